Source: an optimization exercise on an open RTL-to-GDS flow (aim: small area, a short achievable clock period and few clock cycles per item). Production flows keep margins and buffers that such runs may drop.
The RTL was checked by simulation tests, not by an equivalence proof against the original design.
The runs stand in the order in which they began. Some may have run side by side, so a run need not build on the results above it, and the first need not be the original design.
Some runs may be left out. An edit can pass the tests and still lose a function that they never use.

==> design.v <==
`default_nettype none
module huff_encoder #(
  parameter int SYM_W  = 5,
  parameter int LEN_W  = 6,
  parameter int CODE_W = 32
) (
  input  logic                            clk,
  input  logic                            rst,
  input  logic [LEN_W+SYM_W+CODE_W-1:0]   cb_data,
  input  logic                            cb_valid,
  output logic                            cb_ready,
  input  logic                            start,
  input  logic                            flush,
  input  logic [SYM_W-1:0]                sym_in,
  input  logic                            sym_valid,
  output logic                            sym_ready,
  output logic [CODE_W-1:0]               data_out,
  output logic                            out_valid,
  input  logic                            out_ready,
  output logic [LEN_W-1:0]                out_bits,
  output logic                            out_last,
  output logic                            busy,
  output logic                            err
);
  localparam int DEPTH  = 1 << SYM_W;
  localparam int ACC_W  = 2 * CODE_W;
  localparam int FILL_W = $clog2(ACC_W + 1);
  localparam logic [FILL_W-1:0] c_word_fill = FILL_W'(CODE_W);
  localparam logic [LEN_W-1:0]  c_word_len  = LEN_W'(CODE_W);
  typedef enum logic [1:0] {
    S_IDLE   = 2'd0,
    S_ENCODE = 2'd1,
    S_FLUSH  = 2'd2
  } state_t;
  state_t              r_state;
  state_t              w_state_nxt;
  logic [DEPTH-1:0]    r_tbl_vld;
  logic [LEN_W-1:0]    r_tbl_len  [DEPTH];
  logic [CODE_W-1:0]   r_tbl_code [DEPTH];
  logic [ACC_W-1:0]    r_acc;
  logic [FILL_W-1:0]   r_fill;
  logic                r_err;
  logic [LEN_W-1:0]    w_cb_len;
  logic [SYM_W-1:0]    w_cb_sym;
  logic [CODE_W-1:0]   w_cb_code;
  logic                w_cb_len_ok;
  logic                w_cb_fire;
  assign w_cb_len    = cb_data[LEN_W+SYM_W+CODE_W-1 -: LEN_W];
  assign w_cb_sym    = cb_data[SYM_W+CODE_W-1 -: SYM_W];
  assign w_cb_code   = cb_data[CODE_W-1:0];
  assign w_cb_len_ok = (w_cb_len != '0) && (w_cb_len <= c_word_len);
  assign w_cb_fire   = (r_state == S_IDLE) && cb_valid && !start;
  assign cb_ready    = (r_state == S_IDLE);
  logic                w_full_word;
  logic                w_enc_word;
  logic                w_emit;
  logic [FILL_W-1:0]   w_fill_post;
  logic [ACC_W-1:0]    w_acc_post;
  assign w_full_word = (r_fill >= c_word_fill);
  assign w_enc_word  = (r_fill > c_word_fill);
  assign out_valid = ((r_state == S_ENCODE) && w_enc_word) ||
                     ((r_state == S_FLUSH)  && (r_fill != '0));
  assign data_out  = r_acc[ACC_W-1 -: CODE_W];
  assign out_bits  = !out_valid  ? '0 :
                     w_full_word ? c_word_len : r_fill[LEN_W-1:0];
  assign out_last  = (r_state == S_FLUSH) && (r_fill != '0) &&
                     (r_fill <= c_word_fill);
  assign w_emit      = out_valid && out_ready;
  assign w_fill_post = !w_emit     ? r_fill :
                       w_full_word ? (r_fill - c_word_fill) : '0;
  assign w_acc_post  = w_emit ? (r_acc << CODE_W) : r_acc;
  logic                w_sym_fire;
  logic                w_sym_hit;
  logic [LEN_W-1:0]    w_sym_len;
  logic [CODE_W-1:0]   w_code_mask;
  logic [ACC_W-1:0]    w_ins;
  logic [ACC_W-1:0]    w_acc_nxt;
  logic [FILL_W-1:0]   w_fill_nxt;
  logic                w_err_nxt;
  assign sym_ready   = (r_state == S_ENCODE) && (w_fill_post <= c_word_fill);
  assign w_sym_fire  = sym_valid && sym_ready;
  assign w_sym_hit   = r_tbl_vld[sym_in];
  assign w_sym_len   = r_tbl_len[sym_in];
  assign w_code_mask = ~({CODE_W{1'b1}} >> w_sym_len);
  assign w_ins       = {r_tbl_code[sym_in] & w_code_mask, {CODE_W{1'b0}}} >> w_fill_post;
  always_comb begin
    w_acc_nxt  = w_acc_post;
    w_fill_nxt = w_fill_post;
    if (w_sym_fire && w_sym_hit) begin
      w_acc_nxt  = w_acc_post | w_ins;
      w_fill_nxt = w_fill_post + FILL_W'(w_sym_len);
    end
  end
  always_comb begin
    w_err_nxt = start ? 1'b0 : r_err;
    if (w_cb_fire && !w_cb_len_ok) begin
      w_err_nxt = 1'b1;
    end
    if (w_sym_fire && !w_sym_hit) begin
      w_err_nxt = 1'b1;
    end
  end
  always_comb begin
    w_state_nxt = r_state;
    case (r_state)
      S_IDLE: begin
        if (start) begin
          w_state_nxt = S_ENCODE;
        end
      end
      S_ENCODE: begin
        if (flush) begin
          w_state_nxt = S_FLUSH;
        end
      end
      S_FLUSH: begin
        if (r_fill == '0) begin
          w_state_nxt = S_IDLE;
        end else if (w_emit && out_last) begin
          w_state_nxt = S_IDLE;
        end
      end
      default: w_state_nxt = S_IDLE;
    endcase
  end
  always_ff @(posedge clk or posedge rst) begin
    if (rst) begin
      r_state <= S_IDLE;
    end else begin
      r_state <= w_state_nxt;
    end
  end
  always_ff @(posedge clk or posedge rst) begin
    if (rst) begin
      r_acc  <= '0;
      r_fill <= '0;
      r_err  <= 1'b0;
    end else begin
      r_acc  <= w_acc_nxt;
      r_fill <= w_fill_nxt;
      r_err  <= w_err_nxt;
    end
  end
  always_ff @(posedge clk or posedge rst) begin
    if (rst) begin
      r_tbl_vld <= '0;
      for (int i = 0; i < DEPTH; i++) begin
        r_tbl_len[i]  <= '0;
        r_tbl_code[i] <= '0;
      end
    end else if (w_cb_fire && w_cb_len_ok) begin
      r_tbl_vld[w_cb_sym]  <= 1'b1;
      r_tbl_len[w_cb_sym]  <= w_cb_len;
      r_tbl_code[w_cb_sym] <= w_cb_code;
    end
  end
  assign busy = (r_state != S_IDLE);
  assign err  = r_err;
endmodule
`default_nettype wire
==> run.sh <==
#!/bin/bash
# synth_recipe.tcl (not shown) runs the flow's synth.tcl, then flattens the netlist and writes it again
# the make line also repeats each setting of config.mk as NAME=value (left out here)
make -C /OpenROAD-flow-scripts/flow DESIGN_CONFIG=/design/flow/config.mk WORK_HOME=/design/flow/orfs CLKGATE_MAP_FILE= SYNTH_SCRIPT=/design/flow/synth_recipe.tcl finish
==> config.mk <==
export PLATFORM = sky130hd
export DESIGN_NAME = huff_encoder
export DESIGN_NICKNAME = huff_encoder
export VERILOG_FILES = /design/flow/design.v
export SDC_FILE = /design/flow/constraint.sdc
export NUM_CORES = 4
export LEC_CHECK = 0
export CAP_MARGIN = 20
export CORE_MARGIN = 2
export CORE_UTILIZATION = 40
export SLEW_MARGIN = 20
==> constraint.sdc <==
create_clock -name core_clock -period 7.0 [get_ports {clk}]
set_input_delay 1.4000 -clock core_clock [delete_from_list [all_inputs] [get_ports {clk}]]
set_output_delay 1.4000 -clock core_clock [all_outputs]
set_load 0.01 [all_outputs]
==> results of run 1 <==
==> synth_stat cells (18+ instances only) <==
cell type,instances,area [um^2]
dfrtp_1,1322,33100
mux2_2,1230,13900
nand3_1,616,3080
clkbuf_1,336,1260
nor2_1,218,818
nand2_1,212,796
a22oi_1,170,1280
nand4_1,170,1060
a21oi_1,113,566
buf_1,112,420
and3_1,106,663
buf_2,64,320
o21ai_0,55,275
nor4_1,50,313
mux2i_1,49,490
buf_4,40,300
o22ai_1,38,238
nor3_1,30,150
o211ai_1,30,225
a21o_1,27,203
a2111oi_0,25,219
a31oi_1,21,131
nor2b_1,21,131
inv_1,19,71.3
a22o_1,18,158
==> cells by family (layout without fill, tap and decap cells) <==
logic type               Yosys count  after routing
adder cells (fa/ha/maj)           13             13
AO/OA/AOI/OAI                    684            684
multiplexers                    1293           1293
other                              0              1
AND/OR/NAND/NOR                 1535           1535
buffers and inverters            587            606
XOR/XNOR                           5              5
flip-flops                      1322           1322
==> routing by layer <==
metal	up-vias	global-route usage, %
met5	-	0
met4	4	11.4
met3	501	5.05
met2	2440	43.5
met1	25300	39.8
li1	19800	-
==> how the worst max path moves through the flow <==
stage	end	slack, ns	cells after the start
global route	r_acc[23]	1.05	16
detailed placement	r_acc[6]	0.50	17
finish	r_acc[23]	1.06	16
floorplan	r_acc[0]	-12.68	1
global placement	r_acc[6]	0.52	17
CTS	r_acc[12]	1.32	17
==> sequential cells by signal (all words and copies together), names as in the netlist <==
register	cells
r_tbl_code	1024
r_tbl_len	192
r_acc	64
r_tbl_vld	32
r_fill	7
r_state	2
r_err	1
==> metrics by stage <==
stage	hold slack, ns	cell area, um^2	worst slack (ns)	instances	util (%)
2_1_floorplan	0.423	63300	-12.68	5439	-
3_3_place_gp	0.433	67100	0.522	7252	42.8
3_5_place_dp	0.440	67100	0.499	7252	42.8
4_1_cts	0.454	71900	1.32	7516	45.9
5_1_grt	0.466	71800	1.05	7516	45.9
6_report	0.455	71900	1.06	7517	45.9
==> area by class of cell <==
type,instances,area [um^2]
Fill cell,14100,84700
Multi-Input combinational cell,3530,28100
Tap cell,2058,2570
Timing Repair Buffer,314,3110
Inverter,28,109
Antenna cell,1,2.50
Sequential cell,1322,33100
Clock inverter,58,626
Clock buffer,206,4240
==> cells in the final DEF, fill, tap and decap left out, types with 19 or more instances in the layout <==
cell type	n
o22ai_1	38
mux2_2	1230
nor3_1	28
clkinv_2	30
a21o_1	27
o21ai_0	55
and3_1	105
dfrtp_1	1322
nand3_1	608
nor4_1	49
clkdlybuf4s50_1	72
mux2i_1	49
clkbuf_8	34
o211ai_1	30
clkbuf_1	25
buf_4	165
nand4_1	170
a22oi_1	170
clkbuf_16	147
nor2_1	186
a21oi_1	113
a31oi_1	21
a2111oi_0	25
nor2b_1	19
nand2_1	199
buf_2	26
buf_12	51
==> worst max-delay path, cell delays in order <==
cell	delay, ns
buf_2	0.32
buf_4	0.31
nor3_2	0.70
buf_4	0.25
buf_4	0.56
nand3_1	0.14
nand4_1	0.13
nor4_1	0.06
a21oi_1	0.57
mux2i_1	0.30
a311oi_1	0.76
nand2_1	0.12
o21a_1	0.17
mux2_2	0.31
mux2_2	0.29
o221ai_1	0.17
==> results.yml, run 1 <==
status:
  status: "finished clean"
synthesis:
  yosysWarningCount: 3
  yosys_most_used_dff: "dfrtp_1"
  synth-edff-count: 0
  yosys.area_share.simple_pct: 12.5
  async_flop_share_pct: 100
  synth.area.mux_share_pct: 23.1
  synth_compound_area_share_pct: 7.83
  ys_ff_latch: 1322
  synth_fa_ha_area_share_pct: 0.269
  yosysUniqueCellTypes: 99
  avgSynthCellArea_um2: 11.6
  syn_area_um2: 63300
  synth_comb_area_leader: "multiplexers"
  yosysSeqAreaShare_pct: 52.3
  synth_xor_area_share_pct: 0.0692
  synthesis.nets: 5507
  syn_inst: 5439
detailed_routing:
  drt_wl_total_mm: 233
  via_per_inst: 6.40
  num_vias: 48100
  wl_met1_mm: 98.8
  top_layer: "met5"
  ant_nets: 0
  wl_per_cell_um: 31.0
  dr_wl_met3_mm: 19.6
  first_iter_violations: 6570
  wl_met2_mm: 104
  drtPass1Iterations: 8
  post-route-drc-count: 0
floorplan:
  start_util_pct: 40.4
  fp.dieH_um: 402
  die_x_um: 402
  dieArea_um2: 161000
  ios: 99
  core-area_um2: 157000
  rows: 145
worst_setup_path:
  rrSetupSlack_ns: 2.00
  end_kind: "register"
  rr_worst_depth: 14
  startpoint_type: "primary input"
  critPathKind: "in -> reg"
  cp_max_fo: 35
  cp-startpoint: "sym_in[2]"
  arrival_ns: 6.63
  required_ns: 7.69
  rr_endpoint: "r_acc[3]"
  r2r-start: "r_fill[5]"
timing:
  slew_viol_final: 0
  tightest_slew_ns: 1.17
  min_period_ns: 5.94
  finalHoldViolations: 0
  rsz0062_at_grt: "false"
  max_freq_ghz: 0.168
  setup_viol: 0
  relSlewSlack_pct: 22.1
  setup-tns-final_ns: 0
  fin_crit_sh_pct: 84.8
  finClkSkew_ns: 0.0267
clock_tree:
  root_buffer: "clkbuf_16"
  cts.sinks: 1322
  post_cts_buffers: 0
  ctsHoldBuffers: 0
  cts_buffer_depth: 3
  cts_tree: "built"
  insertion_delay_ns: 0.80
  cts_max_level: 4
  numCtsBuffers: 144
  cts.clk_slew.worst_paths_ns: 0.06
  post_cts_resized: 0
layout:
  nNetsFinal: 5408
  syn2layout_area_growth_pct: 13.6
  drive_above_1_share_pct: 33.4
place:
  dp_hpwl_mm: 135
  place_congestion: 0.948
  port_buffers: 98
global_route:
  grt_first_pass_wirelength_mm: 338
  grt_pass1_vias: 46400
  globalRouteOverflowTotal: 0
  grt_max_degree: 167
  track_usage_pct: 28.4
  antenna_found_initial: 13
hold_path:
  holdPathEnd: "r_tbl_vld[23]"
  hold_depth: 1
  worstHoldStart: "r_tbl_vld[23]"
  hold_class: "reg -> reg"
flow_run:
  max_cap_viol_count: 0
Testbench counts, summed over its fixed seeds: cycles 12,032, items 12,000.
Power of run 1 is not shown: the default activity estimate is doubtful for this run.
==> run 2, diff against run 1 <==
==> design.v (replaced) <==
`default_nettype none
module huff_encoder #(
  parameter int SYM_W  = 5,
  parameter int LEN_W  = 6,
  parameter int CODE_W = 32
) (
  input  logic                            clk,
  input  logic                            rst,
  input  logic [LEN_W+SYM_W+CODE_W-1:0]   cb_data,
  input  logic                            cb_valid,
  output logic                            cb_ready,
  input  logic                            start,
  input  logic                            flush,
  input  logic [SYM_W-1:0]                sym_in,
  input  logic                            sym_valid,
  output logic                            sym_ready,
  output logic [CODE_W-1:0]               data_out,
  output logic                            out_valid,
  input  logic                            out_ready,
  output logic [LEN_W-1:0]                out_bits,
  output logic                            out_last,
  output logic                            busy,
  output logic                            err
);
  localparam int DEPTH = 1 << SYM_W;
  localparam int ENT_W = CODE_W + 1;
  localparam int RB_N  = 8;
  localparam int RB_W  = $clog2(RB_N);
  logic                r_busy;
  logic                r_cb_rdy;
  logic                r_sym_rdy;
  logic                r_flush;
  logic                r_err;
  logic [LEN_W-1:0]    w_cb_len;
  logic                w_cb_len_ok;
  logic                w_cb_fire;
  logic                r_cbw_v;
  logic [SYM_W-1:0]    r_cbw_sym;
  logic [LEN_W-1:0]    r_cbw_len;
  logic [CODE_W-1:0]   r_cbw_code;
  logic [ENT_W-1:0]    w_cbw_ent;
  assign w_cb_len    = cb_data[LEN_W+SYM_W+CODE_W-1 -: LEN_W];
  assign w_cb_len_ok = (w_cb_len != '0) && (w_cb_len <= LEN_W'(CODE_W));
  assign w_cb_fire   = !r_busy && cb_valid && !start;
  always_ff @(posedge clk or posedge rst) begin
    if (rst) begin
      r_cbw_v <= 1'b0;
    end else begin
      r_cbw_v <= w_cb_fire && w_cb_len_ok;
    end
  end
  always_ff @(posedge clk) begin
    r_cbw_sym  <= cb_data[SYM_W+CODE_W-1 -: SYM_W];
    r_cbw_len  <= w_cb_len;
    r_cbw_code <= cb_data[CODE_W-1:0];
  end
  always_comb begin
    for (int i = 0; i < ENT_W; i++) begin
      if (i == 0) begin
        w_cbw_ent[i] = (r_cbw_len == LEN_W'(CODE_W));
      end else begin
        w_cbw_ent[i] = ((LEN_W+1)'(i) >  (LEN_W+1)'(CODE_W) - {1'b0, r_cbw_len}) ? r_cbw_code[i-1] :
                       ((LEN_W+1)'(i) == (LEN_W+1)'(CODE_W) - {1'b0, r_cbw_len});
      end
    end
  end
  logic [DEPTH-1:0]    r_tbl_vld;
  logic [DEPTH-1:0][ENT_W-1:0] r_tbl;
  always_ff @(posedge clk or posedge rst) begin
    if (rst) begin
      r_tbl_vld <= '0;
    end else if (r_cbw_v) begin
      r_tbl_vld[r_cbw_sym] <= 1'b1;
    end
  end
  always_ff @(posedge clk) begin
    for (int i = 0; i < DEPTH; i++) begin
      if (r_cbw_v && (r_cbw_sym == SYM_W'(i))) begin
        r_tbl[i] <= w_cbw_ent;
      end
    end
  end
  logic                w_take;
  logic                w_issue;
  logic                w_squash;
  logic                w_commit;
  logic [SYM_W-1:0]    w_s1_sym;
  logic [RB_N-1:0][SYM_W-1:0] r_rb;
  logic [RB_W-1:0]     r_rb_wr;
  logic [RB_W-1:0]     r_rb_cm;
  logic [RB_W-1:0]     r_rb_is;
  logic                r_rep;
  assign w_take   = sym_valid && r_sym_rdy;
  assign w_issue  = r_rep && !out_valid && (r_rb_is != r_rb_wr);
  assign w_s1_sym = r_rep ? r_rb[r_rb_is] : sym_in;
  always_ff @(posedge clk) begin
    for (int i = 0; i < RB_N; i++) begin
      if (w_take && (r_rb_wr == RB_W'(i))) begin
        r_rb[i] <= sym_in;
      end
    end
  end
  logic                r_s1_v;
  logic [DEPTH-1:0]    r_s1_oh;
  logic                r_s2_v;
  logic                r_s2_hit;
  logic [ENT_W-1:0]    r_s2_ent;
  logic                r_s3_v;
  logic [CODE_W-1:0]   r_s3_code;
  logic [LEN_W-1:0]    r_s3_len;
  logic                r_s4_v;
  logic [CODE_W-1:0]   r_s4_rot;
  logic [LEN_W-1:0]    r_s4_pos;
  logic                r_s4_emit;
  logic [LEN_W-1:0]    r_pos;
  logic [CODE_W-1:0]   r_cur;
  logic [CODE_W-1:0]   r_od;
  logic [LEN_W-1:0]    r_ob;
  logic                r_ol;
  logic                r_ov;
  logic [ENT_W-1:0]    w_rd_ent;
  logic                w_rd_hit;
  always_comb begin
    w_rd_ent = '0;
    w_rd_hit = 1'b0;
    for (int i = 0; i < DEPTH; i++) begin
      w_rd_ent = w_rd_ent | ({ENT_W{r_s1_oh[i]}} & r_tbl[i]);
      w_rd_hit = w_rd_hit | (r_s1_oh[i] & r_tbl_vld[i]);
    end
  end
  logic [LEN_W-1:0]    w_len;
  always_comb begin
    w_len = '0;
    for (int i = ENT_W - 1; i >= 0; i--) begin
      if (r_s2_ent[i]) begin
        w_len = LEN_W'(CODE_W - i);
      end
    end
    if (!r_s2_hit) begin
      w_len = '0;
    end
  end
  logic [LEN_W:0]      w_pos_sum;
  logic                w_s3_emit;
  logic [LEN_W-1:0]    w_pos_nxt;
  logic [CODE_W-1:0]   w_rot;
  assign w_pos_sum = {1'b0, r_pos} + {1'b0, r_s3_len};
  assign w_s3_emit = (w_pos_sum > (LEN_W+1)'(CODE_W));
  assign w_pos_nxt = w_s3_emit ? LEN_W'(w_pos_sum - (LEN_W+1)'(CODE_W)) : LEN_W'(w_pos_sum);
  assign w_rot     = CODE_W'({r_s3_code, r_s3_code} >> r_pos[LEN_W-2:0]);
  logic [CODE_W-1:0]   w_take_rot;
  logic [CODE_W-1:0]   w_word;
  logic [CODE_W-1:0]   w_keep;
  logic                w_out_free;
  logic                w_final;
  logic                w_pipe_empty;
  always_comb begin
    for (int i = 0; i < CODE_W; i++) begin
      w_take_rot[i] = ((LEN_W+1)'(CODE_W - 1 - i) >= {1'b0, r_s4_pos});
      w_keep[i]     = ((LEN_W+1)'(CODE_W - 1 - i) <  {1'b0, r_pos});
    end
  end
  assign w_word       = (w_take_rot & r_s4_rot) | (~w_take_rot & r_cur);
  assign w_out_free   = !r_ov || out_ready;
  assign w_squash     = r_s4_v && r_s4_emit && !w_out_free;
  assign w_commit     = r_s4_v && !w_squash;
  assign w_pipe_empty = !r_s1_v && !r_s2_v && !r_s3_v && !r_s4_v && !r_rep;
  assign w_final      = r_flush && w_pipe_empty && w_out_free && (r_pos != '0);
  logic                w_rep_nxt;
  logic                w_busy_nxt;
  logic                w_flush_nxt;
  always_comb begin
    w_rep_nxt = r_rep;
    if (w_squash) begin
      w_rep_nxt = 1'b1;
    end else if (w_issue && (r_rb_is + RB_W'(1) == r_rb_wr)) begin
      w_rep_nxt = 1'b0;
    end
  end
  always_comb begin
    w_busy_nxt  = r_busy;
    w_flush_nxt = r_flush;
    if (!r_busy) begin
      if (start) begin
        w_busy_nxt  = 1'b1;
        w_flush_nxt = 1'b0;
      end
    end else begin
      if (flush) begin
        w_flush_nxt = 1'b1;
      end
      if (r_ov && out_ready && r_ol) begin
        w_busy_nxt = 1'b0;
      end
      if (r_flush && w_pipe_empty && !r_ov && (r_pos == '0)) begin
        w_busy_nxt = 1'b0;
      end
    end
  end
  always_ff @(posedge clk or posedge rst) begin
    if (rst) begin
      r_busy    <= 1'b0;
      r_cb_rdy  <= 1'b1;
      r_sym_rdy <= 1'b0;
      r_flush   <= 1'b0;
      r_rep     <= 1'b0;
      r_s1_v    <= 1'b0;
      r_s2_v    <= 1'b0;
      r_s3_v    <= 1'b0;
      r_s4_v    <= 1'b0;
      r_ov      <= 1'b0;
    end else begin
      r_busy    <= w_busy_nxt;
      r_cb_rdy  <= !w_busy_nxt;
      r_sym_rdy <= w_busy_nxt && !w_flush_nxt && !w_rep_nxt;
      r_flush   <= w_flush_nxt;
      r_rep     <= w_rep_nxt;
      r_s1_v    <= !w_squash && (w_take || w_issue);
      r_s2_v    <= !w_squash && r_s1_v;
      r_s3_v    <= !w_squash && r_s2_v;
      r_s4_v    <= !w_squash && r_s3_v;
      if (w_commit && r_s4_emit) begin
        r_ov <= 1'b1;
      end else if (w_final) begin
        r_ov <= 1'b1;
      end else if (out_ready) begin
        r_ov <= 1'b0;
      end
    end
  end
  always_ff @(posedge clk or posedge rst) begin
    if (rst) begin
      r_err <= 1'b0;
    end else begin
      if (!r_busy && start) begin
        r_err <= 1'b0;
      end else if (w_cb_fire && !w_cb_len_ok) begin
        r_err <= 1'b1;
      end else if (r_s2_v && !r_s2_hit) begin
        r_err <= 1'b1;
      end
    end
  end
  always_ff @(posedge clk) begin
    if (!r_busy) begin
      r_rb_wr <= '0;
      r_rb_cm <= '0;
      r_rb_is <= '0;
    end else begin
      if (w_take) begin
        r_rb_wr <= r_rb_wr + RB_W'(1);
      end
      if (w_commit) begin
        r_rb_cm <= r_rb_cm + RB_W'(1);
      end
      if (w_squash) begin
        r_rb_is <= r_rb_cm;
      end else if (w_issue) begin
        r_rb_is <= r_rb_is + RB_W'(1);
      end
    end
  end
  always_ff @(posedge clk) begin
    for (int i = 0; i < DEPTH; i++) begin
      r_s1_oh[i] <= (w_s1_sym == SYM_W'(i));
    end
    r_s2_ent  <= w_rd_ent;
    r_s2_hit  <= w_rd_hit;
    r_s3_code <= r_s2_ent[ENT_W-1:1];
    r_s3_len  <= w_len;
    r_s4_rot  <= w_rot;
    r_s4_pos  <= r_pos;
    r_s4_emit <= w_s3_emit;
    if (!r_busy) begin
      r_pos <= '0;
    end else if (w_squash) begin
      r_pos <= r_s4_pos;
    end else if (w_final) begin
      r_pos <= '0;
    end else if (r_s3_v) begin
      r_pos <= w_pos_nxt;
    end
    if (w_commit) begin
      r_cur <= (w_take_rot | {CODE_W{r_s4_emit}}) & r_s4_rot |
               ~(w_take_rot | {CODE_W{r_s4_emit}}) & r_cur;
    end
    if (w_commit && r_s4_emit) begin
      r_od <= w_word;
      r_ob <= LEN_W'(CODE_W);
      r_ol <= 1'b0;
    end else if (w_final) begin
      r_od <= r_cur & w_keep;
      r_ob <= r_pos;
      r_ol <= 1'b1;
    end
  end
  assign cb_ready  = r_cb_rdy;
  assign sym_ready = r_sym_rdy;
  assign data_out  = r_od;
  assign out_valid = r_ov;
  assign out_bits  = r_ob;
  assign out_last  = r_ol;
  assign busy      = r_busy;
  assign err       = r_err;
endmodule
`default_nettype wire
==> results.yml, run 2 <==
status:
  status: "finished clean"
worst_setup_path:
  slowest_delay_ns: 0.80
  worst-path-buf-inv: 1
  required_ns: 5.60
  path_cells: "clkdlybuf4s50_1"
  end_kind: "output pin"
  critPathKind: "reg -> out"
  arrival_ns: 2.23
  crit_slowest_cell: "dfrtp_1"
  cp_max_fo: 22
  startpoint_type: "register"
  cp_top_family: "flip-flops"
detailed_routing:
  via_per_inst: 6.30
  drt_wl_total_mm: 172
  first_iter_violations: 5019
  post-route-drc-count: 0
  num_vias: 33200
  ant_nets: 0
  drtPass1Iterations: 6
  wl_per_cell_um: 32.7
timing:
  min_period_ns: 3.63
  tightest_slew_ns: 1.14
  max_freq_ghz: 0.275
  fin_crit_sh_pct: 51.9
  rsz0062_at_grt: "false"
  setup_ws_ns: 3.37
  relSlewSlack_pct: 23.2
  finClkSkew_ns: 0.0311
  setup_viol: 0
  slew_viol_final: 0
  finalHoldViolations: 0
  setup-tns-final_ns: 0
layout:
  syn2layout_area_growth_pct: 15.3
  layout_commonest_cell: "edfxtp_1"
  top_register: "r_tbl"
  nNetsFinal: 3480
  most-common-layout-cells: "edfxtp_1 (1,160), a22oi_1 (558), dfxtp_1 (172)"
  top_regs: "r_tbl: 1056 flops, r_rb: 40 flops, r_s2_ent: 33 flops"
  drive_above_1_share_pct: 13.7
  largest_reg_flops: 1056
synthesis:
  synth_top_cell_area_share_pct: 66.3
  synthesis.nets: 3361
  synth.most_common_cell: "edfxtp_1"
  netlist_top_cells_area: "edfxtp_1 (66%), a22oi_1 (8.0%), dfxtp_1 (7.9%)"
  ys_top_cells_by_count: "edfxtp_1 (1,160), a22oi_1 (558), dfxtp_1 (208)"
  ys_ff_latch: 1412
  syn_inst: 3280
  syn_area_um2: 52600
  avgSynthCellArea_um2: 16.0
  async_flop_share_pct: 3.12
  yosys_most_used_dff: "edfxtp_1"
  yosysWarningCount: 1
  yosysSeqAreaShare_pct: 76.3
  yosysUniqueCellTypes: 75
  yosysTopAreaCell: "edfxtp_1"
  synth-edff-count: 1160
clock_tree:
  cts_tree: "built"
  cts_buffer_depth: 3
  ctsHoldBuffers: 0
  cts_max_level: 4
  cts.sinks: 1412
  insertion_delay_ns: 0.78
  cts.clk_slew.worst_paths_ns: 0.06
  root_buffer: "clkbuf_16"
  post_cts_buffers: 0
  post_cts_resized: 0
  numCtsBuffers: 142
place:
  port_buffers: 98
  pre_cts_slack_ns: 3.06
  dp_hpwl_mm: 87.9
  place_congestion: 0.882
hold_path:
  hold_class: "reg -> reg"
flow_run:
  max_cap_viol_count: 0
global_route:
  track_usage_pct: 25.1
  grt_first_pass_wirelength_mm: 240
  grt_pass1_vias: 31000
  antenna_found_initial: 9
  grt_max_degree: 45
  globalRouteOverflowTotal: 0
floorplan:
  ios: 99
  core-area_um2: 131000
  rows: 133
  fp.dieH_um: 367
  die_x_um: 367
  start_util_pct: 40.1
  dieArea_um2: 134000
[run 2: cell types whose count changed in the layout (fill, tap and decap cells not counted), sizes merged, moves of 89 or more]
cell	change
dfrtp	-1279
mux2	-1210
edfxtp	+1160
nand3	-592
a22oi	+386
dfxtp	+208
buf	-161
nand2	-96
and3	-89
[run 2: metal layers]
metal | global-route usage [%] | vias up | share of wire [%] | wire length [um]
met3 | 5.93 | 379 | 12 | 21000
met2 | 38.5 | 2300 | 45 | 77500
met5 | 0 | - | 0.020 | 35
met4 | 8.59 | 4 | 3.4 | 5920
met1 | 35.1 | 17100 | 39 | 67900
li1 | - | 13400 | - | -
[run 2: final timing paths]
path | slack (ns) | cells past startpoint | start | to
setup reg to reg | 3.50 | 6 | r_cbw_len[0] | r_tbl[545]
min in group asynchronous | 1.12 | 2 | rst | r_rep
hold / removal | 0.37 | 0 | r_s2_ent[32] | r_s3_code[31]
setup / recovery | 3.37 | 1 | r_busy | busy
max in group asynchronous | 5.37 | 2 | rst | r_tbl_vld[7]
hold reg to reg | 0.37 | 0 | r_s2_ent[32] | r_s3_code[31]
[run 2: layout make-up]
type	count	area [um^2]
flip-flops and latches	1412	40200
clock inverters	67	623
well taps	1755	2200
repair buffers	179	1590
clock buffers	191	3990
diodes	1	2.50
multi-input cells	1631	11900
inverters	33	125
fillers	11300	70300
[run 2: cells by family after synthesis]
group | count (synthesis) | share of synthesized area [%]
flip-flops | 1412 | 76.3
AO/OA/AOI/OAI | 847 | 11.6
AND/OR/NAND/NOR | 613 | 5.93
buffers and inverters | 237 | 1.75
multiplexers | 121 | 3.45
adder cells (fa/ha/maj) | 26 | 0.633
XOR/XNOR | 24 | 0.400
[run 2: per-stage QoR]
step | cells | hold slack (ns) | cell area [um^2] | util [%]
5_1_grt | 5268 | 0.367 | 60600 | 46.3
4_1_cts | 5268 | 0.361 | 60600 | 46.3
2_1_floorplan | 3280 | 0.310 | 52600 | -
3_5_place_dp | 5010 | 0.346 | 56000 | 42.7
3_3_place_gp | 5009 | 0.359 | 56000 | 42.7
6_report | 5269 | 0.372 | 60600 | 46.3
Testbench counts for the RTL of run 2, summed over its fixed seeds: cycles 12,064, items 12,000.
Power of run 2 is not shown: the default activity estimate is doubtful for this run.
==> run 3, diff against run 2 <==
--- a/config.mk
+++ b/config.mk
@@ -7,5 +7,7 @@
 export LEC_CHECK = 0
 export CAP_MARGIN = 20
 export CORE_MARGIN = 2
-export CORE_UTILIZATION = 40
+export CORE_UTILIZATION = 55
+export SETUP_SLACK_MARGIN = 4.0
 export SLEW_MARGIN = 20
+export TNS_END_PERCENT = 20
==> results.yml, run 3 <==
floorplan:
  core-area_um2: 94900
  die_x_um: 313
  ios: 99
  fp.dieH_um: 313
  start_util_pct: 55.4
  rows: 113
  dieArea_um2: 98100
timing:
  finClkSkew_ns: 0.0309
  max_freq_ghz: 0.320
  setup_viol: 0
  finalHoldViolations: 0
  fin_crit_sh_pct: 44.6
  setup_ws_ns: 3.88
  rsz0062_at_grt: "true"
  min_period_ns: 3.12
  setup-tns-final_ns: 0
  relSlewSlack_pct: 26.5
  tightest_slew_ns: 1.10
  slew_viol_final: 0
layout:
  largest_reg_flops: 1056
  layout_commonest_cell: "edfxtp_1"
  top_regs: "r_tbl: 1056 flops, r_rb: 40 flops, r_s2_ent: 33 flops"
  top_register: "r_tbl"
  multi_input_area_um2: 12100
  seq_area_um2: 40200
  most-common-layout-cells: "edfxtp_1 (1,160), a22oi_1 (558), dfxtp_1 (171)"
  finish.utilization_pct: 63.5
  drive_above_1_share_pct: 14.3
  nNetsFinal: 3480
  syn2layout_area_growth_pct: 14.6
  n_fill_cell: 6749
synthesis:
  synth-edff-count: 1160
  netlist_top_cells_area: "edfxtp_1 (66%), a22oi_1 (8.0%), dfxtp_1 (7.9%)"
  synth_top_cell_area_share_pct: 66.3
  yosysTopAreaCell: "edfxtp_1"
  syn_inst: 3280
  synthesis.nets: 3361
  syn_area_um2: 52600
  yosysSeqAreaShare_pct: 76.3
  yosysUniqueCellTypes: 75
  ys_ff_latch: 1412
  ys_top_cells_by_count: "edfxtp_1 (1,160), a22oi_1 (558), dfxtp_1 (208)"
  async_flop_share_pct: 3.12
  synth.most_common_cell: "edfxtp_1"
  avgSynthCellArea_um2: 16.0
  yosysWarningCount: 1
  yosys_most_used_dff: "edfxtp_1"
clock_tree:
  cts_buffer_depth: 3
  cts_tree: "built"
  ctsHoldBuffers: 0
  insertion_delay_ns: 0.76
  cts.sinks: 1412
  cts.clk_slew.worst_paths_ns: 0.06
  numCtsBuffers: 143
  cts_max_level: 4
  root_buffer: "clkbuf_16"
hold_path:
  hold_depth: 0
  holdPathEnd: "r_s3_code[31]"
  hold_class: "reg -> reg"
  worstHoldStart: "r_s2_ent[32]"
global_route:
  grtUsageMet1_pct: 48.7
  busiest_layer: "met2"
  met2_usage_pct: 54.0
  grt_pass1_vias: 31600
  globalRouteOverflowTotal: 0
  track_usage_pct: 34.7
  grt_first_pass_wirelength_mm: 237
  antenna_found_initial: 5
  grtUsageMet3_pct: 7.95
  grt_max_degree: 53
worst_setup_path:
  rr_endpoint: "r_tbl[688]"
  r2r-start: "r_cbw_len[0]"
  startpoint_type: "register"
  rrSetupSlack_ns: 4.02
  cp_top_family: "buffers and inverters"
  end_kind: "output pin"
  crit_slowest_cell: "clkdlybuf4s50_1"
  arrival_ns: 1.72
  critPathKind: "reg -> out"
  required_ns: 5.60
  worst-path-buf-inv: 1
  cp_max_fo: 7
  slowest_delay_ns: 0.55
  rr_worst_depth: 6
  path_cells: "clkdlybuf4s50_1"
place:
  pre_cts_slack_ns: 3.12
  place_congestion: 0.896
  port_buffers: 98
  dp_hpwl_mm: 84.0
detailed_routing:
  via_per_inst: 6.94
  post-route-drc-count: 0
  wl_per_cell_um: 35.9
  drt_wl_total_mm: 172
  num_vias: 33200
  ant_nets: 0
  first_iter_violations: 5440
  drtPass1Iterations: 8
flow_run:
  max_cap_viol_count: 0
status:
  status: "finished clean"
[run 3: cell count changes in the layout (fill, tap and decap cells not counted), sizes merged, moves of 2 or more]
cell / change
a21oi: +4
buf: -6
bufinv: +3
clkbuf: -2
clkinv: +9
inv: -2
[run 3: cell families after synthesis]
group / Yosys count / synth area share (%)
fa+ha+maj: 26 / 0.633
xor+xnor: 24 / 0.400
buf+inv: 237 / 1.75
compound gates: 847 / 11.6
simple gates: 613 / 5.93
mux: 121 / 3.45
flops: 1412 / 76.3
[run 3: cell type report]
type	instances	share of cell area [%]
Multi-Input combinational cell	1636	20.1
Timing Repair Buffer	173	2.59
Sequential cell	1412	66.7
Tap cell	1265	2.63
Antenna cell	2	0.00830
Clock buffer	189	6.57
Clock inverter	77	1.19
Inverter	33	0.206
[run 3: what timing repair did]
item	in CTS	in global routing
pin swaps	2	2
setup buffers	4	1
gates resized for setup	19	25
endpoints found under the setup margin	624	960
cloned	1	4
[run 3: per-stage QoR]
step,instances,cell area (um^2),hold slack [ns]
3_5_place_dp,4509,55300,0.327
5_1_grt,4785,60300,0.339
3_3_place_gp,4509,55300,0.322
2_1_floorplan,3280,52600,0.310
6_report,4787,60300,0.329
4_1_cts,4780,60100,0.332
[run 3: worst max path at each step]
stage | startpoint | to | slack [ns] | depth (start not counted)
5_1_grt | r_ov | out_valid | 3.81 | 1
2_1_floorplan | r_cbw_sym[0] | r_tbl[132] | 3.48 | 4
4_1_cts | r_busy | busy | 3.75 | 1
3_5_place_dp | out_ready | r_od[18] | 3.12 | 7
3_3_place_gp | out_ready | r_od[18] | 3.18 | 7
6_report | r_ov | out_valid | 3.88 | 1
[run 3: layer usage]
metal / share of wire, % / vias to the layer above
met1: 38 / 17000
met3: 13 / 409
li1: - / 13400
met2: 46 / 2412
met4: 3.8 / 6
met5: 0.024 / -
Power of run 3 is not shown: the default activity estimate is doubtful for this run.
==> run 4, diff against run 3 <==
==> flow/run.sh (new file) <==
#!/bin/bash
set -euo pipefail
export BUFFER_PORTS_ARGS="-buffer_cell sky130_fd_sc_hd__buf_2"
bash standard.sh > standard_flow.log 2>&1
==> standard.sh (new file) <==
#!/bin/bash
# synth_recipe.tcl (not shown) runs the flow's synth.tcl, then flattens the netlist and writes it again
# the make line also repeats each setting of config.mk as NAME=value (left out here)
make -C /OpenROAD-flow-scripts/flow DESIGN_CONFIG=/design/flow/config.mk WORK_HOME=/design/flow/orfs CLKGATE_MAP_FILE= SYNTH_SCRIPT=/design/flow/synth_recipe.tcl "${@:-finish}"
removed: run.sh
==> results.yml, run 4 <==
timing:
  setup_viol: 0
  tightest_slew_ns: 1.06
  relSlewSlack_pct: 29.4
  setup-tns-final_ns: 0
  slew_viol_final: 0
  finClkSkew_ns: 0.0286
  finalHoldViolations: 0
  max_freq_ghz: 0.322
  min_period_ns: 3.10
  fin_crit_sh_pct: 44.3
  rsz0062_at_grt: "true"
global_route:
  globalRouteOverflowTotal: 0
  track_usage_pct: 34.6
  grt_first_pass_wirelength_mm: 236
  grt_pass1_vias: 31300
  grt_max_degree: 55
  antenna_found_initial: 6
worst_setup_path:
  required_ns: 5.60
  cp_max_fo: 22
  arrival_ns: 1.70
  cp_top_family: "flip-flops"
  worst-path-buf-inv: 1
  startpoint_type: "register"
  critPathKind: "reg -> out"
  critical_path_depth: 1
  cp-startpoint: "r_busy"
  crit_slowest_cell: "dfrtp_1"
  path_cells: "buf_2"
  r2r-start: "r_cbw_len[0]"
  end_kind: "output pin"
  slowest_delay_ns: 0.73
  rr_worst_depth: 8
hold_path:
  hold_class: "reg -> reg"
  hold_depth: 0
  worstHoldStart: "r_s2_ent[32]"
synthesis:
  yosysSeqAreaShare_pct: 76.3
  syn_inst: 3280
  synth_top_cell_area_share_pct: 66.3
  avgSynthCellArea_um2: 16.0
  yosysWarningCount: 1
  synthesis.nets: 3361
  yosys_most_used_dff: "edfxtp_1"
  ys_top_cells_by_count: "edfxtp_1 (1,160), a22oi_1 (558), dfxtp_1 (208)"
  yosysUniqueCellTypes: 75
  async_flop_share_pct: 3.12
  synth.most_common_cell: "edfxtp_1"
  ys_ff_latch: 1412
  syn_area_um2: 52600
  netlist_top_cells_area: "edfxtp_1 (66%), a22oi_1 (8.0%), dfxtp_1 (7.9%)"
  yosysTopAreaCell: "edfxtp_1"
  synth-edff-count: 1160
layout:
  most-common-layout-cells: "edfxtp_1 (1,160), a22oi_1 (558), dfxtp_1 (171)"
  top_register: "r_tbl"
  syn2layout_area_growth_pct: 13.0
  layout_commonest_cell: "edfxtp_1"
  top_regs: "r_tbl: 1056 flops, r_rb: 40 flops, r_s2_ent: 33 flops"
  largest_reg_flops: 1056
  drive_above_1_share_pct: 16.4
  nNetsFinal: 3473
floorplan:
  die_x_um: 313
  start_util_pct: 55.4
  ios: 99
  core-area_um2: 94900
  rows: 113
  dieArea_um2: 98100
  fp.dieH_um: 313
detailed_routing:
  wl_per_cell_um: 35.7
  first_iter_violations: 5508
  drtPass1Iterations: 6
  post-route-drc-count: 0
  ant_nets: 0
  via_per_inst: 6.95
  drt_wl_total_mm: 170
  num_vias: 33200
clock_tree:
  numCtsBuffers: 142
  insertion_delay_ns: 0.75
  cts_buffer_depth: 3
  cts.clk_slew.worst_paths_ns: 0.06
  cts_tree: "built"
  cts.sinks: 1412
  ctsHoldBuffers: 0
  cts_max_level: 4
  root_buffer: "clkbuf_16"
flow_run:
  max_cap_viol_count: 0
place:
  place_congestion: 0.921
  port_buffers: 98
  dp_hpwl_mm: 84.2
status:
  status: "finished clean"
==> run 4: cell types whose count changed in the layout (fill, tap and decap cells not counted), sizes merged <==
cell / delta
diode: +2
a21oi: -3
dlymetal6s2s: -1
clkinv: -14
bufinv: -5
clkdlybuf4s50: -97
clkbuf: +14
nor2: -1
buf: +96
==> run 4: per-stage QoR <==
step	hold slack (ns)	instances	util, %	instance area [um^2]	worst slack [ns]
floorplan	0.310	3280	-	52600	3.48
global placement	0.332	4511	57.8	54800	3.55
detailed placement	0.328	4511	57.8	54800	3.43
CTS	0.349	4774	62.6	59400	3.78
global route	0.356	4774	62.6	59400	3.72
finish	0.351	4778	62.6	59400	3.90
==> run 4: worst paths after layout <==
kind / to / slack (ns)
min in group asynchronous: r_tbl_vld[10] / 0.88
min reg2reg: r_s3_code[31] / 0.35
max reg2reg: r_tbl[915] / 3.92
max in group asynchronous: r_busy / 5.52
max: busy / 3.90
min: r_s3_code[31] / 0.35
==> run 4: repair_timing <==
action	in CTS	in global routing
gates cloned	1	0
resized for setup	14	4
setup endpoints to repair	705	545
setup buffers	1	0
pin swaps	1	0
==> run 4: layout make-up <==
cell class | instances | area [um^2]
Clock buffer | 203 | 4050
Sequential cell | 1412 | 40200
Fill cell | 6833 | 35400
Inverter | 33 | 124
Tap cell | 1265 | 1580
Multi-Input combinational cell | 1632 | 12000
Clock inverter | 58 | 433
Antenna cell | 4 | 10.0
Timing Repair Buffer | 171 | 1050
==> run 4: kinds of logic (layout without fill, tap and decap cells) <==
logic type	after synthesis	count (layout)	share of synthesized area, %
DFF	1412	1412	76.3
AOI/OAI and AO/OA	847	848	11.6
and+or+nand+nor	613	613	5.93
buffers and inverters	237	465	1.75
muxes	121	121	3.45
adders and majority gates	26	26	0.633
xor gates and xnor gates	24	24	0.400
other	0	4	0
==> run 4: routing by layer <==
layer  global-route usage [%]  wire, um  up-vias
li1                         -         -    13400
met1                     48.9     64300    16900
met2                     53.4     77600     2534
met3                     7.29     21700      391
met4                     13.1      6740        2
met5                        0        12        -
Power of run 4 is not shown: the default activity estimate is doubtful for this run.
==> run 5, diff against run 4 <==
--- a/design.v
+++ b/design.v
@@ -36,8 +36,9 @@
   logic                w_cb_fire;
   logic                r_cbw_v;
   logic [SYM_W-1:0]    r_cbw_sym;
-  logic [LEN_W-1:0]    r_cbw_len;
-  logic [CODE_W-1:0]   r_cbw_code;
+  logic [ENT_W-1:0]    r_cbw_ent;
+  logic [LEN_W-1:0]    w_cbw_len;
+  logic [CODE_W-1:0]   w_cbw_code;
   logic [ENT_W-1:0]    w_cbw_ent;
   assign w_cb_len    = cb_data[LEN_W+SYM_W+CODE_W-1 -: LEN_W];
   assign w_cb_len_ok = (w_cb_len != '0) && (w_cb_len <= LEN_W'(CODE_W));
@@ -49,18 +50,19 @@
       r_cbw_v <= w_cb_fire && w_cb_len_ok;
     end
   end
+  assign w_cbw_len  = w_cb_len;
+  assign w_cbw_code = cb_data[CODE_W-1:0];
   always_ff @(posedge clk) begin
-    r_cbw_sym  <= cb_data[SYM_W+CODE_W-1 -: SYM_W];
-    r_cbw_len  <= w_cb_len;
-    r_cbw_code <= cb_data[CODE_W-1:0];
+    r_cbw_sym <= cb_data[SYM_W+CODE_W-1 -: SYM_W];
+    r_cbw_ent <= w_cbw_ent;
   end
   always_comb begin
     for (int i = 0; i < ENT_W; i++) begin
       if (i == 0) begin
-        w_cbw_ent[i] = (r_cbw_len == LEN_W'(CODE_W));
+        w_cbw_ent[i] = (w_cbw_len == LEN_W'(CODE_W));
       end else begin
-        w_cbw_ent[i] = ((LEN_W+1)'(i) >  (LEN_W+1)'(CODE_W) - {1'b0, r_cbw_len}) ? r_cbw_code[i-1] :
-                       ((LEN_W+1)'(i) == (LEN_W+1)'(CODE_W) - {1'b0, r_cbw_len});
+        w_cbw_ent[i] = ((LEN_W+1)'(i) >  (LEN_W+1)'(CODE_W) - {1'b0, w_cbw_len}) ? w_cbw_code[i-1] :
+                       ((LEN_W+1)'(i) == (LEN_W+1)'(CODE_W) - {1'b0, w_cbw_len});
       end
     end
   end
@@ -76,7 +78,7 @@
   always_ff @(posedge clk) begin
     for (int i = 0; i < DEPTH; i++) begin
       if (r_cbw_v && (r_cbw_sym == SYM_W'(i))) begin
-        r_tbl[i] <= w_cbw_ent;
+        r_tbl[i] <= r_cbw_ent;
       end
     end
   end
--- a/config.mk
+++ b/config.mk
@@ -7,7 +7,7 @@
 export LEC_CHECK = 0
 export CAP_MARGIN = 20
 export CORE_MARGIN = 2
-export CORE_UTILIZATION = 55
-export SETUP_SLACK_MARGIN = 4.0
+export CORE_UTILIZATION = 60
+export SETUP_SLACK_MARGIN = 4.2
 export SLEW_MARGIN = 20
-export TNS_END_PERCENT = 20
+export TNS_END_PERCENT = 100
==> results.yml, run 5 <==
status:
  status: "finished clean"
clock_tree:
  insertion_delay_ns: 0.76
  root_buffer: "clkbuf_16"
  cts_tree: "built"
  numCtsBuffers: 140
  cts_max_level: 4
  cts_buffer_depth: 3
  cts.sinks: 1407
  cts.clk_slew.worst_paths_ns: 0.07
synthesis:
  yosysWarningCount: 1
  yosysTopAreaCell: "edfxtp_1"
  ys_ff_latch: 1407
  avgSynthCellArea_um2: 16.0
  yosys_most_used_dff: "edfxtp_1"
  synth.most_common_cell: "edfxtp_1"
  async_flop_share_pct: 3.13
  yosysSeqAreaShare_pct: 76.4
  yosysUniqueCellTypes: 69
  ys_top_cells_by_count: "edfxtp_1 (1,160), a22oi_1 (423), dfxtp_1 (203)"
  synth_top_cell_area_share_pct: 66.5
  synthesis.nets: 3359
  netlist_top_cells_area: "edfxtp_1 (67%), dfxtp_1 (7.8%), a22oi_1 (6.1%)"
  synth-edff-count: 1160
  syn_inst: 3278
  syn_area_um2: 52400
detailed_routing:
  wl_per_cell_um: 36.1
  via_per_inst: 7.13
  num_vias: 33200
  ant_nets: 0
  post-route-drc-count: 0
  drtPass1Iterations: 6
  first_iter_violations: 5189
  drt_wl_total_mm: 168
layout:
  layout_commonest_cell: "edfxtp_1"
  top_register: "r_tbl"
  largest_reg_flops: 1056
  syn2layout_area_growth_pct: 12.9
  drive_above_1_share_pct: 16.5
  top_regs: "r_tbl: 1056 flops, r_rb: 40 flops"
  most-common-layout-cells: "edfxtp_1 (1,160), a22oi_1 (423), nor2_1 (160)"
  nNetsFinal: 3470
global_route:
  grt_first_pass_wirelength_mm: 232
  grt_max_degree: 54
  track_usage_pct: 37.3
  antenna_found_initial: 5
  globalRouteOverflowTotal: 0
  grt_pass1_vias: 31400
timing:
  slew_viol_final: 0
  rsz0062_at_grt: "true"
  relSlewSlack_pct: 22.0
  finClkSkew_ns: 0.0266
  min_period_ns: 2.77
  finalHoldViolations: 0
  setup-tns-final_ns: 0
  setup_viol: 0
  tightest_slew_ns: 1.17
  fin_crit_sh_pct: 39.5
  max_freq_ghz: 0.361
worst_setup_path:
  required_ns: 5.60
  arrival_ns: 1.37
  cp_top_family: "flip-flops"
  startpoint_type: "register"
  crit_slowest_cell: "dfstp_2"
  path_cells: "buf_6"
  end_kind: "output pin"
  slowest_delay_ns: 0.53
  worst-path-buf-inv: 1
  cp_max_fo: 1
  critPathKind: "reg -> out"
floorplan:
  core-area_um2: 86600
  dieArea_um2: 89700
  rows: 108
  start_util_pct: 60.5
  fp.dieH_um: 299
  ios: 99
  die_x_um: 299
place:
  port_buffers: 98
  dp_hpwl_mm: 85.0
  place_congestion: 0.897
flow_run:
  max_cap_viol_count: 0
hold_path:
  hold_class: "reg -> reg"
run 5: cell types whose count changed after synthesis, moves of 16 or more:
cell,before,now
a221oi_1,2,69
a22o_1,6,70
a22oi_1,558,423
a31o_2,20,36
nand3_1,24,100
nand4_1,136,71
run 5: area by class of cell:
type                    instances  area, um^2
repair buffers                179        1210
fillers                      5804       27500
multi-input cells            1624       11800
clock inverters                70         624
flip-flops and latches       1407       40100
clock buffers                 180        3830
diodes                          3        7.51
well taps                    1155        1450
inverters                      37         139
run 5: worst paths after layout:
| kind | start | endpoint | slack (ns) | cells after the start |
|---|---|---|---|---|
| worst max register to register | r_pos[1] | r_pos[5] | 4.25 | 8 |
| worst min-delay path | r_s2_ent[32] | r_s3_code[31] | 0.33 | 0 |
| min in group asynchronous | rst | r_tbl_vld[22] | 0.88 | 2 |
| worst max-delay path | r_cb_rdy | cb_ready | 4.23 | 1 |
| max in group asynchronous | rst | r_busy | 5.43 | 2 |
| worst min register to register | r_s2_ent[32] | r_s3_code[31] | 0.33 | 0 |
run 5: worst register-to-register path: cells and delay by family, from the launching register on:
family / cells / cell delay (ns)
DFF: 1 / 0.58
and+or+nand+nor: 1 / 0.64
adders and majority gates: 1 / 0.21
buffers and inverters: 1 / 0.32
AOI/OAI and AO/OA: 5 / 0.94
run 5: repair_timing:
item / 4_1_cts / 5_1_grt
hold buffers: 0 / 0
setup endpoints to repair: 88 / 126
setup buffers: 7 / 2
pin swaps: 4 / 0
resized for setup: 8 / 17
run 5: kinds of logic after synthesis:
kind of cell / count (synthesis) / synth area share [%]
mux: 120 / 3.34
buf+inv: 247 / 1.80
fa+ha+maj: 26 / 0.635
compound gates: 843 / 11.8
flops: 1407 / 76.4
xor+xnor: 22 / 0.368
simple gates: 613 / 5.65
run 5: through the flow:
stage               hold slack, ns  setup WS [ns]  area, um^2  cells  utilization [%]
floorplan                    0.310           4.17       52500   3278                -
global placement             0.314           3.37       54400   4391             62.8
detailed placement           0.315           3.36       54400   4391             62.8
CTS                          0.328           4.05       59000   4648             68.1
global route                 0.332           4.11       59100   4652             68.3
finish                       0.327           4.23       59100   4655             68.3
run 5: metal layers:
metal | routed length, um | vias to the layer above | part of all wire [%] | global-route usage [%]
met5 | 47 | - | 0.028 | 0
met4 | 8570 | 6 | 5.1 | 17.4
li1 | - | 13400 | - | -
met1 | 59700 | 16700 | 36 | 50.2
met3 | 22300 | 497 | 13 | 9.03
met2 | 77200 | 2566 | 46 | 58.0
Testbench counts for the RTL of run 5, summed over its fixed seeds: cycles 12,064, items 12,000.
Power of run 5 is not shown: the default activity estimate is doubtful for this run.
==> run 6, diff against run 5 <==
--- a/config.mk
+++ b/config.mk
@@ -8,6 +8,9 @@
 export CAP_MARGIN = 20
 export CORE_MARGIN = 2
 export CORE_UTILIZATION = 60
+export CTS_BUF_LIST = sky130_fd_sc_hd__clkbuf_16
+export CTS_CLUSTER_DIAMETER = 60
+export CTS_CLUSTER_SIZE = 24
 export SETUP_SLACK_MARGIN = 4.2
 export SLEW_MARGIN = 20
 export TNS_END_PERCENT = 100
==> results.yml, run 6 <==
detailed_routing:
  post-route-drc-count: 0
  wl_per_cell_um: 36.5
  num_vias: 32900
  via_per_inst: 7.20
  drtPass1Iterations: 8
  ant_nets: 0
  first_iter_violations: 5174
  drt_wl_total_mm: 167
clock_tree:
  cts.sinks: 1407
  cts_buffer_depth: 3
  ctsHoldBuffers: 0
  insertion_delay_ns: 0.69
  cts_max_level: 3
  root_buffer: "clkbuf_16"
  cts_tree: "built"
  numCtsBuffers: 89
  cts.clk_slew.worst_paths_ns: 0.09
synthesis:
  ys_top_cells_by_count: "edfxtp_1 (1,160), a22oi_1 (423), dfxtp_1 (203)"
  synth-edff-count: 1160
  netlist_top_cells_area: "edfxtp_1 (67%), dfxtp_1 (7.8%), a22oi_1 (6.1%)"
  syn_inst: 3278
  yosys_most_used_dff: "edfxtp_1"
  ys_ff_latch: 1407
  yosysTopAreaCell: "edfxtp_1"
  synth.most_common_cell: "edfxtp_1"
  avgSynthCellArea_um2: 16.0
  yosysUniqueCellTypes: 69
  syn_area_um2: 52400
  yosysSeqAreaShare_pct: 76.4
  synth_top_cell_area_share_pct: 66.5
  yosysWarningCount: 1
  synthesis.nets: 3359
  async_flop_share_pct: 3.13
layout:
  drive_above_1_share_pct: 15.6
  top_regs: "r_tbl: 1056 flops, r_rb: 40 flops"
  syn2layout_area_growth_pct: 10.3
  layout_commonest_cell: "edfxtp_1"
  most-common-layout-cells: "edfxtp_1 (1,160), a22oi_1 (423), nor2_1 (158)"
  largest_reg_flops: 1056
  nNetsFinal: 3420
  seq_area_um2: 40100
  n_fill_cell: 5942
  top_register: "r_tbl"
  multi_input_area_um2: 11800
worst_setup_path:
  cp_top_family: "flip-flops"
  slowest_delay_ns: 0.47
  critPathKind: "reg -> out"
  startpoint_type: "register"
  arrival_ns: 1.33
  cp_max_fo: 7
  worst-path-buf-inv: 1
  end_kind: "output pin"
  path_cells: "buf_2"
  crit_slowest_cell: "dfrtp_1"
  required_ns: 5.60
global_route:
  antenna_found_initial: 14
  grt_max_degree: 54
  track_usage_pct: 36.9
  grtUsageMet1_pct: 49.8
  grt_pass1_vias: 30800
  globalRouteOverflowTotal: 0
  met2_usage_pct: 58.0
  grtUsageMet3_pct: 8.68
  busiest_layer: "met2"
  grt_first_pass_wirelength_mm: 230
place:
  place_congestion: 0.897
  dp_hpwl_mm: 85.0
  port_buffers: 98
floorplan:
  die_x_um: 299
  start_util_pct: 60.5
  dieArea_um2: 89700
  rows: 108
  core-area_um2: 86600
  fp.dieH_um: 299
  ios: 99
hold_path:
  hold_class: "reg -> reg"
status:
  status: "finished clean"
timing:
  finalHoldViolations: 0
  hold_ws_ns: 0.334
  max_freq_ghz: 0.366
  finClkSkew_ns: 0.0309
  fin_crit_sh_pct: 39.0
  rsz0062_at_grt: "true"
  slew_viol_final: 0
  min_period_ns: 2.73
  relSlewSlack_pct: 20.9
  setup_viol: 0
  setup-tns-final_ns: 0
  tightest_slew_ns: 1.18
flow_run:
  max_cap_viol_count: 0
[run 6: cell counts after synthesis]
No cell type changed its count.
[run 6: final cells by class]
type,count,share of cell area (%)
multi-input cells,1624,20.4
well taps,1155,2.50
flip-flops and latches,1407,69.4
inverters,37,0.240
clock buffers,90,3.90
repair buffers,180,2.12
diodes,5,0.0217
clock inverters,75,1.45
[run 6: cells by family after synthesis]
logic type	share of synthesized area (%)
flops	76.4
compound gates	11.8
simple gates	5.65
buf+inv	1.80
mux	3.34
fa+ha+maj	0.635
xor+xnor	0.368
[run 6: path summary, 6_finish.rpt]
check | start | end | slack, ns | cells after the start
worst max-delay path | r_ov | out_valid | 4.27 | 1
worst min-delay path | r_s2_ent[32] | r_s3_code[31] | 0.33 | 0
worst max register to register | r_rep | r_pos[4] | 4.30 | 6
worst min register to register | r_s2_ent[32] | r_s3_code[31] | 0.33 | 0
max in group asynchronous | rst | r_busy | 5.37 | 2
min in group asynchronous | rst | r_tbl_vld[22] | 0.93 | 2
[run 6: per-layer routing]
metal	share of wire, %	vias up
li1	-	13300
met1	35	16600
met2	46	2575
met3	14	487
met4	5.2	12
met5	0.048	-
[run 6: through the flow]
step / area [um^2] / utilization (%) / cells / setup WS (ns)
2_1_floorplan: 52500 / - / 3278 / 4.17
3_3_place_gp: 54400 / 62.8 / 4391 / 3.37
3_5_place_dp: 54400 / 62.8 / 4391 / 3.36
4_1_cts: 57600 / 66.5 / 4563 / 4.11
5_1_grt: 57800 / 66.7 / 4569 / 4.16
6_report: 57800 / 66.7 / 4573 / 4.27
[run 6: what timing repair did]
item	CTS	global route
pin swaps	4	0
gates resized for setup	7	17
cloned	0	1
setup endpoints to repair	83	156
setup buffers	7	2
Power of run 6 is not shown: the default activity estimate is doubtful for this run.
==> run 7, diff against run 6 <==
--- a/design.v
+++ b/design.v
@@ -24,9 +24,11 @@
 );
   localparam int DEPTH = 1 << SYM_W;
   localparam int ENT_W = CODE_W + 1;
-  localparam int RB_N  = 8;
+  localparam int RB_N  = 6;
   localparam int RB_W  = $clog2(RB_N);
   logic                r_busy;
+  logic                r_enc;
+  logic                w_idle;
   logic                r_cb_rdy;
   logic                r_sym_rdy;
   logic                r_flush;
@@ -42,7 +44,8 @@
   logic [ENT_W-1:0]    w_cbw_ent;
   assign w_cb_len    = cb_data[LEN_W+SYM_W+CODE_W-1 -: LEN_W];
   assign w_cb_len_ok = (w_cb_len != '0) && (w_cb_len <= LEN_W'(CODE_W));
-  assign w_cb_fire   = !r_busy && cb_valid && !start;
+  assign w_idle      = !r_enc && !r_flush;
+  assign w_cb_fire   = w_idle && cb_valid && !start;
   always_ff @(posedge clk or posedge rst) begin
     if (rst) begin
       r_cbw_v <= 1'b0;
@@ -92,6 +95,13 @@
   logic [RB_W-1:0]     r_rb_cm;
   logic [RB_W-1:0]     r_rb_is;
   logic                r_rep;
+  function automatic logic [RB_W-1:0] f_rb_inc(input logic [RB_W-1:0] p);
+    if (p == RB_W'(RB_N - 1)) begin
+      f_rb_inc = '0;
+    end else begin
+      f_rb_inc = p + RB_W'(1);
+    end
+  endfunction
   assign w_take   = sym_valid && r_sym_rdy;
   assign w_issue  = r_rep && !out_valid && (r_rb_is != r_rb_wr);
   assign w_s1_sym = r_rep ? r_rb[r_rb_is] : sym_in;
@@ -170,38 +180,40 @@
   assign w_final      = r_flush && w_pipe_empty && w_out_free && (r_pos != '0);
   logic                w_rep_nxt;
   logic                w_busy_nxt;
+  logic                w_enc_nxt;
   logic                w_flush_nxt;
   always_comb begin
     w_rep_nxt = r_rep;
     if (w_squash) begin
       w_rep_nxt = 1'b1;
-    end else if (w_issue && (r_rb_is + RB_W'(1) == r_rb_wr)) begin
+    end else if (w_issue && (f_rb_inc(r_rb_is) == r_rb_wr)) begin
       w_rep_nxt = 1'b0;
     end
   end
   always_comb begin
-    w_busy_nxt  = r_busy;
+    w_enc_nxt   = r_enc;
     w_flush_nxt = r_flush;
-    if (!r_busy) begin
+    if (w_idle) begin
       if (start) begin
-        w_busy_nxt  = 1'b1;
-        w_flush_nxt = 1'b0;
+        w_enc_nxt = 1'b1;
       end
-    end else begin
+    end else if (r_enc) begin
       if (flush) begin
+        w_enc_nxt   = 1'b0;
         w_flush_nxt = 1'b1;
       end
-      if (r_ov && out_ready && r_ol) begin
-        w_busy_nxt = 1'b0;
-      end
-      if (r_flush && w_pipe_empty && !r_ov && (r_pos == '0)) begin
-        w_busy_nxt = 1'b0;
+    end else begin
+      if ((r_ov && out_ready && r_ol) ||
+          (w_pipe_empty && !r_ov && (r_pos == '0))) begin
+        w_flush_nxt = 1'b0;
       end
     end
   end
+  assign w_busy_nxt = w_enc_nxt || w_flush_nxt;
   always_ff @(posedge clk or posedge rst) begin
     if (rst) begin
       r_busy    <= 1'b0;
+      r_enc     <= 1'b0;
       r_cb_rdy  <= 1'b1;
       r_sym_rdy <= 1'b0;
       r_flush   <= 1'b0;
@@ -213,8 +225,9 @@
       r_ov      <= 1'b0;
     end else begin
       r_busy    <= w_busy_nxt;
+      r_enc     <= w_enc_nxt;
       r_cb_rdy  <= !w_busy_nxt;
-      r_sym_rdy <= w_busy_nxt && !w_flush_nxt && !w_rep_nxt;
+      r_sym_rdy <= w_enc_nxt && !w_rep_nxt;
       r_flush   <= w_flush_nxt;
       r_rep     <= w_rep_nxt;
       r_s1_v    <= !w_squash && (w_take || w_issue);
@@ -234,7 +247,7 @@
     if (rst) begin
       r_err <= 1'b0;
     end else begin
-      if (!r_busy && start) begin
+      if (w_idle && start) begin
         r_err <= 1'b0;
       end else if (w_cb_fire && !w_cb_len_ok) begin
         r_err <= 1'b1;
@@ -244,21 +257,21 @@
     end
   end
   always_ff @(posedge clk) begin
-    if (!r_busy) begin
+    if (w_idle) begin
       r_rb_wr <= '0;
       r_rb_cm <= '0;
       r_rb_is <= '0;
     end else begin
       if (w_take) begin
-        r_rb_wr <= r_rb_wr + RB_W'(1);
+        r_rb_wr <= f_rb_inc(r_rb_wr);
       end
       if (w_commit) begin
-        r_rb_cm <= r_rb_cm + RB_W'(1);
+        r_rb_cm <= f_rb_inc(r_rb_cm);
       end
       if (w_squash) begin
         r_rb_is <= r_rb_cm;
       end else if (w_issue) begin
-        r_rb_is <= r_rb_is + RB_W'(1);
+        r_rb_is <= f_rb_inc(r_rb_is);
       end
     end
   end
@@ -273,7 +286,7 @@
     r_s4_rot  <= w_rot;
     r_s4_pos  <= r_pos;
     r_s4_emit <= w_s3_emit;
-    if (!r_busy) begin
+    if (w_idle) begin
       r_pos <= '0;
     end else if (w_squash) begin
       r_pos <= r_s4_pos;
--- a/config.mk
+++ b/config.mk
@@ -11,6 +11,6 @@
 export CTS_BUF_LIST = sky130_fd_sc_hd__clkbuf_16
 export CTS_CLUSTER_DIAMETER = 60
 export CTS_CLUSTER_SIZE = 24
-export SETUP_SLACK_MARGIN = 4.2
+export SETUP_SLACK_MARGIN = 4.4
 export SLEW_MARGIN = 20
 export TNS_END_PERCENT = 100
==> results.yml, run 7 <==
status:
  status: "finished clean"
synthesis:
  synth.most_common_cell: "edfxtp_1"
  yosysUniqueCellTypes: 72
  syn_area_um2: 52100
  syn_inst: 3279
  ys_top_cells_by_count: "edfxtp_1 (1,150), a22oi_1 (565), dfxtp_1 (203)"
  synth-edff-count: 1150
  yosys_most_used_dff: "edfxtp_1"
  async_flop_share_pct: 3.22
  netlist_top_cells_area: "edfxtp_1 (66%), a22oi_1 (8.1%), dfxtp_1 (7.8%)"
  yosysWarningCount: 1
  avgSynthCellArea_um2: 15.9
  yosysTopAreaCell: "edfxtp_1"
  ys_ff_latch: 1398
  synthesis.nets: 3353
  yosysSeqAreaShare_pct: 76.2
  synth_top_cell_area_share_pct: 66.3
clock_tree:
  numCtsBuffers: 91
  cts_max_level: 3
  cts.clk_slew.worst_paths_ns: 0.09
  root_buffer: "clkbuf_16"
  cts_tree: "built"
  cts.sinks: 1398
  insertion_delay_ns: 0.69
  ctsHoldBuffers: 0
  cts_buffer_depth: 3
global_route:
  grt_max_degree: 48
  track_usage_pct: 37.4
  grt_pass1_vias: 31000
  grt_first_pass_wirelength_mm: 233
  globalRouteOverflowTotal: 0
  antenna_found_initial: 3
layout:
  top_regs: "r_tbl: 1056 flops, r_cbw_ent: 33 flops, r_s2_ent: 33 flops"
  n_fill_cell: 5967
  layout_commonest_cell: "edfxtp_1"
  nNetsFinal: 3417
  fin_cells: 4574
  drive_above_1_share_pct: 16.2
  largest_reg_flops: 1056
  syn2layout_area_growth_pct: 10.8
  top_register: "r_tbl"
  stdcell_area_um2: 57700
  most-common-layout-cells: "edfxtp_1 (1,150), a22oi_1 (565), dfxtp_1 (153)"
floorplan:
  die_x_um: 299
  rows: 108
  dieArea_um2: 89200
  core-area_um2: 86300
  ios: 99
  fp.dieH_um: 299
  start_util_pct: 60.3
place:
  dp_hpwl_mm: 84.9
  place_congestion: 0.916
  placed_cell_area_um2: 54200
  port_buffers: 98
  placed_cells: 4392
detailed_routing:
  drt_wl_total_mm: 169
  post-route-drc-count: 0
  wl_per_cell_um: 36.9
  drtPass1Iterations: 6
  via_per_inst: 7.24
  ant_nets: 0
  num_vias: 33100
  first_iter_violations: 5754
timing:
  rsz0062_at_grt: "true"
  max_freq_ghz: 0.373
  finClkSkew_ns: 0.0333
  hold_ws_ns: 0.350
  finalHoldViolations: 0
  setup_viol: 0
  setup-tns-final_ns: 0
  min_period_ns: 2.68
  slew_viol_final: 0
  relSlewSlack_pct: 24.3
  tightest_slew_ns: 1.12
  fin_crit_sh_pct: 38.4
worst_setup_path:
  worst-path-buf-inv: 1
  arrival_ns: 1.28
  path_cells: "buf_2"
  startpoint_type: "register"
  cp_top_family: "flip-flops"
  slowest_delay_ns: 0.44
  critPathKind: "reg -> out"
  cp_max_fo: 1
  required_ns: 5.60
  end_kind: "output pin"
  crit_slowest_cell: "edfxtp_1"
  rrSetupSlack_ns: 4.45
hold_path:
  hold_class: "reg -> reg"
flow_run:
  max_cap_viol_count: 0
[run 7: metrics by stage]
step | util [%] | setup WS, ns
5_1_grt | 66.9 | 4.28
3_3_place_gp | 62.8 | 3.42
2_1_floorplan | - | 4.08
3_5_place_dp | 62.8 | 3.47
6_report | 66.9 | 4.32
4_1_cts | 66.6 | 4.28
[run 7: cells by family (layout without fill, tap and decap cells)]
family	after synthesis	count (layout)	share of synthesized area, %
XOR/XNOR	14	14	0.250
other	0	1	0
flip-flops	1398	1398	76.2
adder cells (fa/ha/maj)	19	19	0.471
AO/OA/AOI/OAI	854	854	11.7
buffers and inverters	238	377	1.78
AND/OR/NAND/NOR	639	639	6.34
multiplexers	117	117	3.20
[run 7: worst paths after layout]
kind,start,cells past startpoint,to
min in group asynchronous,rst,2,r_tbl_vld[23]
worst max register to register,r_cbw_v,4,r_tbl[91]
worst max-delay path,r_od[9],1,data_out[9]
worst min register to register,r_s2_ent[32],0,r_s3_code[31]
worst min-delay path,r_s2_ent[32],0,r_s3_code[31]
max in group asynchronous,rst,2,r_ov
[run 7: area by class of cell]
type | count | area, um^2 | area share (%)
flip-flops and latches | 1398 | 39800 | 69.0
multi-input cells | 1643 | 11900 | 20.7
clock buffers | 95 | 2380 | 4.12
well taps | 1155 | 1450 | 2.50
repair buffers | 183 | 1260 | 2.18
clock inverters | 73 | 772 | 1.34
inverters | 26 | 106 | 0.184
diodes | 1 | 2.50 | 0.00433
[run 7: timing repair]
item	in CTS	in global routing
endpoints found under the setup margin	367	418
gates resized for setup	24	33
setup buffers	8	5
pin swaps	3	1
[run 7: layer usage]
metal | global-route usage, % | share of wire [%] | vias to the layer above
met4 | 15.1 | 4.6 | 0
met3 | 7.99 | 14 | 467
li1 | - | - | 13300
met1 | 53.3 | 36 | 16700
met2 | 57.2 | 45 | 2660
met5 | 0 | 0 | -
Testbench counts for the RTL of run 7, summed over its fixed seeds: cycles 12,064, items 12,000.
Power of run 7 is not shown: the default activity estimate is doubtful for this run.
==> run 8, diff against run 7 <==
--- a/config.mk
+++ b/config.mk
@@ -7,10 +7,10 @@
 export LEC_CHECK = 0
 export CAP_MARGIN = 20
 export CORE_MARGIN = 2
-export CORE_UTILIZATION = 60
+export CORE_UTILIZATION = 65
 export CTS_BUF_LIST = sky130_fd_sc_hd__clkbuf_16
-export CTS_CLUSTER_DIAMETER = 60
-export CTS_CLUSTER_SIZE = 24
+export CTS_CLUSTER_DIAMETER = 80
+export CTS_CLUSTER_SIZE = 32
 export SETUP_SLACK_MARGIN = 4.4
 export SLEW_MARGIN = 20
 export TNS_END_PERCENT = 100
==> results.yml, run 8 <==
synthesis:
  async_flop_share_pct: 3.22
  yosysTopAreaCell: "edfxtp_1"
  ys_top_cells_by_count: "edfxtp_1 (1,150), a22oi_1 (565), dfxtp_1 (203)"
  synth.most_common_cell: "edfxtp_1"
  avgSynthCellArea_um2: 15.9
  yosysSeqAreaShare_pct: 76.2
  synth-edff-count: 1150
  syn_area_um2: 52100
  syn_inst: 3279
  synthesis.nets: 3353
  synth_top_cell_area_share_pct: 66.3
  netlist_top_cells_area: "edfxtp_1 (66%), a22oi_1 (8.1%), dfxtp_1 (7.8%)"
  yosysWarningCount: 1
  yosys_most_used_dff: "edfxtp_1"
  yosysUniqueCellTypes: 72
  ys_ff_latch: 1398
floorplan:
  start_util_pct: 65.8
  dieArea_um2: 82400
  fp.dieH_um: 287
  rows: 103
  ios: 99
  die_x_um: 287
  core-area_um2: 79100
global_route:
  met2_usage_pct: 59.2
  grtUsageMet1_pct: 54.0
  grt_first_pass_wirelength_mm: 224
  track_usage_pct: 39.0
  grt_pass1_vias: 30700
  grt_max_degree: 52
  busiest_layer: "met2"
  antenna_found_initial: 5
  grtUsageMet3_pct: 10.5
  globalRouteOverflowTotal: 0
worst_setup_path:
  worst-path-buf-inv: 1
  critPathKind: "reg -> out"
  cp_max_fo: 1
  rr_endpoint: "r_tbl[90]"
  cp_top_family: "flip-flops"
  end_kind: "output pin"
  rr_worst_depth: 4
  slowest_delay_ns: 0.44
  required_ns: 5.60
  r2r-start: "r_cbw_v"
  crit_slowest_cell: "edfxtp_1"
  startpoint_type: "register"
  rrSetupSlack_ns: 4.43
  arrival_ns: 1.27
  path_cells: "buf_2"
hold_path:
  hold_class: "reg -> reg"
  worstHoldStart: "r_s2_ent[32]"
  hold_depth: 0
  holdPathEnd: "r_s3_code[31]"
layout:
  most-common-layout-cells: "edfxtp_1 (1,150), a22oi_1 (565), dfxtp_1 (157)"
  largest_reg_flops: 1056
  syn2layout_area_growth_pct: 7.68
  top_regs: "r_tbl: 1056 flops, r_cbw_ent: 33 flops, r_s2_ent: 33 flops"
  top_register: "r_tbl"
  drive_above_1_share_pct: 13.8
  layout_commonest_cell: "edfxtp_1"
  nNetsFinal: 3376
detailed_routing:
  drt_wl_total_mm: 161
  post-route-drc-count: 0
  num_vias: 32800
  wl_per_cell_um: 36.6
  via_per_inst: 7.46
  drtPass1Iterations: 6
  ant_nets: 0
  first_iter_violations: 5709
clock_tree:
  root_buffer: "clkbuf_16"
  cts.clk_slew.worst_paths_ns: 0.12
  cts_max_level: 2
  insertion_delay_ns: 0.68
  cts.sinks: 1398
  cts_buffer_depth: 3
  cts_tree: "built"
  ctsHoldBuffers: 0
  numCtsBuffers: 53
place:
  place_congestion: 0.932
  port_buffers: 98
  dp_hpwl_mm: 82.3
timing:
  tightest_slew_ns: 1.17
  setup-tns-final_ns: 0
  slew_viol_final: 0
  finClkSkew_ns: 0.0363
  max_freq_ghz: 0.374
  fin_crit_sh_pct: 38.2
  relSlewSlack_pct: 22.1
  rsz0062_at_grt: "true"
  setup_viol: 0
  finalHoldViolations: 0
  min_period_ns: 2.67
status:
  status: "finished clean"
flow_run:
  max_cap_viol_count: 0
run 8: per-layer routing:
| metal | vias to the layer above | share of wire, % |
|---|---|---|
| li1 | 13200 | - |
| met1 | 16300 | 35 |
| met2 | 2869 | 45 |
| met3 | 498 | 15 |
| met4 | 6 | 5.2 |
| met5 | - | 0.025 |
run 8: area by class of cell:
cell class | count | area, um^2
sequential | 1398 | 39800
fill | 5045 | 23000
multi-input combinational | 1643 | 11900
clock buffer | 56 | 1400
tap | 1050 | 1310
timing repair buffer | 180 | 1240
clock inverter | 44 | 275
inverter | 26 | 106
antenna | 5 | 12.5
run 8: stage by stage:
stage	setup WS (ns)	instance area, um^2	utilization, %	hold slack (ns)	cells
2_1_floorplan	4.08	52400	-	0.310	3279
3_3_place_gp	3.15	54000	68.3	0.367	4276
3_5_place_dp	3.10	54000	68.3	0.372	4276
4_1_cts	4.30	55900	70.7	0.378	4391
5_1_grt	4.28	56100	70.9	0.379	4397
6_report	4.33	56100	70.9	0.388	4402
run 8: how the worst max path moves through the flow:
stage,start,end,slack [ns],depth (start not counted)
floorplan,cb_data[37],r_cbw_ent[30],4.08,10
global placement,out_ready,register,3.15,5
detailed placement,out_ready,register,3.10,5
CTS,r_od[16],data_out[16],4.30,1
global route,r_cb_rdy,cb_ready,4.28,1
finish,r_od[16],data_out[16],4.33,1
run 8: cells by family after synthesis:
| family | Yosys count | share of synthesized area [%] |
|---|---|---|
| flip-flops | 1398 | 76.2 |
| AO/OA/AOI/OAI | 854 | 11.7 |
| AND/OR/NAND/NOR | 639 | 6.34 |
| buffers and inverters | 238 | 1.78 |
| multiplexers | 117 | 3.20 |
| adder cells (fa/ha/maj) | 19 | 0.471 |
| XOR/XNOR | 14 | 0.250 |
run 8: timing repair:
item	CTS	global route
pin swaps	8	3
setup buffers	15	6
setup endpoints to repair	335	403
resized for setup	25	25
Power of run 8 is not shown: the default activity estimate is doubtful for this run.
==> run 9, diff against run 8 <==
==> config.mk (replaced) <==
export PLATFORM = sky130hd
export DESIGN_NAME = huff_encoder
export DESIGN_NICKNAME = huff_encoder
export VERILOG_FILES = /design/flow/design.v
export SDC_FILE = /design/flow/constraint.sdc
export NUM_CORES = 4
export LEC_CHECK = 0
export CAP_MARGIN = 10
export CORE_MARGIN = 2
export CORE_UTILIZATION = 72
export CTS_BUF_LIST = sky130_fd_sc_hd__clkbuf_16
export CTS_CLUSTER_DIAMETER = 80
export CTS_CLUSTER_SIZE = 28
export SETUP_SLACK_MARGIN = 4.4
export SLEW_MARGIN = 10
export TNS_END_PERCENT = 100
==> results.yml, run 9 <==
hold_path:
  hold_depth: 0
  holdPathEnd: "r_s3_code[30]"
  hold_class: "reg -> reg"
  worstHoldStart: "r_s2_ent[31]"
detailed_routing:
  drt_wl_total_mm: 158
  via_per_inst: 7.76
  first_iter_violations: 6140
  wl_per_cell_um: 36.7
  num_vias: 33500
  ant_nets: 0
  drtPass1Iterations: 8
  post-route-drc-count: 0
timing:
  setup_ws_ns: 4.30
  hold_ws_ns: 0.385
  max_freq_ghz: 0.371
  relSlewSlack_pct: 14.4
  finClkSkew_ns: 0.0270
  min_period_ns: 2.70
  fin_crit_sh_pct: 38.5
  setup-tns-final_ns: 0
  tightest_slew_ns: 1.28
  rsz0062_at_grt: "true"
  slew_viol_final: 0
  finalHoldViolations: 0
  setup_viol: 0
synthesis:
  syn_area_um2: 52100
  async_flop_share_pct: 3.22
  avgSynthCellArea_um2: 15.9
  ys_ff_latch: 1398
  yosysSeqAreaShare_pct: 76.2
  netlist_top_cells_area: "edfxtp_1 (66%), a22oi_1 (8.1%), dfxtp_1 (7.8%)"
  ys_top_cells_by_count: "edfxtp_1 (1,150), a22oi_1 (565), dfxtp_1 (203)"
  synthesis.nets: 3353
  synth-edff-count: 1150
  yosysTopAreaCell: "edfxtp_1"
  synth_top_cell_area_share_pct: 66.3
  yosysUniqueCellTypes: 72
  yosys_most_used_dff: "edfxtp_1"
  yosysWarningCount: 1
  syn_inst: 3279
  synth.most_common_cell: "edfxtp_1"
layout:
  top_register: "r_tbl"
  largest_reg_flops: 1056
  most-common-layout-cells: "edfxtp_1 (1,150), a22oi_1 (565), dfxtp_1 (165)"
  syn2layout_area_growth_pct: 7.53
  drive_above_1_share_pct: 13.6
  nNetsFinal: 3386
  layout_commonest_cell: "edfxtp_1"
  n_fill_cell: 3944
  top_regs: "r_tbl: 1056 flops, r_cbw_ent: 33 flops, r_s2_ent: 33 flops"
clock_tree:
  cts_tree: "built"
  root_buffer: "clkbuf_16"
  cts_max_level: 2
  insertion_delay_ns: 0.69
  ctsHoldBuffers: 0
  cts.clk_slew.worst_paths_ns: 0.11
  cts_buffer_depth: 3
  cts.sinks: 1398
  numCtsBuffers: 57
worst_setup_path:
  worst-path-buf-inv: 1
  end_kind: "output pin"
  path_cells: "buf_6"
  cp_max_fo: 1
  required_ns: 5.60
  startpoint_type: "register"
  cp_top_family: "flip-flops"
  slowest_delay_ns: 0.54
  crit_slowest_cell: "dfstp_2"
  cp-startpoint: "r_cb_rdy"
  rr_endpoint: "r_tbl[295]"
  r2r-start: "r_cbw_sym[3]"
  critPathKind: "reg -> out"
  rr_worst_depth: 4
  rrSetupSlack_ns: 4.44
  arrival_ns: 1.30
floorplan:
  core-area_um2: 71600
  fp.dieH_um: 273
  dieArea_um2: 74500
  start_util_pct: 72.8
  die_x_um: 273
  ios: 99
  rows: 98
global_route:
  globalRouteOverflowTotal: 0
  grt_pass1_vias: 31400
  track_usage_pct: 42.2
  grt_max_degree: 46
  antenna_found_initial: 9
  grt_first_pass_wirelength_mm: 221
place:
  dp_hpwl_mm: 80.4
  port_buffers: 98
  pre_cts_slack_ns: 3.46
  place_congestion: 0.943
status:
  status: "finished clean"
flow_run:
  max_cap_viol_count: 0
==> run 9: cell counts after synthesis <==
Identical to the previous run, type by type.
==> run 9: routing by layer <==
| layer | global-route usage, % | part of all wire, % | wire [um] | vias up |
|---|---|---|---|---|
| met4 | 21.7 | 6.4 | 10200 | 10 |
| met3 | 13.3 | 17 | 27200 | 696 |
| met2 | 62.0 | 44 | 69700 | 3343 |
| met1 | 57.9 | 32 | 51000 | 16200 |
| li1 | - | - | - | 13200 |
| met5 | 0 | 0.039 | 61 | - |
==> run 9: repair_timing <==
action | 4_1_cts | 5_1_grt
setup buffers | 11 | 6
pin swaps | 4 | 4
resized for setup | 16 | 36
endpoints found under the setup margin | 203 | 577
==> run 9: stage by stage <==
stage | instance area [um^2] | std cells | utilization [%]
after floorplan | 52400 | 3279 | -
after global placement | 53900 | 4186 | 75.3
after detailed placement | 53900 | 4186 | 75.3
after CTS | 55800 | 4304 | 78.0
after global routing | 56000 | 4310 | 78.2
final | 56000 | 4313 | 78.2
==> run 9: cells by family after synthesis <==
kind of cell               after synthesis  synth area share [%]
AOI/OAI and AO/OA                      854                  11.7
xor gates and xnor gates                14                 0.250
muxes                                  117                  3.20
buffers and inverters                  238                  1.78
DFF                                   1398                  76.2
adders and majority gates               19                 0.471
and+or+nand+nor                        639                  6.34
==> run 9: how the worst max path moves through the flow <==
stage	end	slack [ns]	cells past startpoint
3_3_place_gp	r_cbw_ent[22]	3.46	9
3_5_place_dp	r_cbw_ent[22]	3.46	9
6_report	cb_ready	4.30	1
2_1_floorplan	r_cbw_ent[30]	4.08	10
4_1_cts	cb_ready	4.29	1
5_1_grt	cb_ready	4.28	1
==> run 9: area by class of cell <==
cell class | instances | area [um^2] | share of cell area (%)
antenna | 3 | 7.51 | 0.0134
sequential | 1398 | 39800 | 71.0
inverter | 26 | 105 | 0.188
clock inverter | 48 | 238 | 0.424
clock buffer | 59 | 1480 | 2.64
tap | 950 | 1190 | 2.12
timing repair buffer | 186 | 1300 | 2.32
multi-input combinational | 1643 | 11900 | 21.3
Power of run 9 is not shown: the default activity estimate is doubtful for this run.
==> run 10, diff against run 9 <==
==> config.mk (replaced) <==
export PLATFORM = sky130hd
export DESIGN_NAME = huff_encoder
export DESIGN_NICKNAME = huff_encoder
export VERILOG_FILES = /design/flow/design.v
export SDC_FILE = /design/flow/constraint.sdc
export NUM_CORES = 4
export LEC_CHECK = 0
export CAP_MARGIN = 20
export CORE_MARGIN = 2
export CORE_UTILIZATION = 68
export CTS_BUF_LIST = sky130_fd_sc_hd__clkbuf_16
export CTS_CLUSTER_DIAMETER = 80
export CTS_CLUSTER_SIZE = 32
export SETUP_SLACK_MARGIN = 4.45
export SLEW_MARGIN = 20
export TNS_END_PERCENT = 100
==> results.yml, run 10 <==
layout:
  finish.utilization_pct: 73.9
  seq_area_um2: 39800
  largest_reg_flops: 1056
  fin_cells: 4381
  drive_above_1_share_pct: 14.2
  nNetsFinal: 3378
  most-common-layout-cells: "edfxtp_1 (1,150), a22oi_1 (565), dfxtp_1 (147)"
  syn2layout_area_growth_pct: 7.75
  multi_input_area_um2: 12000
  top_regs: "r_tbl: 1056 flops, r_cbw_ent: 33 flops, r_s2_ent: 33 flops"
  layout_commonest_cell: "edfxtp_1"
  n_fill_cell: 4594
  top_register: "r_tbl"
detailed_routing:
  post-route-drc-count: 0
  first_iter_violations: 6057
  wl_per_cell_um: 36.7
  drt_wl_total_mm: 161
  drtPass1Iterations: 8
  ant_nets: 0
  num_vias: 33000
  via_per_inst: 7.54
global_route:
  track_usage_pct: 40.8
  grt_first_pass_wirelength_mm: 224
  globalRouteOverflowTotal: 0
  grt_max_degree: 52
  grt_pass1_vias: 31200
  antenna_found_initial: 8
worst_setup_path:
  rrSetupSlack_ns: 4.49
  slowest_delay_ns: 0.54
  path_cells: "buf_6"
  startpoint_type: "register"
  crit_slowest_cell: "dfstp_2"
  critPathKind: "reg -> out"
  critical_path_depth: 1
  cp_max_fo: 1
  worst-path-buf-inv: 1
  rr_endpoint: "r_tbl[773]"
  r2r-start: "r_cbw_sym[1]"
  endpoint: "cb_ready"
  cp_top_family: "flip-flops"
  cp-startpoint: "r_cb_rdy"
  end_kind: "output pin"
  required_ns: 5.60
  rr_worst_depth: 4
  arrival_ns: 1.29
status:
  status: "finished clean"
synthesis:
  avgSynthCellArea_um2: 15.9
  yosys_most_used_dff: "edfxtp_1"
  synth_top_cell_area_share_pct: 66.3
  netlist_top_cells_area: "edfxtp_1 (66%), a22oi_1 (8.1%), dfxtp_1 (7.8%)"
  synth-edff-count: 1150
  syn_area_um2: 52100
  yosysWarningCount: 1
  synth.most_common_cell: "edfxtp_1"
  synthesis.nets: 3353
  yosysUniqueCellTypes: 72
  async_flop_share_pct: 3.22
  yosysSeqAreaShare_pct: 76.2
  yosysTopAreaCell: "edfxtp_1"
  ys_ff_latch: 1398
  syn_inst: 3279
  ys_top_cells_by_count: "edfxtp_1 (1,150), a22oi_1 (565), dfxtp_1 (203)"
clock_tree:
  numCtsBuffers: 52
  ctsHoldBuffers: 0
  cts_buffer_depth: 3
  cts_tree: "built"
  cts_max_level: 2
  root_buffer: "clkbuf_16"
  cts.clk_slew.worst_paths_ns: 0.11
  cts.sinks: 1398
  insertion_delay_ns: 0.69
timing:
  slew_viol_final: 0
  finalHoldViolations: 0
  tightest_slew_ns: 1.17
  fin_crit_sh_pct: 38.4
  finClkSkew_ns: 0.0265
  relSlewSlack_pct: 21.8
  setup-tns-final_ns: 0
  min_period_ns: 2.69
  max_freq_ghz: 0.372
  rsz0062_at_grt: "true"
  setup_viol: 0
place:
  port_buffers: 98
  dp_hpwl_mm: 81.0
  placed_cells: 4261
  place_congestion: 0.939
hold_path:
  hold_depth: 0
  hold_class: "reg -> reg"
floorplan:
  ios: 99
  start_util_pct: 68.6
  dieArea_um2: 78900
  die_x_um: 281
  core-area_um2: 75900
  rows: 101
  fp.dieH_um: 281
flow_run:
  max_cap_viol_count: 0
==> run 10: timing repair <==
item,CTS,global route
cloned,0,1
endpoints found under the setup margin,595,353
setup buffers,14,4
pin swaps,5,2
gates resized for setup,47,28
==> run 10: kinds of logic (layout without fill, tap and decap cells) <==
kind of cell | Yosys count | in the layout | share of synthesized area [%]
mux | 117 | 117 | 3.20
flops | 1398 | 1398 | 76.2
compound gates | 854 | 854 | 11.7
xor+xnor | 14 | 14 | 0.250
simple gates | 639 | 639 | 6.34
fa+ha+maj | 19 | 19 | 0.471
buf+inv | 238 | 307 | 1.78
other cells | 0 | 3 | 0
==> run 10: worst min-delay path by stage <==
stage,from,to
floorplan,r_s2_ent[32],r_s3_code[31]
global placement,r_s2_ent[32],r_s3_code[31]
detailed placement,r_s2_ent[32],r_s3_code[31]
CTS,r_s2_ent[32],r_s3_code[31]
global route,r_s2_ent[32],r_s3_code[31]
finish,r_s2_ent[32],r_s3_code[31]
==> run 10: worst register-to-register path, stage by stage, from the launching register on <==
cell     delay, ns
dfxtp_1       0.45
ha_1          0.50
nand3_1       0.41
nor2_4        0.20
buf_6         0.53
==> run 10: final cells by class <==
cell class,count,share of cell area (%)
clock buffer,53,2.36
clock inverter,45,0.551
timing repair buffer,182,2.33
inverter,26,0.194
timing repair inverter,1,0.00892
tap,1030,2.30
antenna,3,0.0134
sequential,1398,70.9
multi-input combinational,1643,21.3
==> run 10: per-layer routing <==
layer / vias to the layer above / GRT usage, % / wire [um]
met5: - / 0 / 63
met4: 8 / 20.2 / 9260
met3: 609 / 12.4 / 26200
met2: 3054 / 61.4 / 71500
met1: 16200 / 54.8 / 53700
li1: 13200 / - / -
==> run 10: through the flow <==
stage / setup slack, ns / area, um^2 / hold WS (ns)
final: 4.31 / 56100 / 0.354
after global routing: 4.28 / 56100 / 0.351
after CTS: 4.29 / 56000 / 0.349
after detailed placement: 3.07 / 54000 / 0.323
after global placement: 3.12 / 54000 / 0.330
after floorplan: 4.08 / 52500 / 0.310
Power of run 10 is not shown: the default activity estimate is doubtful for this run.
==> run 11, diff against run 10 <==
==> config.mk (replaced) <==
export PLATFORM = sky130hd
export DESIGN_NAME = huff_encoder
export DESIGN_NICKNAME = huff_encoder
export VERILOG_FILES = /design/flow/design.v
export SDC_FILE = /design/flow/constraint.sdc
export NUM_CORES = 4
export LEC_CHECK = 0
export CAP_MARGIN = 5
export CORE_MARGIN = 2
export CORE_UTILIZATION = 65
export CTS_BUF_LIST = sky130_fd_sc_hd__clkbuf_16
export CTS_CLUSTER_DIAMETER = 80
export CTS_CLUSTER_SIZE = 32
export SETUP_SLACK_MARGIN = 4.4
export SLEW_MARGIN = 5
export TNS_END_PERCENT = 100
==> results.yml, run 11 <==
timing:
  setup-tns-final_ns: 0
  max_freq_ghz: 0.374
  rsz0062_at_grt: "true"
  fin_crit_sh_pct: 38.2
  min_period_ns: 2.68
  tightest_slew_ns: 1.35
  relSlewSlack_pct: 9.96
  slew_viol_final: 0
  setup_viol: 0
  hold_ws_ns: 0.384
  finClkSkew_ns: 0.0343
  finalHoldViolations: 0
hold_path:
  hold_class: "reg -> reg"
  worstHoldStart: "r_s2_ent[32]"
worst_setup_path:
  cp_max_fo: 1
  rr_worst_depth: 4
  cp-startpoint: "r_cb_rdy"
  slowest_delay_ns: 0.54
  critPathKind: "reg -> out"
  rr_endpoint: "r_tbl[90]"
  critical_path_depth: 1
  endpoint: "cb_ready"
  startpoint_type: "register"
  end_kind: "output pin"
  arrival_ns: 1.28
  r2r-start: "r_cbw_v"
  crit_slowest_cell: "dfstp_2"
  path_cells: "buf_6"
  worst-path-buf-inv: 1
  cp_top_family: "flip-flops"
  required_ns: 5.60
  rrSetupSlack_ns: 4.45
detailed_routing:
  via_per_inst: 7.45
  drt_wl_total_mm: 161
  post-route-drc-count: 0
  drtPass1Iterations: 6
  ant_nets: 0
  first_iter_violations: 5733
  num_vias: 32800
  wl_per_cell_um: 36.6
layout:
  drive_above_1_share_pct: 13.5
  layout_commonest_cell: "edfxtp_1"
  nNetsFinal: 3376
  top_register: "r_tbl"
  n_fill_cell: 5050
  fin_cells: 4401
  syn2layout_area_growth_pct: 7.64
  most-common-layout-cells: "edfxtp_1 (1,150), a22oi_1 (565), dfxtp_1 (164)"
  largest_reg_flops: 1056
  top_regs: "r_tbl: 1056 flops, r_cbw_ent: 33 flops, r_s2_ent: 33 flops"
place:
  port_buffers: 98
  placed_cells: 4276
  place_congestion: 0.932
  dp_hpwl_mm: 82.3
floorplan:
  die_x_um: 287
  dieArea_um2: 82400
  start_util_pct: 65.8
  ios: 99
  fp.dieH_um: 287
  rows: 103
  core-area_um2: 79100
global_route:
  antenna_found_initial: 5
  grt_pass1_vias: 30700
  globalRouteOverflowTotal: 0
  track_usage_pct: 39.0
  grt_first_pass_wirelength_mm: 224
  grt_max_degree: 52
synthesis:
  yosysWarningCount: 1
  synth_top_cell_area_share_pct: 66.3
  yosysUniqueCellTypes: 72
  netlist_top_cells_area: "edfxtp_1 (66%), a22oi_1 (8.1%), dfxtp_1 (7.8%)"
  ys_ff_latch: 1398
  yosysSeqAreaShare_pct: 76.2
  synth-edff-count: 1150
  yosys_most_used_dff: "edfxtp_1"
  yosysTopAreaCell: "edfxtp_1"
  ys_top_cells_by_count: "edfxtp_1 (1,150), a22oi_1 (565), dfxtp_1 (203)"
  synthesis.nets: 3353
  async_flop_share_pct: 3.22
  avgSynthCellArea_um2: 15.9
  synth.most_common_cell: "edfxtp_1"
  syn_inst: 3279
  syn_area_um2: 52100
clock_tree:
  cts.sinks: 1398
  root_buffer: "clkbuf_16"
  numCtsBuffers: 53
  cts_max_level: 2
  cts_tree: "built"
  cts_buffer_depth: 3
  insertion_delay_ns: 0.68
  ctsHoldBuffers: 0
  cts.clk_slew.worst_paths_ns: 0.12
status:
  status: "finished clean"
flow_run:
  max_cap_viol_count: 0
## run 11: cell counts after synthesis
Identical to the previous run, type by type.
## run 11: cell families (layout without fill, tap and decap cells)
family	count (synthesis)	count (layout)	share of synthesized area [%]
AO/OA/AOI/OAI	854	854	11.7
XOR/XNOR	14	14	0.250
adder cells (fa/ha/maj)	19	19	0.471
buffers and inverters	238	306	1.78
flip-flops	1398	1398	76.2
multiplexers	117	117	3.20
other	0	4	0
AND/OR/NAND/NOR	639	639	6.34
## run 11: timing repair
action                     4_1_cts  5_1_grt
setup endpoints to repair      335      404
gates resized for setup         25       25
setup buffers                   15        6
pin swaps                        8        3
cloned                           0        0
## run 11: final cells by class
cell class	count	area (um^2)	share of cell area (%)
Timing Repair Buffer	180	1240	2.22
Clock inverter	44	275	0.491
Sequential cell	1398	39800	71.0
Antenna cell	4	10.0	0.0178
Tap cell	1050	1310	2.34
Inverter	26	105	0.187
Clock buffer	56	1400	2.50
Multi-Input combinational cell	1643	11900	21.3
## run 11: metrics by stage
step | area (um^2) | utilization [%] | worst slack, ns
floorplan | 52400 | - | 4.08
global placement | 54000 | 68.3 | 3.15
detailed placement | 54000 | 68.3 | 3.10
CTS | 55900 | 70.7 | 4.30
global route | 56100 | 70.9 | 4.28
finish | 56100 | 70.9 | 4.32
## run 11: worst register-to-register path: cells and delay by family, from the launching register on
family	cells	cell delay [ns]
and+or+nand+nor	3	0.75
buffers and inverters	1	0.71
DFF	1	0.66
## run 11: metal layers
layer / global-route usage [%] / vias to the layer above / part of all wire (%)
li1: - / 13200 / -
met1: 54.0 / 16200 / 35
met2: 59.2 / 2884 / 45
met3: 10.5 / 528 / 15
met4: 16.7 / 6 / 5.3
met5: 0 / - / 0.025
## run 11: worst min-delay path by stage
stage                    endpoint  slack, ns  cells after the start
floorplan           r_s3_code[31]       0.31                      0
global placement    r_s3_code[28]       0.37                      0
detailed placement  r_s3_code[28]       0.37                      0
CTS                 r_s3_code[31]       0.38                      0
global route        r_s3_code[31]       0.38                      0
finish              r_s3_code[31]       0.38                      0
Power of run 11 is not shown: the default activity estimate is doubtful for this run.
==> run 12, diff against run 11 <==
--- a/design.v
+++ b/design.v
@@ -24,7 +24,7 @@
 );
   localparam int DEPTH = 1 << SYM_W;
   localparam int ENT_W = CODE_W + 1;
-  localparam int RB_N  = 6;
+  localparam int RB_N  = 5;
   localparam int RB_W  = $clog2(RB_N);
   logic                r_busy;
   logic                r_enc;
@@ -120,10 +120,6 @@
   logic                r_s3_v;
   logic [CODE_W-1:0]   r_s3_code;
   logic [LEN_W-1:0]    r_s3_len;
-  logic                r_s4_v;
-  logic [CODE_W-1:0]   r_s4_rot;
-  logic [LEN_W-1:0]    r_s4_pos;
-  logic                r_s4_emit;
   logic [LEN_W-1:0]    r_pos;
   logic [CODE_W-1:0]   r_cur;
   logic [CODE_W-1:0]   r_od;
@@ -168,15 +164,15 @@
   logic                w_pipe_empty;
   always_comb begin
     for (int i = 0; i < CODE_W; i++) begin
-      w_take_rot[i] = ((LEN_W+1)'(CODE_W - 1 - i) >= {1'b0, r_s4_pos});
-      w_keep[i]     = ((LEN_W+1)'(CODE_W - 1 - i) <  {1'b0, r_pos});
+      w_take_rot[i] = ((LEN_W+1)'(CODE_W - 1 - i) >= {1'b0, r_pos});
+      w_keep[i]     = !w_take_rot[i];
     end
   end
-  assign w_word       = (w_take_rot & r_s4_rot) | (~w_take_rot & r_cur);
+  assign w_word       = (w_take_rot & w_rot) | (~w_take_rot & r_cur);
   assign w_out_free   = !r_ov || out_ready;
-  assign w_squash     = r_s4_v && r_s4_emit && !w_out_free;
-  assign w_commit     = r_s4_v && !w_squash;
-  assign w_pipe_empty = !r_s1_v && !r_s2_v && !r_s3_v && !r_s4_v && !r_rep;
+  assign w_squash     = r_s3_v && w_s3_emit && !w_out_free;
+  assign w_commit     = r_s3_v && !w_squash;
+  assign w_pipe_empty = !r_s1_v && !r_s2_v && !r_s3_v && !r_rep;
   assign w_final      = r_flush && w_pipe_empty && w_out_free && (r_pos != '0);
   logic                w_rep_nxt;
   logic                w_busy_nxt;
@@ -221,7 +217,6 @@
       r_s1_v    <= 1'b0;
       r_s2_v    <= 1'b0;
       r_s3_v    <= 1'b0;
-      r_s4_v    <= 1'b0;
       r_ov      <= 1'b0;
     end else begin
       r_busy    <= w_busy_nxt;
@@ -233,8 +228,7 @@
       r_s1_v    <= !w_squash && (w_take || w_issue);
       r_s2_v    <= !w_squash && r_s1_v;
       r_s3_v    <= !w_squash && r_s2_v;
-      r_s4_v    <= !w_squash && r_s3_v;
-      if (w_commit && r_s4_emit) begin
+      if (w_commit && w_s3_emit) begin
         r_ov <= 1'b1;
       end else if (w_final) begin
         r_ov <= 1'b1;
@@ -283,23 +277,18 @@
     r_s2_hit  <= w_rd_hit;
     r_s3_code <= r_s2_ent[ENT_W-1:1];
     r_s3_len  <= w_len;
-    r_s4_rot  <= w_rot;
-    r_s4_pos  <= r_pos;
-    r_s4_emit <= w_s3_emit;
     if (w_idle) begin
       r_pos <= '0;
-    end else if (w_squash) begin
-      r_pos <= r_s4_pos;
     end else if (w_final) begin
       r_pos <= '0;
-    end else if (r_s3_v) begin
+    end else if (w_commit) begin
       r_pos <= w_pos_nxt;
     end
     if (w_commit) begin
-      r_cur <= (w_take_rot | {CODE_W{r_s4_emit}}) & r_s4_rot |
-               ~(w_take_rot | {CODE_W{r_s4_emit}}) & r_cur;
+      r_cur <= (w_take_rot | {CODE_W{w_s3_emit}}) & w_rot |
+               ~(w_take_rot | {CODE_W{w_s3_emit}}) & r_cur;
     end
-    if (w_commit && r_s4_emit) begin
+    if (w_commit && w_s3_emit) begin
       r_od <= w_word;
       r_ob <= LEN_W'(CODE_W);
       r_ol <= 1'b0;
--- a/config.mk
+++ b/config.mk
@@ -5,12 +5,12 @@
 export SDC_FILE = /design/flow/constraint.sdc
 export NUM_CORES = 4
 export LEC_CHECK = 0
-export CAP_MARGIN = 5
+export CAP_MARGIN = 20
 export CORE_MARGIN = 2
 export CORE_UTILIZATION = 65
 export CTS_BUF_LIST = sky130_fd_sc_hd__clkbuf_16
 export CTS_CLUSTER_DIAMETER = 80
 export CTS_CLUSTER_SIZE = 32
 export SETUP_SLACK_MARGIN = 4.4
-export SLEW_MARGIN = 5
+export SLEW_MARGIN = 20
 export TNS_END_PERCENT = 100
==> results.yml, run 12 <==
clock_tree:
  cts.sinks: 1353
  root_buffer: "clkbuf_16"
  cts_max_level: 2
  ctsHoldBuffers: 0
  cts_tree: "built"
  cts_buffer_depth: 3
  insertion_delay_ns: 0.69
  numCtsBuffers: 51
  cts.clk_slew.worst_paths_ns: 0.11
worst_setup_path:
  slowest_delay_ns: 0.42
  crit_slowest_cell: "or3b_4"
  startpoint_type: "register"
  arrival_ns: 3.27
  crit_top_cell: "buf_12"
  critPathKind: "reg -> reg"
  path_cells: "buf_12, inv_16, fa_2, xnor2_2, or3b_4, o31ai_4, buf_12, a31oi_4, buf_6, buf_16, a21oi_4"
  end_kind: "register"
  cp-startpoint: "r_pos[1]"
  cp_max_fo: 6
  r2r-start: "r_pos[1]"
  required_ns: 7.39
floorplan:
  dieArea_um2: 81500
  rows: 103
  fp.dieH_um: 285
  die_x_um: 285
  core-area_um2: 78700
  start_util_pct: 65.4
  ios: 99
timing:
  relSlewSlack_pct: 19.8
  setup_viol: 0
  slew_viol_final: 0
  setup_ws_ns: 4.12
  finClkSkew_ns: 0.0362
  setup-tns-final_ns: 0
  hold_ws_ns: 0.366
  tightest_slew_ns: 1.20
  min_period_ns: 2.88
  fin_crit_sh_pct: 41.2
  rsz0062_at_grt: "true"
  max_freq_ghz: 0.347
  finalHoldViolations: 0
layout:
  nNetsFinal: 3512
  top_regs: "r_tbl: 1056 flops, r_cbw_ent: 33 flops, r_s2_ent: 33 flops"
  layout_commonest_cell: "edfxtp_1"
  top_register: "r_tbl"
  n_fill_cell: 4800
  syn2layout_area_growth_pct: 11.8
  largest_reg_flops: 1056
  drive_above_1_share_pct: 19.1
  most-common-layout-cells: "edfxtp_1 (1,145), a22oi_1 (422), nor2_1 (160)"
  stdcell_area_um2: 57600
synthesis:
  ys_ff_latch: 1353
  avgSynthCellArea_um2: 15.5
  netlist_top_cells_area: "edfxtp_1 (67%), dfxtp_1 (6.4%), a22oi_1 (6.2%)"
  synth_comb_area_leader: "compound AO/OA/AOI/OAI gates"
  yosys.area_share.simple_pct: 6.17
  yosysTopAreaCell: "edfxtp_1"
  synth_xor_area_share_pct: 0.289
  synth.most_common_cell: "edfxtp_1"
  synth_fa_ha_area_share_pct: 0.671
  synth_top_cell_area_share_pct: 66.8
  async_flop_share_pct: 3.25
  synth_compound_area_share_pct: 13.0
  ys_top_cells_by_count: "edfxtp_1 (1,145), a22oi_1 (422), nor2_1 (196)"
  synth.area.mux_share_pct: 2.42
  yosysWarningCount: 1
  synth-edff-count: 1145
  synthesis.nets: 3399
  syn_area_um2: 51500
  yosys_most_used_dff: "edfxtp_1"
  syn_inst: 3317
  yosysSeqAreaShare_pct: 75.3
  yosysUniqueCellTypes: 89
detailed_routing:
  drtPass1Iterations: 6
  first_iter_violations: 6371
  post-route-drc-count: 0
  wl_per_cell_um: 37.9
  drt_wl_total_mm: 171
  via_per_inst: 7.52
  ant_nets: 0
  num_vias: 34000
hold_path:
  hold_class: "reg -> reg"
  worstHoldStart: "r_s2_ent[32]"
place:
  place_congestion: 0.964
  dp_hpwl_mm: 86.8
  pre_cts_slack_ns: 2.82
  port_buffers: 98
  placed_cell_area_um2: 53600
global_route:
  track_usage_pct: 41.3
  globalRouteOverflowTotal: 0
  grt_max_degree: 51
  antenna_found_initial: 2
  grt_pass1_vias: 32200
  grt_first_pass_wirelength_mm: 236
flow_run:
  max_cap_viol_count: 0
status:
  status: "finished clean"
-- run 12: changes by cell type in the layout (fill, tap and decap cells not counted), sizes merged, moves of 26 or more --
| cell | previous run | this run |
|---|---|---|
| a22oi | 565 | 422 |
| nand4 | 138 | 72 |
| a221oi | 5 | 82 |
| a21oi | 70 | 96 |
| dfxtp | 203 | 164 |
| a22o | 2 | 79 |
| buf | 179 | 253 |
| nand3 | 42 | 100 |
| nor2 | 164 | 196 |
-- run 12: cell families (layout without fill, tap and decap cells) --
kind of cell	Yosys count	in the layout
flops	1353	1353
compound gates	906	908
simple gates	652	653
buf+inv	261	412
mux	101	101
fa+ha+maj	27	27
xor+xnor	17	17
other cells	0	1
-- run 12: worst paths after layout --
check                      cells after the start            end  slack, ns
max                                           11       register       4.12
min                                            0  r_s3_code[31]       0.37
max reg2reg                                   11       register       4.12
min reg2reg                                    0  r_s3_code[31]       0.37
max in group asynchronous                      2           r_ov       5.43
min in group asynchronous                      2  r_tbl_vld[13]       0.94
-- run 12: cell type report --
type	instances	area [um^2]	share of cell area (%)
sequential	1353	38800	67.5
multi-input combinational	1706	13100	22.7
timing repair buffer	262	2460	4.27
clock buffer	53	1330	2.30
tap	1050	1310	2.28
clock inverter	41	263	0.457
inverter	54	245	0.426
timing repair inverter	2	16.3	0.0283
antenna	1	2.50	0.00435
-- run 12: metal layers --
metal  part of all wire (%)  routed length, um  GRT usage [%]
met1                     34              58100           56.9
met3                     16              26800           11.1
met5                  0.017                 29              0
met2                     45              76600           62.6
met4                    5.7               9790           18.7
-- run 12: what timing repair did --
| item | 4_1_cts | 5_1_grt |
|---|---|---|
| gates cloned | 19 | 3 |
| resized for setup | 132 | 130 |
| setup buffers | 45 | 27 |
| pin swaps | 22 | 42 |
| endpoints found under the setup margin | 451 | 681 |
-- run 12: worst max-delay path, delay by kind of cell, from the launching register on --
family	cells	cell delay [ns]
AO/OA/AOI/OAI	3	0.61
XOR/XNOR	1	0.15
adder cells (fa/ha/maj)	1	0.38
buffers and inverters	5	0.67
flip-flops	1	0.38
AND/OR/NAND/NOR	1	0.42
-- run 12: per-stage QoR --
step | util, % | cells
CTS | 71.8 | 4491
global route | 73.1 | 4521
global placement | 68.0 | 4333
finish | 73.1 | 4522
floorplan | - | 3317
detailed placement | 68.0 | 4333
Testbench counts for the RTL of run 12, summed over its fixed seeds: cycles 12,056, items 12,000.
Power of run 12 is not shown: the default activity estimate is doubtful for this run.

[port drivers added, routing unchanged]
No port has a modelled driver above. Below, the same layouts with a new extraction and two added sets of constraints. Step 1: set_driving_cell puts a clkbuf_16 on clk and a buf_2 on each other input, an assumption about the parent block. Step 2 adds t to the input delays and takes it off the output delays; t is the mean of the earliest and latest rising clock arrival at the registers after step 1. Input paths then give back, and output paths get back, about the clock's delay inside the block. a / b / c = no drivers / after step 1 / after step 2; a / b = the first two.
| run | t (ns) | setup WS [ns] | worst setup path after step 2 | slew at the worst register clock pin (ns) |
|---|---|---|---|---|
| run 1 | 0.880 | 1.063 / 1.133 / 0.253 | input to register | 0.07 / 0.07 |
| run 2 | 0.828 | 3.369 / 3.300 / 3.055 | input to register | 0.07 / 0.07 |
| run 3 | 0.827 | 3.878 / 3.799 / 3.195 | input to register | 0.06 / 0.06 |
| run 4 | 0.815 | 3.896 / 3.820 / 3.410 | input to register | 0.06 / 0.06 |
| run 5 | 0.818 | 4.233 / 4.158 / 3.552 | input to register | 0.07 / 0.07 |
| run 6 | 0.748 | 4.269 / 4.195 / 3.651 | input to register | 0.09 / 0.09 |
| run 7 | 0.750 | 4.315 / 4.239 / 3.831 | input to register | 0.10 / 0.10 |
| run 8 | 0.736 | 4.326 / 4.253 / 3.799 | input to register | 0.12 / 0.12 |
| run 9 | 0.744 | 4.304 / 4.232 / 3.808 | input to register | 0.11 / 0.11 |
| run 10 | 0.744 | 4.311 / 4.238 / 3.797 | input to register | 0.12 / 0.12 |
| run 11 | 0.738 | 4.323 / 4.249 / 3.800 | input to register | 0.12 / 0.12 |
| run 12 | 0.740 | 4.115 / 4.115 / 3.765 | input to register | 0.12 / 0.12 |
After both steps setup and hold are still met in every run listed. The setup slack of run 1, which loses most, moves by +0.070 ns with the drivers and by -0.810 ns with both steps.
